Background: an optimization exercise with open tools, aiming at small area. Do not read the settings as production practice. The RTL was checked by simulation tests, not by an equivalence proof against the original design. Order is by start time. A run may have started before the one above it ended, and the first run may already hold edits. Not every run is shown, and edits may drop behaviour that the tests do not exercise.

File: flow/run.sh
#!/bin/bash
# synth_recipe.tcl (not shown) runs the flow's synth.tcl, then flattens the netlist and writes it again
# the make line also repeats each setting of config.mk as NAME=value (left out here)
make -C /OpenROAD-flow-scripts/flow DESIGN_CONFIG=/design/flow/config.mk WORK_HOME=/design/flow/orfs CLKGATE_MAP_FILE= SYNTH_SCRIPT=/design/flow/synth_recipe.tcl finish
File: flow/config.mk
export PLATFORM = sky130hd
export DESIGN_NAME = io_map_sync
export DESIGN_NICKNAME = io_map_sync
export VERILOG_FILES = /design/flow/design.v
export SDC_FILE = /design/flow/constraint.sdc
export NUM_CORES = 4
export LEC_CHECK = 0
export CAP_MARGIN = 20
export CORE_MARGIN = 2
export CORE_UTILIZATION = 40
export SLEW_MARGIN = 20
File: flow/constraint.sdc
create_clock -name core_clock -period 7.0 [get_ports {clk}]
set_input_delay 1.4000 -clock core_clock [delete_from_list [all_inputs] [get_ports {clk}]]
set_output_delay 1.4000 -clock core_clock [all_outputs]
set_load 0.01 [all_outputs]
File: flow/design.v
module io_map_sync #(
  parameter int PIN_NUM     = 24,
  parameter int CFG_NBIT    = 8,
  parameter int MIPI_GP_NUM = 4,
  parameter int FREQ_GP_NUM = 4,
  parameter int SYNC_STAGES = 2,
  parameter int TURN_CYCLES = 4
) (
  input  logic                        clk,
  input  logic                        rst,
  input  logic [PIN_NUM*CFG_NBIT-1:0] i_cfg,
  input  logic                        i_cfg_vld,
  output logic                        o_cfg_busy,
  output logic                        o_cfg_done,
  output logic                        o_cfg_err,
  input  logic [PIN_NUM-1:0]          o_ioctrl_dir,
  input  logic [PIN_NUM-1:0]          o_ioctrl_db,
  output logic [PIN_NUM-1:0]          i_ioctrl_db,
  input  logic [MIPI_GP_NUM-1:0]      mipi_sclk,
  input  logic [MIPI_GP_NUM-1:0]      mipi_sdo,
  input  logic [MIPI_GP_NUM-1:0]      mipi_sdo_en,
  output logic [MIPI_GP_NUM-1:0]      mipi_sdi,
  output logic [FREQ_GP_NUM-1:0]      freq_io,
  input  logic [PIN_NUM-1:0]          i_io_db,
  output logic [PIN_NUM-1:0]          o_io_dir,
  output logic [PIN_NUM-1:0]          o_io_db
);
  localparam int SDA0 = 1 + MIPI_GP_NUM;
  localparam int FRQ0 = 'h19;
  localparam int CW = $clog2(TURN_CYCLES + 1);
  localparam logic [1:0] K_GPIO = 2'd0, K_SCLK = 2'd1, K_SDA = 2'd2, K_FRQ = 2'd3;
  typedef enum logic [1:0] {IDLE, DRAIN, APPLY} state_t;
  state_t state, state_nxt;
  logic [PIN_NUM-1:0][CFG_NBIT-1:0] cfg, active, shadow, eff;
  logic [PIN_NUM-1:0] chg, chg_new, mask_d, dir_d, db_d, sp;
  logic [SYNC_STAGES-1:0][PIN_NUM-1:0] sync;
  logic [CW-1:0] cnt;
  logic [MIPI_GP_NUM-1:0] seen_sclk, seen_sda;
  logic conflict;
  function automatic logic [1:0] kind_of(input logic [CFG_NBIT-1:0] c);
    int v;
    v = int'(c);
    kind_of = (v >= 1 && v < SDA0) ? K_SCLK :
              (v >= SDA0 && v < SDA0 + MIPI_GP_NUM) ? K_SDA :
              (v >= FRQ0 && v < FRQ0 + FREQ_GP_NUM) ? K_FRQ : K_GPIO;
  endfunction
  function automatic int grp_of(input logic [CFG_NBIT-1:0] c);
    int v;
    v = int'(c);
    grp_of = kind_of(c) == K_SCLK ? v - 1 : kind_of(c) == K_SDA ? v - SDA0 : v - FRQ0;
  endfunction
  assign cfg = i_cfg;
  assign o_cfg_busy = state != IDLE;
  assign o_cfg_done = state == APPLY;
  always_comb begin
    chg_new = '0;
    for (int m = 0; m < PIN_NUM; m++) chg_new[m] = cfg[m] != active[m];
    state_nxt = state;
    if (state == IDLE && i_cfg_vld) state_nxt = |chg_new ? DRAIN : APPLY;
    if (state == DRAIN && cnt == '0) state_nxt = APPLY;
    if (state == APPLY) state_nxt = IDLE;
    mask_d = state == IDLE ? (i_cfg_vld ? chg_new : '0) : state == DRAIN ? chg : '0;
    eff = state == APPLY ? shadow : active;
  end
  always_comb begin
    dir_d = '0;
    db_d = '0;
    for (int m = 0; m < PIN_NUM; m++) begin
      if (kind_of(eff[m]) == K_GPIO) begin
        dir_d[m] = o_ioctrl_dir[m];
        db_d[m] = o_ioctrl_db[m];
      end
      for (int k = 0; k < MIPI_GP_NUM; k++) begin
        if (kind_of(eff[m]) == K_SCLK && grp_of(eff[m]) == k) begin
          dir_d[m] = 1'b1;
          db_d[m] = mipi_sclk[k];
        end
        if (kind_of(eff[m]) == K_SDA && grp_of(eff[m]) == k) begin
          dir_d[m] = mipi_sdo_en[k];
          db_d[m] = mipi_sdo[k];
        end
      end
    end
  end
  always_comb begin
    sp = sync[SYNC_STAGES-1] & ~chg;
    i_ioctrl_db = '0;
    mipi_sdi = '0;
    freq_io = '0;
    for (int m = 0; m < PIN_NUM; m++) begin
      i_ioctrl_db[m] = kind_of(active[m]) == K_GPIO && sp[m];
      for (int k = 0; k < MIPI_GP_NUM; k++)
        mipi_sdi[k] = mipi_sdi[k] | (kind_of(active[m]) == K_SDA && grp_of(active[m]) == k && sp[m]);
      for (int k = 0; k < FREQ_GP_NUM; k++)
        freq_io[k] = freq_io[k] | (kind_of(active[m]) == K_FRQ && grp_of(active[m]) == k && sp[m]);
    end
  end
  always_comb begin
    seen_sclk = '0;
    seen_sda = '0;
    conflict = 1'b0;
    for (int m = 0; m < PIN_NUM; m++) begin
      for (int k = 0; k < MIPI_GP_NUM; k++) begin
        if (kind_of(shadow[m]) == K_SCLK && grp_of(shadow[m]) == k) begin
          conflict = conflict | seen_sclk[k];
          seen_sclk[k] = 1'b1;
        end
        if (kind_of(shadow[m]) == K_SDA && grp_of(shadow[m]) == k) begin
          conflict = conflict | seen_sda[k];
          seen_sda[k] = 1'b1;
        end
      end
    end
  end
  always_ff @(posedge clk) begin
    if (rst) begin
      state <= IDLE;
      active <= '0;
      shadow <= '0;
      chg <= '0;
      cnt <= '0;
      sync <= '0;
      o_cfg_err <= 1'b0;
      o_io_dir <= '0;
      o_io_db <= '0;
    end else begin
      state <= state_nxt;
      sync <= {sync[SYNC_STAGES-2:0], i_io_db};
      o_io_dir <= dir_d & ~mask_d;
      o_io_db <= db_d & ~mask_d;
      if (state == IDLE && i_cfg_vld) begin
        shadow <= cfg;
        chg <= chg_new;
        cnt <= CW'(TURN_CYCLES - 1);
      end
      if (state == DRAIN && cnt != '0) cnt <= cnt - CW'(1);
      if (state == APPLY) begin
        active <= shadow;
        chg <= '0;
        o_cfg_err <= conflict;
      end
    end
  end
endmodule
==> flow_summary.ini, run 1 <==
[routing]
viasPerCell = 6.160
wl_per_cell_um = 25.45
ant_nets = 0
routed_wl_um = 157900
dr_total_vias = 38210
dr.pass1.iters = 6
drc = 0
initialDrtViolationCount = 4116

[yosys]
avgSynthCellArea_um2 = 7.183
yosysTopAreaCell = dfxtp_1
yosys-top-cells-area = dfxtp_1 (29%), nand2_1 (9.9%), a21oi_1 (6.9%)
async_flop_share_pct = 0
synth_top_area_share_pct = 29.32
synth_fp_nets = 5129
ys.warnings.count = 1
syn_area_um2 = 34820
ys_seq_area_share_pct = 29.32
synth-edff-count = 0
synth-seq-cells = 510
synth.most_common_cell = nand2_1
synthTopCellsByCount = nand2_1 (920), dfxtp_1 (510), a21oi_1 (483)
synth_cell_type_count = 106
synth_top_flop_cell = dfxtp_1
syn_inst = 4848

[place]
port_buffers = 361
place.gp.congestion = 1.098
dp_hpwl_um = 118600
place_ws_ns = 2.164

[run]
max-cap-violations = 0

[critical_path]
crit_chain = nor2_1 > nor2b_1 > or4_1 > o22ai_1 > a211oi_1 > o2111ai_1 > a2111oi_0 > o21ai_0 > or4_1 > clkdlybuf4s50_1
critPathLaunchType = flip-flop
critPathMaxFanout = 11
end_kind = output port
worst_path_most_repeated_cell = or4_1
cp_slowest_cell = or4_1
slowest_delay_ns = 0.72
crit_buf_inv = 1
cp_data_required_time_ns = 5.60
crit_family = simple AND/OR/NAND/NOR gates
crit_arrival_ns = 4.32
critPathKind = flip-flop to output port

[sta]
period_share_pct = 81.65
setup-tns-final_ns = 0
grt_setup_unrepaired = no
setup_ws_ns = 1.284
tightest_slew_ns = 1.273
hold_viol = 0
max_slew_margin_pct = 14.51
clock_skew_ns = 0.02331
worst_hold_slack_ns = 0.4298
setup_viol = 0
clock.fmax_mhz = 175.0
fin_crit_ns = 5.716
slew_viol_final = 0

[global_routing]
grt_start_max_net_pins = 181
grt-ovfl-total = 0
grt_pass1_vias = 34890
grt_pass1_wl_um = 228400
grt.total_usage_pct = 33.61
grt_antenna_before_repair = 7

[final_layout]
layout.nets = 5278
final_layout_size_suffix_gt1_share_pct = 5.430
area_growth_pct = 17.65

[cts]
htree_num_levels = 2
cts-buffers-inserted = 60
ctsResizeCount = 0
cts_tree = done
clk_pin_slew_ns = 0.06
clockBufferDepth = 3
cts_root_buffer = clkbuf_16
hold_buffers = 0
post-cts-setup-buffers = 0
clkLatencyLatePin_ns = 0.66
cts_sinks = 510

[outcome]
status = no timing/DRC/antenna violations

[min_path]
hp-class = flip-flop to flip-flop

[floorplan]
rows = 108
die_w_um = 299.1
core_um2 = 86480
die_h_um = 299.1
initial_core_util_pct = 40.27
io_pins = 362
die_area_um2 = 89440
## per-layer routing
metal  wire (µm)  vias up  global-route usage (%)  part of all wire, %
met5          19        -                       0                0.012
met4        9233        4                   17.69                  5.8
met3       13410      404                   5.074                  8.5
met2       70720     1878                   53.36                   45
met1       64500    18220                   44.10                   41
li1            -    17700                       -                    -
## final timing paths
check / startpoint / endpoint / slack (ns) / depth (start not counted)
min reg2reg: sync[1] / sync[25] / 0.43 / 1
min: sync[1] / sync[25] / 0.43 / 1
max reg2reg: shadow[14] / o_cfg_err / 2.73 / 11
max: active[105] / freq_io[1] / 1.28 / 10
## cell type report
type	count	area, µm²
multi-input cells	3945	22960
clock buffers	87	1774
clock inverters	24	192.7
inverters	57	216.5
repair buffers	423	4167
flip-flops and latches	510	10210
well taps	1155	1445
fillers	8812	45510
diodes	2	5.005
## cell usage in the layout, fill, tap and decap left out, types with 41 or more instances in the layout
master and instances:
nand2_1 919, dfxtp_1 510, a21oi_1 483, nor2_1 410, clkdlybuf4s50_1 359, xor2_1 219, nor3_1 176, o21ai_0 154
nand3_1 140, nor4_1 133, mux2i_1 131, nor2b_1 113, nand2b_1 76, nor3b_1 67, clkbuf_16 61, inv_1 55
buf_4 55, nand4_1 51, a31oi_1 44, o22ai_1 41
## stage by stage
step / utilization, % / instances / area [µm²]
final: 47.38 / 6203 / 40970
after global routing: 47.37 / 6201 / 40970
after CTS: 47.36 / 6201 / 40960
after detailed placement: 45.09 / 6090 / 38990
after global placement: 45.08 / 6090 / 38990
after floorplan: - / 4848 / 34820
## cell families (layout without fill, tap and decap cells)
logic type	Yosys count	after routing	share of synthesized area, %
buffers and inverters	393	591	4.854
AOI/OAI and AO/OA	1119	1119	20.18
and+or+nand+nor	2405	2405	34.26
xor gates and xnor gates	250	250	6.288
adders and majority gates	10	10	0.3018
DFF	510	510	29.32
other	0	2	0
muxes	161	161	4.800
## state kept, by name, indices dropped and copies added (netlist names)
signal,count
o_cfg_err,1
shadow,192
state,2
o_io_db,24
sync,48
chg,24
o_io_dir,24
active,192
cnt,3
Power of run 1 is not shown: the default activity estimate is doubtful for this run.
==> run 2, diff against run 1 <==
==> flow/design.v (replaced) <==
module io_map_sync #(
  parameter int PIN_NUM     = 24,
  parameter int CFG_NBIT    = 8,
  parameter int MIPI_GP_NUM = 4,
  parameter int FREQ_GP_NUM = 4,
  parameter int SYNC_STAGES = 2,
  parameter int TURN_CYCLES = 4
) (
  input  logic                        clk,
  input  logic                        rst,
  input  logic [PIN_NUM*CFG_NBIT-1:0] i_cfg,
  input  logic                        i_cfg_vld,
  output logic                        o_cfg_busy,
  output logic                        o_cfg_done,
  output logic                        o_cfg_err,
  input  logic [PIN_NUM-1:0]          o_ioctrl_dir,
  input  logic [PIN_NUM-1:0]          o_ioctrl_db,
  output logic [PIN_NUM-1:0]          i_ioctrl_db,
  input  logic [MIPI_GP_NUM-1:0]      mipi_sclk,
  input  logic [MIPI_GP_NUM-1:0]      mipi_sdo,
  input  logic [MIPI_GP_NUM-1:0]      mipi_sdo_en,
  output logic [MIPI_GP_NUM-1:0]      mipi_sdi,
  output logic [FREQ_GP_NUM-1:0]      freq_io,
  input  logic [PIN_NUM-1:0]          i_io_db,
  output logic [PIN_NUM-1:0]          o_io_dir,
  output logic [PIN_NUM-1:0]          o_io_db
);
  localparam int CW = $clog2(TURN_CYCLES + 2);
  localparam int NW = $clog2(PIN_NUM + 1);
  logic [PIN_NUM-1:0][CFG_NBIT-1:0] cfg, active;
  logic [PIN_NUM-1:0] chg, chg_new, dir_d, db_d, sp, is_gpio, is_mipi;
  logic [PIN_NUM-1:0] r_dir_n, r_db_n;
  logic [SYNC_STAGES-1:0][PIN_NUM-1:0] sync_n;
  logic [PIN_NUM-1:0][MIPI_GP_NUM-1:0] is_sclk, is_sda;
  logic [PIN_NUM-1:0][FREQ_GP_NUM-1:0] is_frq;
  logic [CW-1:0] cnt, cnt_d;
  logic ld, ld_ok, hold_ok, keep_chg, conflict;
  assign cfg = i_cfg;
  assign o_cfg_busy = cnt != '0;
  assign o_cfg_done = cnt == CW'(1);
  assign ld = i_cfg_vld && cnt == '0;
  assign ld_ok = ld && !rst;
  assign hold_ok = !ld && !rst;
  assign keep_chg = cnt > CW'(1) && !rst;
  for (genvar m = 0; m < PIN_NUM; m++) begin : g_pin
    logic [7:0] lo;
    logic hz, blk0, blk1, blk3;
    assign chg_new[m] = cfg[m] != active[m];
    assign hz = active[m][7:5] == 3'd0;
    assign blk0 = hz & active[m][4:3] == 2'b00;
    assign blk1 = hz & active[m][4:3] == 2'b01;
    assign blk3 = hz & active[m][4:3] == 2'b11;
    for (genvar j = 0; j < 8; j++) begin : g_lo
      assign lo[j] = active[m][2:0] == 3'(j);
    end
    assign is_sclk[m] = {4{blk0}} & lo[4:1];
    assign is_sda[m] = {blk1 & lo[0], {3{blk0}} & lo[7:5]};
    assign is_frq[m] = {4{blk3}} & lo[4:1];
    assign is_mipi[m] = |is_sclk[m] | |is_sda[m];
    assign is_gpio[m] = !(is_mipi[m] || |is_frq[m]);
    assign dir_d[m] = (is_gpio[m] & o_ioctrl_dir[m]) | (|is_sclk[m]) |
                      (|(is_sda[m] & mipi_sdo_en));
    assign db_d[m] = (is_gpio[m] & o_ioctrl_db[m]) | (|(is_sclk[m] & mipi_sclk)) |
                     (|(is_sda[m] & mipi_sdo));
  end
  assign o_io_dir = ~(r_dir_n | chg);
  assign o_io_db = ~(r_db_n | chg);
  assign sp = ~(sync_n[SYNC_STAGES-1] | chg);
  always_comb begin
    mipi_sdi = '0;
    freq_io = '0;
    for (int m = 0; m < PIN_NUM; m++) begin
      i_ioctrl_db[m] = is_gpio[m] & sp[m];
      mipi_sdi = mipi_sdi | (is_sda[m] & {MIPI_GP_NUM{sp[m]}});
      freq_io = freq_io | (is_frq[m] & {FREQ_GP_NUM{sp[m]}});
    end
  end
  logic [2*MIPI_GP_NUM-1:0] seen;
  logic [NW-1:0] n_pins, n_seen;
  always_comb begin
    seen = '0;
    n_pins = '0;
    n_seen = '0;
    for (int m = 0; m < PIN_NUM; m++) begin
      seen = seen | {is_sda[m], is_sclk[m]};
      n_pins = n_pins + NW'(is_mipi[m]);
    end
    for (int g = 0; g < 2 * MIPI_GP_NUM; g++) n_seen = n_seen + NW'(seen[g]);
    conflict = n_pins != n_seen;
  end
  always_comb begin
    cnt_d = cnt;
    if (ld) cnt_d = |chg_new ? CW'(TURN_CYCLES + 1) : CW'(1);
    else if (cnt != '0) cnt_d = cnt - CW'(1);
  end
  always_ff @(posedge clk) begin
    for (int m = 0; m < PIN_NUM; m++)
      active[m] <= (cfg[m] & {CFG_NBIT{ld_ok}}) | (active[m] & {CFG_NBIT{hold_ok}});
    chg <= {PIN_NUM{rst}} | (chg_new & {PIN_NUM{ld_ok}}) | (chg & {PIN_NUM{keep_chg}});
    r_dir_n <= ~dir_d;
    r_db_n <= ~db_d;
    sync_n[0] <= ~(i_io_db & {PIN_NUM{!rst}});
    sync_n[SYNC_STAGES-1:1] <= sync_n[SYNC_STAGES-2:0];
    if (rst) begin
      cnt <= '0;
      o_cfg_err <= 1'b0;
    end else begin
      cnt <= cnt_d;
      if (cnt == CW'(1)) o_cfg_err <= conflict;
    end
  end
endmodule
==> flow/flow/run.sh (new file) <==
#!/bin/bash
# The standard ORFS layout with two changes:
# - synthesis maps logic with flow/abc_area.script (a stronger area-recovery ABC script) in
#   place of ORFS's abc_area.script; everything else in synthesis is the standard
#   synthesis (synth_recipe.tcl), so the registers and their names are unchanged;
# - every port gets the smallest buffer (buf_1) instead of buffer_ports' default choice.
set -euo pipefail
here=$(pwd)
rm -rf "$here/scripts_abc"
cp -r "$FLOW_HOME/scripts" "$here/scripts_abc"
cp "$here/flow/abc_area.script" "$here/scripts_abc/abc_area.script"
SCRIPTS_DIR="$here/scripts_abc" bash standard.sh synth > synth.log 2>&1
export BUFFER_PORTS_ARGS="-buffer_cell sky130_fd_sc_hd__buf_1"
bash standard.sh > layout.log 2>&1
==> flow/flow/abc_area.script (new file) <==
&get -n
&st
&dch -f
&nf -R 1000
&st
&dch -f
&nf -R 1000
&put
topo
==> flow/standard.sh (new file) <==
#!/bin/bash
# synth_recipe.tcl (not shown) runs the flow's synth.tcl, then flattens the netlist and writes it again
# the make line also repeats each setting of config.mk as NAME=value (left out here)
make -C /OpenROAD-flow-scripts/flow DESIGN_CONFIG=/design/flow/config.mk WORK_HOME=/design/flow/orfs CLKGATE_MAP_FILE= SYNTH_SCRIPT=/design/flow/synth_recipe.tcl "${@:-finish}"
--- a/flow/config.mk
+++ b/flow/config.mk
@@ -5,7 +5,8 @@
 export SDC_FILE = /design/flow/constraint.sdc
 export NUM_CORES = 4
 export LEC_CHECK = 0
+export ABC_AREA = 1
 export CAP_MARGIN = 20
 export CORE_MARGIN = 2
-export CORE_UTILIZATION = 40
+export CORE_UTILIZATION = 45
 export SLEW_MARGIN = 20
removed: flow/run.sh
==> run 2 against run 1 <==
Still clean on timing, DRC and antenna. Sequential cell count decreased by 194. Register-to-register slack worse by 1.8 ns. Die area is 53% lower. Fmax is 6.2% lower. Worst hold slack worse by 0.11 ns. Via count decreased by 47%. Global-route usage rose by 5.3 points. Sequential share of layout area up 4.6 points. Critical endpoint is now o_cfg_err. Largest cell class unchanged.
==> flow_summary.ini, run 2 <==
[routing]
initialDrtViolationCount = 2458
dr.pass1.iters = 7
wl_per_cell_um = 27.20
dr_total_vias = 20230
routed_wl_um = 83510
ant_nets = 0
viasPerCell = 6.591
drc = 0

[critical_path]
critPathMaxFanout = 5
end_kind = flip-flop
critPathKind = flip-flop to flip-flop
slowest_delay_ns = 0.68
worst_path_most_repeated_cell = fa_1
crit_buf_inv = 4
crit_family = adder cells
r2r_setup_slack_ns = 0.91
r2r_start = active[174]
reg2reg_depth = 19
cp_slowest_cell = nor3_1
crit_chain = or3_1 > nor3_1 > o21bai_1 > fa_1 > clkinv_1 > fa_1 > clkinv_1 > fa_1 > clkinv_1 > fa_1 > clkinv_1 > fa_1 > ha_1 > fa_1 > xnor2_1 > xnor2_1 > o21ai_0 > nor3_1 > a211oi_1
critPathLaunchType = flip-flop
rr_endpoint = o_cfg_err
cp_data_required_time_ns = 7.40
crit_arrival_ns = 6.49

[sta]
period_share_pct = 87.03
grt_setup_unrepaired = no
hold_viol = 0
fin_crit_ns = 6.092
clock.fmax_mhz = 164.2
clock_skew_ns = 0.01714
setup_ws_ns = 0.9080
slew_viol_final = 0
setup-tns-final_ns = 0
tightest_slew_ns = 1.246
setup_viol = 0
worst_hold_slack_ns = 0.3209
max_slew_margin_pct = 16.20

[cts]
cts_sinks = 316
cts_root_buffer = clkbuf_16
cts_tree = done
clockBufferDepth = 3
clkLatencyLatePin_ns = 0.55
ctsResizeCount = 0
post-cts-setup-buffers = 0
htree_num_levels = 2
clk_pin_slew_ns = 0.06
hold_buffers = 0
cts-buffers-inserted = 36

[min_path]
hp-class = flip-flop to flip-flop
hold_end = sync_n[46]
worstHoldStart = sync_n[22]
hold_depth = 0

[yosys]
synth_top_area_share_pct = 35.15
synthTopCellsByCount = dfxtp_1 (316), nor2_1 (258), xor2_1 (206)
ys.warnings.count = 1
syn_inst = 2091
synth_top_flop_cell = dfxtp_1
avgSynthCellArea_um2 = 8.608
syn_area_um2 = 18000
synth.most_common_cell = dfxtp_1
yosysTopAreaCell = dfxtp_1
ys_seq_area_share_pct = 35.15
synth_fp_nets = 2403
synth_cell_type_count = 50
synth-edff-count = 0
synth-seq-cells = 316
async_flop_share_pct = 0
yosys-top-cells-area = dfxtp_1 (35%), xor2_1 (10%), a22o_1 (10%)

[global_routing]
grt_pass1_wl_um = 121000
grt_pass1_vias = 19320
grt-ovfl-total = 0
grt_antenna_before_repair = 4
grt.total_usage_pct = 38.90
grt_start_max_net_pins = 102

[final_layout]
largest_register = active
final_common_cell = buf_1
largest_reg_flops = 192
fill_cells = 3864
final_layout_size_suffix_gt1_share_pct = 3.577
area_growth_pct = 19.05
layout_common_cells = buf_1 (356), dfxtp_1 (316), nor2_1 (257)
largestRegisters = active (192), sync_n (48)
layout.nets = 2833

[outcome]
status = no timing/DRC/antenna violations

[floorplan]
core_um2 = 39640
die_h_um = 204
die_area_um2 = 41620
rows = 73
initial_core_util_pct = 45.41
die_w_um = 204
io_pins = 362

[place]
port_buffers = 361
place_ws_ns = 1.023
place.gp.congestion = 1.031
dp_hpwl_um = 64180

[run]
max-cap-violations = 0
## run 2: cell count changes after synthesis, sizes merged, moves of 46 or more
cell	previous run	this run
nand3	141	37
nand2	920	189
a21oi	484	33
buf	65	0
a22o	16	205
nor2	410	258
dfxtp	510	316
clkbuf	271	0
mux2i	134	0
o21ai	159	12
nor2b	114	2
inv	56	0
nor3b	70	9
a22oi	37	83
## run 2: metal layers
| metal | vias up | share of wire (%) | global-route usage, % |
|---|---|---|---|
| met3 | 289 | 11 | 8.514 |
| met4 | 2 | 5.9 | 19.77 |
| li1 | 8991 | - | - |
| met5 | - | 0.013 | 0 |
| met1 | 9678 | 40 | 50.24 |
| met2 | 1274 | 44 | 61.15 |
## run 2: final cells by class
| class | instances | area (µm²) | area share [%] |
|---|---|---|---|
| clock inverters | 10 | 115.1 | 0.5372 |
| inverters | 35 | 131.4 | 0.6131 |
| well taps | 525 | 656.9 | 3.065 |
| diodes | 1 | 2.502 | 0.01168 |
| clock buffers | 51 | 1018 | 4.753 |
| repair buffers | 392 | 1607 | 7.497 |
| multi-input cells | 1740 | 11570 | 54.00 |
| flip-flops and latches | 316 | 6326 | 29.52 |
## run 2: kinds of logic (layout without fill, tap and decap cells)
| kind of cell | Yosys count | count (layout) | synth area share, % |
|---|---|---|---|
| and+or+nand+nor | 974 | 974 | 26.60 |
| adders and majority gates | 33 | 33 | 3.170 |
| AOI/OAI and AO/OA | 510 | 510 | 23.50 |
| DFF | 316 | 316 | 35.15 |
| other | 0 | 1 | 0 |
| buffers and inverters | 35 | 488 | 0.7299 |
| xor gates and xnor gates | 223 | 223 | 10.85 |
## run 2: how the worst max path moves through the flow
stage / from / endpoint / slack (ns) / depth (start not counted)
3_5_place_dp: active[174] / o_cfg_err / 1.02 / 19
2_1_floorplan: rst / cnt[2] / 1.10 / 4
3_3_place_gp: active[142] / o_cfg_err / 1.09 / 20
6_report: active[174] / o_cfg_err / 0.91 / 19
4_1_cts: active[174] / o_cfg_err / 1.01 / 19
5_1_grt: active[170] / o_cfg_err / 0.69 / 20
## run 2: worst reg2reg max path: stages (launching register included)
cell      delay, ns
dfxtp_1        0.34
or3_1          0.43
nor3_1         0.69
o21bai_1       0.33
fa_1           0.30
clkinv_1       0.12
fa_1           0.52
clkinv_1       0.10
fa_1           0.55
clkinv_1       0.08
fa_1           0.54
clkinv_1       0.08
fa_1           0.48
ha_1           0.25
fa_1           0.46
xnor2_1        0.20
xnor2_1        0.13
o21ai_0        0.10
nor3_1         0.14
a211oi_1       0.10
## run 2: through the flow
stage               utilization (%)  area [µm²]  cells
floorplan                         -       18000   2091
global placement              51.18       20290   3008
detailed placement            51.18       20290   3008
CTS                           54.04       21420   3069
global route                  54.05       21430   3069
finish                        54.06       21430   3070
Power of run 2 is not shown: the default activity estimate is doubtful for this run.
==> run 3, diff against run 2 <==
==> flow/flow/run.sh (replaced) <==
#!/bin/bash
# The standard ORFS layout with two changes:
# - synthesis maps logic with flow/abc_area.script (a stronger area-recovery ABC script) in
#   place of ORFS's abc_area.script; everything else in synthesis is the standard
#   synthesis (synth_recipe.tcl), so the registers and their names are unchanged;
# - every port gets the smallest buffer (buf_1) instead of buffer_ports' default choice;
# - the clock tree is built from clkbuf_4 cells, without dummy loads.
set -euo pipefail
here=$(pwd)
rm -rf "$here/scripts_abc"
cp -r "$FLOW_HOME/scripts" "$here/scripts_abc"
cp "$here/flow/abc_area.script" "$here/scripts_abc/abc_area.script"
SCRIPTS_DIR="$here/scripts_abc" bash standard.sh synth > synth.log 2>&1
export BUFFER_PORTS_ARGS="-buffer_cell sky130_fd_sc_hd__buf_1"
export CTS_ARGS="-sink_clustering_enable -repair_clock_nets -buf_list sky130_fd_sc_hd__clkbuf_4 -dont_use_dummy_load"
bash standard.sh > layout.log 2>&1
==> run 3 against run 2 <==
Largest cell class unchanged. Global-route usage grew 0.14 points. Cell count grew 0.85%. Worst hold slack lost 0.017 ns. Register-to-register slack is essentially flat. Via count grew 0.32%. Critical path type unchanged. First-iteration DRC count grew 2.3%. Sequential share of layout area grew 0.68 points. Die area is the same.
==> flow_summary.ini, run 3 <==
[yosys]
synthXorXnorAreaFrac_pct = 10.85
async_flop_share_pct = 0
synth_top_flop_cell = dfxtp_1
yosys-top-cells-area = dfxtp_1 (35%), xor2_1 (10%), a22o_1 (10%)
synthMuxAreaShare_pct = 0
synth-edff-count = 0
synth-adder-area-share_pct = 3.170
synth_top_area_share_pct = 35.15
ys_seq_area_share_pct = 35.15
synth.most_common_cell = dfxtp_1
synth_fp_nets = 2403
syn_area_um2 = 18000
synth_cell_type_count = 50
synth-seq-cells = 316
yosysTopAreaCell = dfxtp_1
synth_comb_area_leader = simple AND/OR/NAND/NOR gates
avgSynthCellArea_um2 = 8.608
ys.warnings.count = 1
synth-simple-area-share_pct = 26.60
syn_inst = 2091
synth-compound-area-share_pct = 23.50
synthTopCellsByCount = dfxtp_1 (316), nor2_1 (258), xor2_1 (206)

[min_path]
hold_end = sync_n[36]
hp-class = flip-flop to flip-flop
hold_depth = 0
worstHoldStart = sync_n[12]

[sta]
max_slew_margin_pct = 15.70
fin_crit_ns = 6.095
tightest_slew_ns = 1.233
grt_setup_unrepaired = no
clock.fmax_mhz = 164.1
period_share_pct = 87.07
hold_viol = 0
slew_viol_final = 0
clock_skew_ns = 0.04165
setup_viol = 0
setup-tns-final_ns = 0

[final_layout]
layout_common_cells = buf_1 (356), dfxtp_1 (316), nor2_1 (257)
layout.nets = 2884
final_layout_size_suffix_gt1_share_pct = 4.942
largest_register = active
area_growth_pct = 16.38
fin_cells = 3096
stdcell_area_um2 = 20950
largestRegisters = active (192), sync_n (48)
final_common_cell = buf_1
largest_reg_flops = 192
fin_util_pct = 52.85

[cts]
cts-buffers-inserted = 87
clkLatencyLatePin_ns = 0.80
cts_sinks = 316
clk_pin_slew_ns = 0.06
clockBufferDepth = 3
hold_buffers = 0
ctsResizeCount = 0
cts_tree = done
htree_num_levels = 3
post-cts-setup-buffers = 0
cts_root_buffer = clkbuf_4

[routing]
dr.pass1.iters = 7
routed_wl_um = 83290
ant_nets = 0
dr_total_vias = 20300
wl_per_cell_um = 26.90
drc = 0
initialDrtViolationCount = 2514
viasPerCell = 6.557

[floorplan]
rows = 73
die_h_um = 204
die_area_um2 = 41620
die_w_um = 204
initial_core_util_pct = 45.41
core_um2 = 39640
io_pins = 362

[place]
dpl.cell_count = 3008
placed_area_um2 = 20290
place.gp.congestion = 1.031
port_buffers = 361
dp_hpwl_um = 64180

[global_routing]
grt-ovfl-total = 0
grt_start_max_net_pins = 102
grt_pass1_vias = 19630
grt_antenna_before_repair = 4
grt_pass1_wl_um = 121200
grt.total_usage_pct = 39.04

[outcome]
status = no timing/DRC/antenna violations

[critical_path]
critPathMaxFanout = 5
end_kind = flip-flop
rr_endpoint = o_cfg_err
critPathLaunchType = flip-flop
crit_start = active[14]
r2r_setup_slack_ns = 0.90
r2r_start = active[14]
critPathKind = flip-flop to flip-flop
crit_arrival_ns = 6.72
reg2reg_depth = 17
cp_data_required_time_ns = 7.62

[run]
max-cap-violations = 0
-- run 3: cell types whose count changed in the layout (fill, tap and decap cells not counted) --
cell | before | now
clkbuf_4 | 0 | 87
clkbuf_16 | 37 | 0
clkbuf_1 | 10 | 0
clkbuf_8 | 4 | 0
clkinv_2 | 3 | 0
clkinvlp_4 | 3 | 0
bufinv_16 | 2 | 0
clkinv_4 | 1 | 0
inv_6 | 1 | 0
-- run 3: kinds of logic (layout without fill, tap and decap cells) --
family	after synthesis	count (layout)
other cells	0	1
xor+xnor	223	223
flops	316	316
simple gates	974	974
buf+inv	35	514
compound gates	510	510
fa+ha+maj	33	33
-- run 3: how the worst max path moves through the flow --
stage                     end  slack [ns]  depth (start not counted)
CTS                 o_cfg_err        1.01                         19
floorplan              cnt[2]        1.10                          4
global route        o_cfg_err        0.66                         20
detailed placement  o_cfg_err        1.02                         19
global placement    o_cfg_err        1.09                         20
finish              o_cfg_err        0.90                         17
-- run 3: metal layers --
layer,global-route usage [%],wire [µm],vias up
met2,61.14,36540,1277
met3,9.327,9074,283
met4,20.34,4895,2
li1,-,-,9090
met1,49.93,32760,9647
met5,0,13,-
-- run 3: cell type report --
class	count	area, µm²
antenna	1	2.502
sequential	316	6326
timing repair buffer	392	1607
tap	525	656.9
fill	3949	18690
inverter	35	131.4
clock buffer	87	653.1
multi-input combinational	1740	11570
-- run 3: worst max-delay path: stages (launching register included) --
cell and delay, ns:
dfxtp_1 0.33, nor3_1 0.39, nand2_1 0.10, nor3_1 0.72, a21oi_1 0.24, fa_1 0.69, fa_1 0.49, fa_1 0.51
fa_1 0.52, clkinv_1 0.08, fa_1 0.48, ha_1 0.25, fa_1 0.47, xnor2_1 0.20, xnor2_1 0.13, o21ai_0 0.10
nor3_1 0.14, a211oi_1 0.10
-- run 3: metrics by stage --
step	setup WS, ns	hold slack [ns]
after global placement	1.093	0.3100
after CTS	1.015	0.3160
after detailed placement	1.023	0.3121
after floorplan	1.102	0.3096
after global routing	0.6631	0.3187
final	0.9049	0.3038
Power of run 3 is not shown: the default activity estimate is doubtful for this run.
==> run 4, diff against run 3 <==
--- a/flow/flow/run.sh
+++ b/flow/flow/run.sh
@@ -12,5 +12,5 @@
 cp "$here/flow/abc_area.script" "$here/scripts_abc/abc_area.script"
 SCRIPTS_DIR="$here/scripts_abc" bash standard.sh synth > synth.log 2>&1
 export BUFFER_PORTS_ARGS="-buffer_cell sky130_fd_sc_hd__buf_1"
-export CTS_ARGS="-sink_clustering_enable -repair_clock_nets -buf_list sky130_fd_sc_hd__clkbuf_4 -dont_use_dummy_load"
+export CTS_ARGS="-sink_clustering_enable -repair_clock_nets -buf_list sky130_fd_sc_hd__clkbuf_8 -dont_use_dummy_load"
 bash standard.sh > layout.log 2>&1
==> run 4 against run 3 <==
Critical path depth stayed put. Global-route usage is 0.24 points lower. Synthesized cell count stayed put. Worst hold slack improved by 0.0073 ns. Clock skew fell by 0.014 ns. Sequential share of layout area is 0.15 points lower. Sequential cell count stayed put. Critical endpoint unchanged. Highest routed layer is now met4. Fmax grew 0.36%. Cell count shrank 1.0%. First-iteration DRC count decreased by 4.5%. Clock-buffer cell count is 32 lower. Still clean. Register-to-register slack improved by 0.02 ns.
==> flow_summary.ini, run 4 <==
[final_layout]
layout.nets = 2852
final_layout_size_suffix_gt1_share_pct = 3.743
final_common_cell = buf_1
area_growth_pct = 16.97
largestRegisters = active (192), sync_n (48)
largest_reg_flops = 192
layout_common_cells = buf_1 (356), dfxtp_1 (316), nor2_1 (257)
stdcell_area_um2 = 21060
largest_register = active
fill_cells = 3894

[yosys]
async_flop_share_pct = 0
ys_seq_area_share_pct = 35.15
synth_cell_type_count = 50
yosys-top-cells-area = dfxtp_1 (35%), xor2_1 (10%), a22o_1 (10%)
ys.warnings.count = 1
synthTopCellsByCount = dfxtp_1 (316), nor2_1 (258), xor2_1 (206)
avgSynthCellArea_um2 = 8.608
synth_fp_nets = 2403
synth.most_common_cell = dfxtp_1
syn_area_um2 = 18000
yosysTopAreaCell = dfxtp_1
synth_top_area_share_pct = 35.15
synth-seq-cells = 316
syn_inst = 2091
synth-edff-count = 0
synth_top_flop_cell = dfxtp_1

[global_routing]
grt_pass1_wl_um = 120800
grt_antenna_before_repair = 3
grt.total_usage_pct = 38.80
grtUsageMet2_pct = 60.92
grt_start_max_net_pins = 102
grt_pass1_vias = 19390
use_met3_pct = 8.131
busiest_layer = met2
grt-ovfl-total = 0
met1_usage_pct = 50.31

[place]
port_buffers = 361
place.gp.congestion = 1.031
dp_hpwl_um = 64180
placed_area_um2 = 20290

[cts]
cts_sinks = 316
clockBufferDepth = 3
post-cts-setup-buffers = 0
htree_num_levels = 2
clk_pin_slew_ns = 0.06
ctsResizeCount = 0
cts_root_buffer = clkbuf_8
cts-buffers-inserted = 55
clkLatencyLatePin_ns = 0.64
hold_buffers = 0
cts_tree = done

[floorplan]
die_area_um2 = 41620
core_um2 = 39640
rows = 73
initial_core_util_pct = 45.41
io_pins = 362
die_h_um = 204
die_w_um = 204

[critical_path]
crit_arrival_ns = 6.56
crit_chain = nor3_1 > nand2_1 > nor3_1 > a21oi_1 > fa_1 > fa_1 > fa_1 > fa_1 > clkinv_1 > fa_1 > ha_1 > fa_1 > xnor2_1 > xnor2_1 > o21ai_0 > nor3_1 > a211oi_1
critPathKind = flip-flop to flip-flop
critPathLaunchType = flip-flop
worst_path_most_repeated_cell = fa_1
cp_data_required_time_ns = 7.48
slowest_delay_ns = 0.72
end_kind = flip-flop
cp_slowest_cell = nor3_1
critPathMaxFanout = 5

[sta]
tightest_slew_ns = 1.191
grt_setup_unrepaired = no
clock_skew_ns = 0.02810
max_slew_margin_pct = 20.01
setup-tns-final_ns = 0
fin_crit_ns = 6.073
clock.fmax_mhz = 164.7
hold_viol = 0
period_share_pct = 86.76
setup_viol = 0
slew_viol_final = 0

[routing]
wl_per_cell_um = 27.06
drc = 0
dr.pass1.iters = 8
viasPerCell = 6.593
ant_nets = 0
dr_total_vias = 20210
initialDrtViolationCount = 2401
routed_wl_um = 82930

[outcome]
status = no timing/DRC/antenna violations

[run]
max-cap-violations = 0

[min_path]
hp-class = flip-flop to flip-flop
[run 4: worst max-delay path: cells and delay by family, from the launching register on]
| family | cells | cell delay, ns |
|---|---|---|
| AND/OR/NAND/NOR | 4 | 1.34 |
| buffers and inverters | 1 | 0.08 |
| AO/OA/AOI/OAI | 3 | 0.43 |
| XOR/XNOR | 2 | 0.33 |
| adder cells (fa/ha/maj) | 7 | 3.41 |
| flip-flops | 1 | 0.33 |
[run 4: kinds of logic (layout without fill, tap and decap cells)]
logic type      after synthesis  in the layout  synth area share (%)
simple gates                974            974                 26.60
compound gates              510            510                 23.50
flops                       316            316                 35.15
xor+xnor                    223            223                 10.85
buf+inv                      35            482                0.7299
fa+ha+maj                    33             33                 3.170
other cells                   0              2                     0
[run 4: through the flow]
step	util [%]	std cells	hold WS (ns)	setup WS [ns]
3_3_place_gp	51.18	3008	0.3100	1.093
5_1_grt	53.10	3063	0.3141	0.7105
2_1_floorplan	-	2091	0.3096	1.102
6_report	53.12	3065	0.3111	0.9267
3_5_place_dp	51.18	3008	0.3121	1.023
4_1_cts	53.09	3063	0.3144	1.032
[run 4: path summary, 6_finish.rpt]
kind                                  from    endpoint  slack [ns]  cells after the start
worst min-delay path            sync_n[13]  sync_n[37]        0.31                      0
worst max register to register  active[14]   o_cfg_err        0.93                     17
worst max-delay path            active[14]   o_cfg_err        0.93                     17
worst min register to register  sync_n[13]  sync_n[37]        0.31                      0
[run 4: cell type report]
| class | count | area (µm²) | share of cell area [%] |
|---|---|---|---|
| flip-flops and latches | 316 | 6326 | 30.05 |
| clock buffers | 55 | 757.0 | 3.595 |
| diodes | 2 | 5.005 | 0.02377 |
| repair buffers | 392 | 1607 | 7.630 |
| multi-input cells | 1740 | 11570 | 54.96 |
| well taps | 525 | 656.9 | 3.120 |
| inverters | 35 | 131.4 | 0.6240 |
[run 4: layer usage]
metal	wire [µm]	share of wire [%]	vias to the layer above
met5	0	0	-
met4	4756	5.7	0
met3	8360	10	275
met2	36670	44	1243
met1	33150	40	9682
li1	-	-	9009
Power of run 4 is not shown: the default activity estimate is doubtful for this run.
==> run 5, diff against run 4 <==
--- a/flow/flow/run.sh
+++ b/flow/flow/run.sh
@@ -12,5 +12,5 @@
 cp "$here/flow/abc_area.script" "$here/scripts_abc/abc_area.script"
 SCRIPTS_DIR="$here/scripts_abc" bash standard.sh synth > synth.log 2>&1
 export BUFFER_PORTS_ARGS="-buffer_cell sky130_fd_sc_hd__buf_1"
-export CTS_ARGS="-sink_clustering_enable -repair_clock_nets -buf_list sky130_fd_sc_hd__clkbuf_8 -dont_use_dummy_load"
+export CTS_ARGS="-sink_clustering_enable -repair_clock_nets -buf_list sky130_fd_sc_hd__clkbuf_8 -dont_use_dummy_load -sink_buffer_max_cap_derate 1.0 -sink_clustering_size 18 -sink_clustering_max_diameter 80"
 bash standard.sh > layout.log 2>&1
==> run 5 against run 4 <==
Still clean. Cell count is 1.1% lower. Fmax decreased by 0.96%. Register-to-register slack got worse by 0.06 ns. Synthesized cell count is the same. Setup slack worse by 0.059 ns. Sequential cell count unchanged. Clock-buffer cell count is 32 lower. Critical path type unchanged. Largest cell class unchanged.
==> flow_summary.ini, run 5 <==
[place]
place.gp.congestion = 1.031
dp_hpwl_um = 64180
port_buffers = 361

[routing]
dr.pass1.iters = 7
initialDrtViolationCount = 2477
dr_total_vias = 19980
ant_nets = 0
routed_wl_um = 82420
viasPerCell = 6.589
wl_per_cell_um = 27.18
drc = 0

[yosys]
synthXorXnorAreaFrac_pct = 10.85
yosys-top-cells-area = dfxtp_1 (35%), xor2_1 (10%), a22o_1 (10%)
avgSynthCellArea_um2 = 8.608
ys.warnings.count = 1
synth-adder-area-share_pct = 3.170
synth-edff-count = 0
syn_inst = 2091
syn_area_um2 = 18000
synth.most_common_cell = dfxtp_1
synth_top_area_share_pct = 35.15
ys_seq_area_share_pct = 35.15
synth_fp_nets = 2403
synth_cell_type_count = 50
synthTopCellsByCount = dfxtp_1 (316), nor2_1 (258), xor2_1 (206)
synthMuxAreaShare_pct = 0
synth-compound-area-share_pct = 23.50
async_flop_share_pct = 0
synth-simple-area-share_pct = 26.60
yosysTopAreaCell = dfxtp_1
synth_comb_area_leader = simple AND/OR/NAND/NOR gates
synth_top_flop_cell = dfxtp_1
synth-seq-cells = 316

[floorplan]
die_area_um2 = 41620
initial_core_util_pct = 45.41
die_w_um = 204
rows = 73
die_h_um = 204
core_um2 = 39640
io_pins = 362

[final_layout]
fin_util_pct = 52.00
largest_register = active
layout.nets = 2820
largestRegisters = active (192), sync_n (48)
fill_cells = 3940
final_layout_size_suffix_gt1_share_pct = 2.514
area_growth_pct = 14.51
layout_common_cells = buf_1 (356), dfxtp_1 (316), nor2_1 (257)
final_common_cell = buf_1
largest_reg_flops = 192

[sta]
setup_viol = 0
clock_skew_ns = 0.03903
clock.fmax_mhz = 163.1
hold_viol = 0
grt_setup_unrepaired = no
fin_crit_ns = 6.132
tightest_slew_ns = 1.334
worst_hold_slack_ns = 0.3185
period_share_pct = 87.60
setup-tns-final_ns = 0
max_slew_margin_pct = 10.28
slew_viol_final = 0

[min_path]
hp-class = flip-flop to flip-flop

[cts]
cts-buffers-inserted = 23
cts_sinks = 316
cts_tree = done
clockBufferDepth = 3
hold_buffers = 0
cts_root_buffer = clkbuf_8
ctsResizeCount = 0
post-cts-setup-buffers = 0
clkLatencyLatePin_ns = 0.62
clk_pin_slew_ns = 0.11
htree_num_levels = 1

[global_routing]
grt_pass1_wl_um = 119500
grt_antenna_before_repair = 4
grt.total_usage_pct = 38.27
grt-ovfl-total = 0
grt_pass1_vias = 19100
grt_start_max_net_pins = 102

[critical_path]
critPathLaunchType = flip-flop
end_kind = flip-flop
critPathKind = flip-flop to flip-flop
critPathMaxFanout = 5
crit_arrival_ns = 6.61
cp_data_required_time_ns = 7.48

[outcome]
status = no timing/DRC/antenna violations

[run]
max-cap-violations = 0
run 5: cell count changes in the layout (fill, tap and decap cells not counted), sizes merged:
| cell | before | now |
|---|---|---|
| clkbuf | 60 | 28 |
| diode | 2 | 1 |
run 5: stage by stage:
stage,area [µm²],worst slack (ns),cells
global placement,20290,1.093,3008
CTS,20600,0.9999,3031
floorplan,18000,1.102,2091
finish,20610,0.8682,3032
global route,20610,0.6825,3031
detailed placement,20290,1.023,3008
run 5: final timing paths:
check	from	to	slack (ns)	cells after the start
max reg2reg	active[174]	o_cfg_err	0.87	19
max	active[174]	o_cfg_err	0.87	19
min	sync_n[20]	sync_n[44]	0.32	0
min reg2reg	sync_n[20]	sync_n[44]	0.32	0
run 5: final cells by class:
cell class / instances / area (µm²) / area share (%)
sequential: 316 / 6326 / 30.69
inverter: 35 / 131.4 / 0.6374
clock buffer: 23 / 316.6 / 1.536
tap: 525 / 656.9 / 3.187
multi-input combinational: 1740 / 11570 / 56.14
antenna: 1 / 2.502 / 0.01214
timing repair buffer: 392 / 1607 / 7.794
run 5: routing by layer:
metal / vias up / share of wire (%) / global-route usage [%]
met1: 9628 / 40 / 49.73
met5: - / 0.022 / 0
met2: 1174 / 44 / 60.24
li1: 8928 / - / -
met3: 247 / 10 / 8.084
met4: 2 / 5.7 / 19.00
run 5: cells by family (layout without fill, tap and decap cells):
| family | after synthesis | count (layout) |
|---|---|---|
| DFF | 316 | 316 |
| other | 0 | 1 |
| and+or+nand+nor | 974 | 974 |
| AOI/OAI and AO/OA | 510 | 510 |
| xor gates and xnor gates | 223 | 223 |
| buffers and inverters | 35 | 450 |
| adders and majority gates | 33 | 33 |
run 5: worst max-delay path, cell delays in order (launching register included):
cell,delay [ns]
dfxtp_1,0.36
or3_1,0.43
nor3_1,0.71
o21bai_1,0.33
fa_1,0.29
clkinv_1,0.11
fa_1,0.52
clkinv_1,0.09
fa_1,0.55
clkinv_1,0.08
fa_1,0.54
clkinv_1,0.08
fa_1,0.48
ha_1,0.25
fa_1,0.47
xnor2_1,0.20
xnor2_1,0.13
o21ai_0,0.10
nor3_1,0.14
a211oi_1,0.10
Power of run 5 is not shown: the default activity estimate is doubtful for this run.
==> run 6, diff against run 5 <==
--- a/flow/flow/run.sh
+++ b/flow/flow/run.sh
@@ -12,5 +12,5 @@
 cp "$here/flow/abc_area.script" "$here/scripts_abc/abc_area.script"
 SCRIPTS_DIR="$here/scripts_abc" bash standard.sh synth > synth.log 2>&1
 export BUFFER_PORTS_ARGS="-buffer_cell sky130_fd_sc_hd__buf_1"
-export CTS_ARGS="-sink_clustering_enable -repair_clock_nets -buf_list sky130_fd_sc_hd__clkbuf_8 -dont_use_dummy_load -sink_buffer_max_cap_derate 1.0 -sink_clustering_size 18 -sink_clustering_max_diameter 80"
+export CTS_ARGS="-sink_clustering_enable -repair_clock_nets -buf_list sky130_fd_sc_hd__clkbuf_4 -dont_use_dummy_load -sink_buffer_max_cap_derate 1.0 -sink_clustering_size 9 -sink_clustering_max_diameter 60"
 bash standard.sh > layout.log 2>&1
==> run 6 against run 5 <==
Highest routed layer unchanged. Fmax increased by 1.0%. Utilization barely moved. Area after synthesis unchanged. Cell count is 0.69% higher. Via count rose by 0.80%. Critical endpoint unchanged. Clock-buffer cell count grew 21. Wire length up 0.47%.
==> flow_summary.ini, run 6 <==
[outcome]
status = no timing/DRC/antenna violations

[yosys]
synth_cell_type_count = 50
synth_top_area_share_pct = 35.15
synth_fp_nets = 2403
yosys-top-cells-area = dfxtp_1 (35%), xor2_1 (10%), a22o_1 (10%)
async_flop_share_pct = 0
synth-seq-cells = 316
syn_inst = 2091
synth-edff-count = 0
synth.most_common_cell = dfxtp_1
yosysTopAreaCell = dfxtp_1
synthTopCellsByCount = dfxtp_1 (316), nor2_1 (258), xor2_1 (206)
avgSynthCellArea_um2 = 8.608
ys.warnings.count = 1
synth_top_flop_cell = dfxtp_1
syn_area_um2 = 18000
ys_seq_area_share_pct = 35.15

[cts]
cts_root_buffer = clkbuf_4
cts_sinks = 316
cts_tree = done
cts-buffers-inserted = 44
clkLatencyLatePin_ns = 0.79
clk_pin_slew_ns = 0.11
post-cts-setup-buffers = 0
hold_buffers = 0
ctsResizeCount = 0
htree_num_levels = 2
clockBufferDepth = 3

[critical_path]
r2r_setup_slack_ns = 0.93
cp_slowest_cell = nor3_1
critPathMaxFanout = 5
worst_path_most_repeated_cell = fa_1
end_kind = flip-flop
crit_family = adder cells
critPathLaunchType = flip-flop
crit_chain = or3_1 > nor3_1 > o21bai_1 > fa_1 > clkinv_1 > fa_1 > clkinv_1 > fa_1 > clkinv_1 > fa_1 > clkinv_1 > fa_1 > ha_1 > fa_1 > xnor2_1 > xnor2_1 > o21ai_0 > nor3_1 > a211oi_1
crit_arrival_ns = 6.73
r2r_start = active[174]
rr_endpoint = o_cfg_err
reg2reg_depth = 19
slowest_delay_ns = 0.69
cp_data_required_time_ns = 7.66
crit_end = o_cfg_err
critPathKind = flip-flop to flip-flop
path_depth = 19
crit_start = active[174]
crit_buf_inv = 4

[final_layout]
largest_register = active
multi_input_comb_area_um2 = 11570
seq_area_um2 = 6326
largest_reg_flops = 192
layout_common_cells = buf_1 (356), dfxtp_1 (316), nor2_1 (257)
area_growth_pct = 14.59
fill_cells = 3947
layout.nets = 2841
largestRegisters = active (192), sync_n (48)
final_common_cell = buf_1
final_layout_size_suffix_gt1_share_pct = 3.324

[place]
dp_hpwl_um = 64180
place.gp.congestion = 1.031
place_ws_ns = 1.023
port_buffers = 361

[floorplan]
die_h_um = 204
initial_core_util_pct = 45.41
die_w_um = 204
rows = 73
core_um2 = 39640
die_area_um2 = 41620
io_pins = 362

[global_routing]
met1_usage_pct = 50.36
grt_pass1_wl_um = 120300
busiest_layer = met2
grt_start_max_net_pins = 102
use_met3_pct = 7.685
grt_antenna_before_repair = 4
grtUsageMet2_pct = 60.63
grt-ovfl-total = 0
grt.total_usage_pct = 38.75
grt_pass1_vias = 19280

[sta]
setup_viol = 0
clock.fmax_mhz = 164.7
slew_viol_final = 0
period_share_pct = 86.72
grt_setup_unrepaired = no
max_slew_margin_pct = 14.25
fin_crit_ns = 6.071
setup_ws_ns = 0.9294
clock_skew_ns = 0.04836
tightest_slew_ns = 1.275
setup-tns-final_ns = 0
hold_viol = 0

[routing]
routed_wl_um = 82810
viasPerCell = 6.596
drc = 0
dr_total_vias = 20140
initialDrtViolationCount = 2699
wl_per_cell_um = 27.12
dr.pass1.iters = 7
ant_nets = 0

[min_path]
hold_depth = 0
hp-class = flip-flop to flip-flop

[run]
max-cap-violations = 0
-- run 6: cell types whose count changed in the layout (fill, tap and decap cells not counted), sizes merged --
cell / delta
clkbuf: +21
-- run 6: stage by stage --
stage | cell area (µm²) | cells | hold slack [ns] | util [%]
2_1_floorplan | 18000 | 2091 | 0.3096 | -
3_3_place_gp | 20290 | 3008 | 0.3100 | 51.18
3_5_place_dp | 20290 | 3008 | 0.3121 | 51.18
4_1_cts | 20620 | 3052 | 0.2853 | 52.01
5_1_grt | 20630 | 3053 | 0.2865 | 52.03
6_report | 20630 | 3053 | 0.2848 | 52.03
-- run 6: final cells by class --
cell class	count	share of cell area, %
Multi-Input combinational cell	1740	56.11
Inverter	35	0.6369
Clock buffer	44	1.601
Tap cell	525	3.185
Sequential cell	316	30.67
Antenna cell	1	0.01213
Timing Repair Buffer	392	7.789
-- run 6: how the worst min path moves through the flow --
stage / to / start
after global placement: sync_n[37] / sync_n[13]
after CTS: sync_n[46] / sync_n[22]
after global routing: sync_n[46] / sync_n[22]
after floorplan: sync_n[24] / sync_n[0]
after detailed placement: sync_n[44] / sync_n[20]
final: sync_n[46] / sync_n[22]
-- run 6: cell families after synthesis --
logic type,Yosys count,synth area share [%]
and+or+nand+nor,974,26.60
AOI/OAI and AO/OA,510,23.50
DFF,316,35.15
xor gates and xnor gates,223,10.85
buffers and inverters,35,0.7299
adders and majority gates,33,3.170
-- run 6: routing by layer --
layer	vias to the layer above	share of wire (%)
met2	1213	44
met5	-	0.016
met1	9640	40
li1	9014	-
met4	2	5.8
met3	269	10
-- run 6: worst register-to-register path: stages, from the launching register on --
cell      delay [ns]
dfxtp_1         0.36
or3_1           0.43
nor3_1          0.69
o21bai_1        0.34
fa_1            0.29
clkinv_1        0.11
fa_1            0.52
clkinv_1        0.09
fa_1            0.55
clkinv_1        0.09
fa_1            0.54
clkinv_1        0.08
fa_1            0.48
ha_1            0.25
fa_1            0.46
xnor2_1         0.20
xnor2_1         0.13
o21ai_0         0.09
nor3_1          0.14
a211oi_1        0.10
Power of run 6 is not shown: the default activity estimate is doubtful for this run.
==> run 7, diff against run 6 <==
--- a/flow/config.mk
+++ b/flow/config.mk
@@ -8,5 +8,5 @@
 export ABC_AREA = 1
 export CAP_MARGIN = 20
 export CORE_MARGIN = 2
-export CORE_UTILIZATION = 45
+export CORE_UTILIZATION = 55
 export SLEW_MARGIN = 20
==> run 7 against run 6 <==
The layout now fails its checks (max-capacitance violations, max-slew violations). Clock-buffer cell count fell by 1. Clock skew increased by 0.012 ns. Sequential cell count stayed put. Highest routed layer unchanged. Utilization is 11 points higher. Worst hold slack gained 0.032 ns. Wire length down 4.1%. Critical path type unchanged. Fmax down 2.6%. Cell area down 0.86%. Global-route usage rose by 6.4 points. Synthesized cell count stayed put. Cell count down 3.1%. Non-clock buffer count down 11.
==> flow_summary.ini, run 7 <==
[final_layout]
largest_register = active
seq_area_um2 = 6326
layout_common_cells = buf_1 (350), dfxtp_1 (316), nor2_1 (257)
area_growth_pct = 13.60
final_layout_size_suffix_gt1_share_pct = 3.101
layout.nets = 2829
multi_input_comb_area_um2 = 11570
largestRegisters = active (192), sync_n (48)
fill_cells = 2769
stdcell_area_um2 = 20450
final_common_cell = buf_1
largest_reg_flops = 192
fin_cells = 2959

[global_routing]
grt_pass1_vias = 19460
grt_antenna_before_repair = 4
grt-ovfl-total = 0
grt.total_usage_pct = 45.16
grt_pass1_wl_um = 115600
grt_start_max_net_pins = 205

[yosys]
avgSynthCellArea_um2 = 8.608
ys.warnings.count = 1
yosysTopAreaCell = dfxtp_1
ys_seq_area_share_pct = 35.15
synth_fp_nets = 2403
yosys-top-cells-area = dfxtp_1 (35%), xor2_1 (10%), a22o_1 (10%)
synth_top_area_share_pct = 35.15
async_flop_share_pct = 0
synth-edff-count = 0
synth_cell_type_count = 50
synth.most_common_cell = dfxtp_1
syn_area_um2 = 18000
synthTopCellsByCount = dfxtp_1 (316), nor2_1 (258), xor2_1 (206)
synth_top_flop_cell = dfxtp_1
synth-seq-cells = 316
syn_inst = 2091

[sta]
clock_skew_ns = 0.06016
period_share_pct = 89.05
slew_viol_final = 1
setup-tns-final_ns = 0
hold_viol = 0
tightest_slew_ns = 1.475
grt_setup_unrepaired = no
worst_hold_slack_ns = 0.3165
max_slew_margin_pct = -0.8767
fin_crit_ns = 6.234
clock.fmax_mhz = 160.4
setup_viol = 0

[floorplan]
io_pins = 362
core_um2 = 32370
die_w_um = 184.9
initial_core_util_pct = 55.60
rows = 66
die_h_um = 184.9
die_area_um2 = 34190

[outcome]
status = finished with violations
violations = max-capacitance violations, max-slew violations

[place]
placed_area_um2 = 20110
dpl.cell_count = 2914
port_buffers = 361
place.gp.congestion = 1.075
dp_hpwl_um = 59700

[routing]
dr.pass1.iters = 10
dr_total_vias = 20660
viasPerCell = 6.983
ant_nets = 0
drc = 0
initialDrtViolationCount = 2782
routed_wl_um = 79380
wl_per_cell_um = 26.83

[critical_path]
r2r_start = active[126]
crit_arrival_ns = 6.86
slowest_delay_ns = 0.71
crit_chain = or3_1 > nor3_1 > o21bai_1 > fa_1 > fa_1 > clkinv_1 > fa_1 > fa_1 > clkinv_1 > fa_1 > ha_1 > fa_1 > xnor2_1 > xnor2_1 > o21ai_0 > nor3_1 > a211oi_1
cp_slowest_cell = nor3_1
critPathMaxFanout = 5
worst_path_most_repeated_cell = fa_1
critPathKind = flip-flop to flip-flop
crit_buf_inv = 2
critPathLaunchType = flip-flop
crit_family = adder cells
cp_data_required_time_ns = 7.62
end_kind = flip-flop
path_depth = 17
crit_start = active[126]
reg2reg_depth = 17

[run]
max-cap-violations = 1

[min_path]
worstHoldStart = sync_n[11]
hold_depth = 0
hp-class = flip-flop to flip-flop

[cts]
ctsResizeCount = 0
cts_root_buffer = clkbuf_4
cts_tree = done
htree_num_levels = 2
clkLatencyLatePin_ns = 0.81
cts-buffers-inserted = 43
clockBufferDepth = 3
cts_sinks = 316
post-cts-setup-buffers = 0
clk_pin_slew_ns = 0.12
hold_buffers = 0
==> run 7: cell counts after synthesis <==
Identical to the previous run, type by type.
==> run 7: final cells by class <==
type                    instances  share of cell area [%]
clock buffers                  43                   1.579
diodes                          2                 0.02448
multi-input cells            1740                   56.56
inverters                      35                  0.6425
flip-flops and latches        316                   30.94
well taps                     442                   2.705
repair buffers                381                   7.551
==> run 7: final timing paths <==
kind | slack, ns | endpoint
max | 0.77 | o_cfg_err
min | 0.32 | sync_n[35]
max reg2reg | 0.77 | o_cfg_err
min reg2reg | 0.32 | sync_n[35]
==> run 7: logic make-up (layout without fill, tap and decap cells) <==
logic type	count (synthesis)	in the layout	synth area share [%]
and+or+nand+nor	974	974	26.60
adders and majority gates	33	33	3.170
buffers and inverters	35	459	0.7299
DFF	316	316	35.15
AOI/OAI and AO/OA	510	510	23.50
other	0	2	0
xor gates and xnor gates	223	223	10.85
==> run 7: routing by layer <==
layer	vias up	global-route usage, %	share of wire, %
met5	-	0	0.034
met4	4	30.38	7.6
met3	386	13.37	13
met2	1618	67.93	42
met1	9708	55.85	37
li1	8947	-	-
==> run 7: metrics by stage <==
| step | worst slack, ns | util [%] |
|---|---|---|
| 2_1_floorplan | 1.102 | - |
| 3_3_place_gp | 1.084 | 62.14 |
| 3_5_place_dp | 0.8318 | 62.14 |
| 4_1_cts | 0.8016 | 63.13 |
| 5_1_grt | 0.4845 | 63.16 |
| 6_report | 0.7662 | 63.17 |
Power of run 7 is not shown: the default activity estimate is doubtful for this run.
==> run 8, diff against run 7 <==
--- a/flow/config.mk
+++ b/flow/config.mk
@@ -6,7 +6,7 @@
 export NUM_CORES = 4
 export LEC_CHECK = 0
 export ABC_AREA = 1
-export CAP_MARGIN = 20
+export CAP_MARGIN = 5
 export CORE_MARGIN = 2
-export CORE_UTILIZATION = 55
-export SLEW_MARGIN = 20
+export CORE_UTILIZATION = 45
+export SLEW_MARGIN = 5
==> run 8 against run 7 <==
The run now finishes clean. Register-to-register slack better by 0.13 ns. Fmax up 2.2%. Global-route usage down 6.4 points. Non-clock buffer count up 11. Worst hold slack worse by 0.031 ns. Via count down 2.6%. Cell count up 3.2%. Cell area up 0.84%. Sequential cell count unchanged.
==> flow_summary.ini, run 8 <==
[floorplan]
die_w_um = 204
io_pins = 362
core_um2 = 39640
die_area_um2 = 41620
die_h_um = 204
rows = 73
initial_core_util_pct = 45.41

[cts]
clk_pin_slew_ns = 0.11
cts_root_buffer = clkbuf_4
clockBufferDepth = 3
htree_num_levels = 2
cts_sinks = 316
cts-buffers-inserted = 44
clkLatencyLatePin_ns = 0.81
ctsResizeCount = 0
post-cts-setup-buffers = 0
cts_tree = done
hold_buffers = 0

[sta]
clock_skew_ns = 0.04677
setup-tns-final_ns = 0
setup_viol = 0
tightest_slew_ns = 1.282
setup_ws_ns = 0.8992
grt_setup_unrepaired = no
max_slew_margin_pct = 12.34
slew_viol_final = 0
hold_viol = 0
clock.fmax_mhz = 163.9
fin_crit_ns = 6.101
period_share_pct = 87.15

[yosys]
synth-seq-cells = 316
ys_seq_area_share_pct = 35.15
synth_top_flop_cell = dfxtp_1
synth_cell_type_count = 50
synth_fp_nets = 2403
synth.most_common_cell = dfxtp_1
async_flop_share_pct = 0
yosysTopAreaCell = dfxtp_1
synth-edff-count = 0
syn_area_um2 = 18000
syn_inst = 2091
synth_top_area_share_pct = 35.15
ys.warnings.count = 1
avgSynthCellArea_um2 = 8.608
synthTopCellsByCount = dfxtp_1 (316), nor2_1 (258), xor2_1 (206)
yosys-top-cells-area = dfxtp_1 (35%), xor2_1 (10%), a22o_1 (10%)

[final_layout]
fin_util_pct = 52.02
largest_register = active
multi_input_comb_area_um2 = 11570
layout_common_cells = buf_1 (356), dfxtp_1 (316), nor2_1 (257)
fill_cells = 3949
layout.nets = 2841
largestRegisters = active (192), sync_n (48)
largest_reg_flops = 192
final_layout_size_suffix_gt1_share_pct = 3.285
final_common_cell = buf_1
seq_area_um2 = 6326
area_growth_pct = 14.56
stdcell_area_um2 = 20620

[critical_path]
end_kind = flip-flop
critPathKind = flip-flop to flip-flop
cp_data_required_time_ns = 7.66
rr_endpoint = o_cfg_err
r2r_setup_slack_ns = 0.90
reg2reg_depth = 19
critPathLaunchType = flip-flop
r2r_start = active[174]
critPathMaxFanout = 5
crit_arrival_ns = 6.76

[min_path]
hold_end = sync_n[46]
worstHoldStart = sync_n[22]
hp-class = flip-flop to flip-flop
hold_depth = 0

[routing]
dr_total_vias = 20120
dr_wl_met3_um = 8626
dr.pass1.iters = 6
ant_nets = 0
routed_wl_um = 82830
routed-wl-met2_um = 36520
initialDrtViolationCount = 2551
wl_per_cell_um = 27.13
drc = 0
top_layer_used = met5
viasPerCell = 6.589
met1_length_um = 32830

[global_routing]
grt-ovfl-total = 0
grt_pass1_wl_um = 120300
grt_pass1_vias = 19280
grt.total_usage_pct = 38.75
grt_antenna_before_repair = 4
grt_start_max_net_pins = 102

[place]
port_buffers = 361
place.gp.congestion = 1.031
place_ws_ns = 1.023
dp_hpwl_um = 64180
placed_area_um2 = 20290

[outcome]
status = no timing/DRC/antenna violations

[run]
max-cap-violations = 0
run 8: changes by cell type in the layout (fill, tap and decap cells not counted):
cell / change
buf_4: +12
buf_1: +6
clkbuf_2: -5
buf_12: -1
buf_2: -1
clkbuf_4: +1
diode_2: -1
nor3_2: -1
nor3_4: +1
nor4_1: +1
nor4_2: -1
run 8: area by class of cell:
type,count,share of cell area (%)
multi-input combinational,1740,56.09
timing repair buffer,392,7.791
clock buffer,44,1.602
tap,525,3.186
antenna,1,0.01214
inverter,35,0.6371
sequential,316,30.68
run 8: how the worst max path moves through the flow:
| stage | slack, ns | cells past startpoint | endpoint | startpoint |
|---|---|---|---|---|
| 5_1_grt | 0.69 | 20 | o_cfg_err | active[170] |
| 4_1_cts | 1.01 | 19 | o_cfg_err | active[174] |
| 2_1_floorplan | 1.10 | 4 | cnt[2] | rst |
| 6_report | 0.90 | 19 | o_cfg_err | active[174] |
| 3_3_place_gp | 1.09 | 20 | o_cfg_err | active[142] |
| 3_5_place_dp | 1.02 | 19 | o_cfg_err | active[174] |
run 8: critical path, cell delays in order, from the launching register on:
cell and delay (ns):
dfxtp_1 0.36, or3_1 0.43, nor3_1 0.70, o21bai_1 0.35
fa_1 0.29, clkinv_1 0.11, fa_1 0.52, clkinv_1 0.09
fa_1 0.55, clkinv_1 0.08, fa_1 0.54, clkinv_1 0.08
fa_1 0.48, ha_1 0.25, fa_1 0.47, xnor2_1 0.20
xnor2_1 0.13, o21ai_0 0.09, nor3_1 0.14, a211oi_1 0.10
run 8: metrics by stage:
| step | instances | hold slack [ns] |
|---|---|---|
| 2_1_floorplan | 2091 | 0.3096 |
| 3_3_place_gp | 3008 | 0.3100 |
| 3_5_place_dp | 3008 | 0.3121 |
| 4_1_cts | 3052 | 0.2853 |
| 5_1_grt | 3053 | 0.2865 |
| 6_report | 3053 | 0.2850 |
run 8: cells by family after synthesis:
logic type / share of synthesized area, %
buffers and inverters: 0.7299
and+or+nand+nor: 26.60
DFF: 35.15
AOI/OAI and AO/OA: 23.50
adders and majority gates: 3.170
xor gates and xnor gates: 10.85
run 8: layer usage:
metal,vias up,GRT usage (%)
met4,2,20.78
met1,9640,50.36
met2,1220,60.63
li1,8989,-
met3,266,7.685
met5,-,0
Power of run 8 is not shown: the default activity estimate is doubtful for this run.
==> run 9, diff against run 8 <==
--- a/flow/flow/run.sh
+++ b/flow/flow/run.sh
@@ -1,10 +1,12 @@
 #!/bin/bash
-# The standard ORFS layout with two changes:
+# The standard ORFS layout with three changes:
 # - synthesis maps logic with flow/abc_area.script (a stronger area-recovery ABC script) in
 #   place of ORFS's abc_area.script; everything else in synthesis is the standard
 #   synthesis (synth_recipe.tcl), so the registers and their names are unchanged;
 # - every port gets the smallest buffer (buf_1) instead of buffer_ports' default choice;
-# - the clock tree is built from clkbuf_4 cells, without dummy loads.
+# - the clock tree is built from clkbuf_4 cells in clusters of at most 9 sinks, without
+#   dummy loads (the default uses clkbuf_16 cells).
+# Each step's full output goes to synth.log / layout.log here and to ORFS's own logs under orfs/.
 set -euo pipefail
 here=$(pwd)
 rm -rf "$here/scripts_abc"
--- a/flow/config.mk
+++ b/flow/config.mk
@@ -6,7 +6,7 @@
 export NUM_CORES = 4
 export LEC_CHECK = 0
 export ABC_AREA = 1
-export CAP_MARGIN = 5
+export CAP_MARGIN = 20
 export CORE_MARGIN = 2
 export CORE_UTILIZATION = 45
-export SLEW_MARGIN = 5
+export SLEW_MARGIN = 20
==> run 9 against run 8 <==
Sequential cell count unchanged. Global-route usage unchanged. Via count is 0.10% higher. Clock-buffer cell count unchanged. Die area unchanged. Critical path type unchanged. Highest routed layer unchanged.
==> flow_summary.ini, run 9 <==
[outcome]
status = no timing/DRC/antenna violations

[routing]
wl_per_cell_um = 27.12
ant_nets = 0
initialDrtViolationCount = 2699
dr.pass1.iters = 7
drc = 0
viasPerCell = 6.596
dr_total_vias = 20140
routed_wl_um = 82810

[floorplan]
die_h_um = 204
io_pins = 362
initial_core_util_pct = 45.41
core_um2 = 39640
die_w_um = 204
die_area_um2 = 41620
rows = 73

[critical_path]
critPathLaunchType = flip-flop
r2r_setup_slack_ns = 0.93
end_kind = flip-flop
critPathKind = flip-flop to flip-flop
cp_data_required_time_ns = 7.66
crit_arrival_ns = 6.73
rr_endpoint = o_cfg_err
critPathMaxFanout = 5
reg2reg_depth = 19
r2r_start = active[174]

[sta]
tightest_slew_ns = 1.275
setup-tns-final_ns = 0
clock_skew_ns = 0.04836
slew_viol_final = 0
setup_viol = 0
clock.fmax_mhz = 164.7
period_share_pct = 86.72
hold_viol = 0
grt_setup_unrepaired = no
max_slew_margin_pct = 14.25
fin_crit_ns = 6.071

[yosys]
synth-seq-cells = 316
synth.most_common_cell = dfxtp_1
yosys-top-cells-area = dfxtp_1 (35%), xor2_1 (10%), a22o_1 (10%)
yosysTopAreaCell = dfxtp_1
ys.warnings.count = 1
syn_inst = 2091
synth_fp_nets = 2403
avgSynthCellArea_um2 = 8.608
ys_seq_area_share_pct = 35.15
async_flop_share_pct = 0
synth_top_flop_cell = dfxtp_1
synth-edff-count = 0
syn_area_um2 = 18000
synth_top_area_share_pct = 35.15
synthTopCellsByCount = dfxtp_1 (316), nor2_1 (258), xor2_1 (206)
synth_cell_type_count = 50

[final_layout]
largestRegisters = active (192), sync_n (48)
largest_reg_flops = 192
final_layout_size_suffix_gt1_share_pct = 3.324
layout.nets = 2841
largest_register = active
final_common_cell = buf_1
area_growth_pct = 14.59
layout_common_cells = buf_1 (356), dfxtp_1 (316), nor2_1 (257)

[cts]
cts-buffers-inserted = 44
ctsResizeCount = 0
clockBufferDepth = 3
hold_buffers = 0
cts_root_buffer = clkbuf_4
cts_tree = done
clk_pin_slew_ns = 0.11
clkLatencyLatePin_ns = 0.79
htree_num_levels = 2
post-cts-setup-buffers = 0
cts_sinks = 316

[global_routing]
grt-ovfl-total = 0
grt_start_max_net_pins = 102
grt_antenna_before_repair = 4
grt_pass1_wl_um = 120300
grt_pass1_vias = 19280
grt.total_usage_pct = 38.75

[min_path]
hold_end = sync_n[46]
hold_depth = 0
worstHoldStart = sync_n[22]
hp-class = flip-flop to flip-flop

[place]
port_buffers = 361
dp_hpwl_um = 64180
place.gp.congestion = 1.031

[run]
max-cap-violations = 0
==> run 9: metal layers <==
layer / vias up / GRT usage, % / routed length, µm
met1: 9640 / 50.36 / 33040
met3: 269 / 7.685 / 8428
met2: 1213 / 60.63 / 36500
met5: - / 0 / 13
li1: 9014 / - / -
met4: 2 / 20.78 / 4829
==> run 9: worst max-delay path by stage <==
stage / start / endpoint / slack, ns / depth (start not counted)
floorplan: rst / cnt[2] / 1.10 / 4
global placement: active[142] / o_cfg_err / 1.09 / 20
detailed placement: active[174] / o_cfg_err / 1.02 / 19
CTS: active[174] / o_cfg_err / 1.01 / 19
global route: active[170] / o_cfg_err / 0.69 / 20
finish: active[174] / o_cfg_err / 0.93 / 19
==> run 9: layout make-up <==
cell class,count,area [µm²]
clock buffers,44,330.3
flip-flops and latches,316,6326
diodes,1,2.502
fillers,3947,19010
repair buffers,392,1607
inverters,35,131.4
well taps,525,656.9
multi-input cells,1740,11570
==> run 9: critical path, cell delays in order, from the launching register on <==
cell	delay [ns]
dfxtp_1	0.36
or3_1	0.43
nor3_1	0.69
o21bai_1	0.34
fa_1	0.29
clkinv_1	0.11
fa_1	0.52
clkinv_1	0.09
fa_1	0.55
clkinv_1	0.09
fa_1	0.54
clkinv_1	0.08
fa_1	0.48
ha_1	0.25
fa_1	0.46
xnor2_1	0.20
xnor2_1	0.13
o21ai_0	0.09
nor3_1	0.14
a211oi_1	0.10
==> run 9: logic make-up after synthesis <==
kind of cell / after synthesis / share of synthesized area, %
AOI/OAI and AO/OA: 510 / 23.50
xor gates and xnor gates: 223 / 10.85
adders and majority gates: 33 / 3.170
buffers and inverters: 35 / 0.7299
DFF: 316 / 35.15
and+or+nand+nor: 974 / 26.60
==> run 9: through the flow <==
stage | utilization, % | cell area [µm²] | std cells | hold slack (ns) | worst slack (ns)
after floorplan | - | 18000 | 2091 | 0.3096 | 1.102
after global placement | 51.18 | 20290 | 3008 | 0.3100 | 1.093
after detailed placement | 51.18 | 20290 | 3008 | 0.3121 | 1.023
after CTS | 52.01 | 20620 | 3052 | 0.2853 | 1.009
after global routing | 52.03 | 20630 | 3053 | 0.2865 | 0.6875
final | 52.03 | 20630 | 3053 | 0.2848 | 0.9294
Power of run 9 is not shown: the default activity estimate is doubtful for this run.
==> run 10, diff against run 9 <==
--- a/flow/config.mk
+++ b/flow/config.mk
@@ -9,4 +9,5 @@
 export CAP_MARGIN = 20
 export CORE_MARGIN = 2
 export CORE_UTILIZATION = 45
+export PLACE_DENSITY = 0.75
 export SLEW_MARGIN = 20
==> run 10 against run 9 <==
First-iteration DRC count increased by 0.85%. Area after synthesis is the same. Sequential cell count is the same. Die area stayed put. Worst hold slack improved by 0.048 ns. Critical path type unchanged.
==> flow_summary.ini, run 10 <==
[outcome]
status = no timing/DRC/antenna violations

[global_routing]
grt_start_max_net_pins = 193
grt_pass1_vias = 19390
grt.total_usage_pct = 38.61
grt-ovfl-total = 0
grt_antenna_before_repair = 2
grt_pass1_wl_um = 120300

[yosys]
avgSynthCellArea_um2 = 8.608
synth-edff-count = 0
synth-seq-cells = 316
ys.warnings.count = 1
syn_area_um2 = 18000
synth_cell_type_count = 50
synthTopCellsByCount = dfxtp_1 (316), nor2_1 (258), xor2_1 (206)
synth.most_common_cell = dfxtp_1
syn_inst = 2091
synth_top_flop_cell = dfxtp_1
yosys-top-cells-area = dfxtp_1 (35%), xor2_1 (10%), a22o_1 (10%)
async_flop_share_pct = 0
synth_fp_nets = 2403
synth_top_area_share_pct = 35.15
yosysTopAreaCell = dfxtp_1
ys_seq_area_share_pct = 35.15

[critical_path]
end_kind = flip-flop
cp_slowest_cell = o21ai_0
worst_path_most_repeated_cell = fa_1
r2r_setup_slack_ns = 0.85
crit_family = adder cells
slowest_delay_ns = 0.79
cp_data_required_time_ns = 7.63
critPathMaxFanout = 5
crit_buf_inv = 2
critPathKind = flip-flop to flip-flop
critPathLaunchType = flip-flop
crit_chain = or3_1 > or3_1 > o21ai_0 > fa_1 > clkinv_1 > fa_1 > fa_1 > fa_1 > clkinv_1 > fa_1 > ha_1 > fa_1 > xnor2_1 > xnor2_1 > o21ai_0 > nor3_1 > a211oi_1
crit_arrival_ns = 6.78

[run]
max-cap-violations = 0

[final_layout]
stdcell_area_um2 = 20570
layout_common_cells = buf_1 (355), dfxtp_1 (316), nor2_1 (257)
area_growth_pct = 14.28
fin_util_pct = 51.89
seq_area_um2 = 6326
final_common_cell = buf_1
fill_cells = 3842
largestRegisters = active (192), sync_n (48)
largest_reg_flops = 192
multi_input_comb_area_um2 = 11570
largest_register = active
layout.nets = 2833
final_layout_size_suffix_gt1_share_pct = 3.096

[routing]
dr_total_vias = 20280
viasPerCell = 6.657
wl_per_cell_um = 27.24
routed_wl_um = 82970
initialDrtViolationCount = 2722
dr.pass1.iters = 7
drc = 0
ant_nets = 0

[floorplan]
initial_core_util_pct = 45.41
io_pins = 362
die_h_um = 204
core_um2 = 39640
die_w_um = 204
die_area_um2 = 41620
rows = 73

[cts]
clk_pin_slew_ns = 0.11
cts-buffers-inserted = 42
hold_buffers = 0
clkLatencyLatePin_ns = 0.78
ctsResizeCount = 0
htree_num_levels = 2
post-cts-setup-buffers = 0
clockBufferDepth = 3
cts_root_buffer = clkbuf_4
cts_sinks = 316
cts_tree = done

[place]
placed_area_um2 = 20240
place.gp.congestion = 1.068
dp_hpwl_um = 64240
port_buffers = 361

[sta]
clock.fmax_mhz = 162.7
hold_viol = 0
fin_crit_ns = 6.145
tightest_slew_ns = 1.119
setup-tns-final_ns = 0
grt_setup_unrepaired = no
max_slew_margin_pct = 24.81
slew_viol_final = 0
period_share_pct = 87.79
setup_viol = 0
worst_hold_slack_ns = 0.3332
clock_skew_ns = 0.04998

[min_path]
hp-class = flip-flop to flip-flop
-- run 10: per-layer routing --
layer / GRT usage, % / up-vias / wire, µm
met1: 48.84 / 9799 / 33340
met3: 8.275 / 255 / 8235
met2: 62.06 / 1250 / 36650
met4: 19.44 / 4 / 4663
li1: - / 8969 / -
met5: 1.190 / - / 81
-- run 10: cell type report --
cell class / instances / area share, %
inverters: 35 / 0.6387
repair buffers: 386 / 7.597
multi-input cells: 1740 / 56.26
clock buffers: 42 / 1.533
flip-flops and latches: 316 / 30.75
diodes: 2 / 0.02433
well taps: 525 / 3.193
-- run 10: worst register-to-register path, cell delays in order, from the launching register on --
cell      delay (ns)
dfxtp_1         0.35
or3_1           0.43
or3_1           0.41
o21ai_0         0.79
fa_1            0.56
clkinv_1        0.08
fa_1            0.41
fa_1            0.51
fa_1            0.52
clkinv_1        0.08
fa_1            0.48
ha_1            0.25
fa_1            0.47
xnor2_1         0.21
xnor2_1         0.13
o21ai_0         0.10
nor3_1          0.16
a211oi_1        0.09
-- run 10: metrics by stage --
stage	worst slack [ns]	cells
global placement	0.9980	3002
finish	0.8546	3046
CTS	0.9107	3044
global route	0.4775	3046
floorplan	1.102	2091
detailed placement	0.9274	3002
-- run 10: cell families (layout without fill, tap and decap cells) --
group / count (synthesis) / count (layout) / synth area share, %
flip-flops: 316 / 316 / 35.15
AO/OA/AOI/OAI: 510 / 510 / 23.50
AND/OR/NAND/NOR: 974 / 974 / 26.60
adder cells (fa/ha/maj): 33 / 33 / 3.170
other: 0 / 2 / 0
XOR/XNOR: 223 / 223 / 10.85
buffers and inverters: 35 / 463 / 0.7299
-- run 10: worst paths after layout --
kind                                    to  depth (start not counted)       start
worst max register to register   o_cfg_err                         17  active[78]
worst min register to register  sync_n[40]                          0  sync_n[16]
worst max-delay path             o_cfg_err                         17  active[78]
worst min-delay path            sync_n[40]                          0  sync_n[16]
Power of run 10 is not shown: the default activity estimate is doubtful for this run.
==> run 11, diff against run 10 <==
--- a/flow/config.mk
+++ b/flow/config.mk
@@ -8,6 +8,5 @@
 export ABC_AREA = 1
 export CAP_MARGIN = 20
 export CORE_MARGIN = 2
-export CORE_UTILIZATION = 45
-export PLACE_DENSITY = 0.75
+export CORE_UTILIZATION = 50
 export SLEW_MARGIN = 20
==> run 11 against run 10 <==
Non-clock buffer count up 2. Setup slack improved by 0.060 ns. Clock-buffer cell count up 1. Sequential cell count is the same. Cell area fell by 0.32%. Critical path depth down 1. Utilization is 5.9 points higher. Synthesized cell count stayed put. Via count fell by 0.23%. Cell count shrank 2.0%.
==> flow_summary.ini, run 11 <==
[critical_path]
crit_family = adder cells
end_kind = flip-flop
cp_data_required_time_ns = 7.63
crit_chain = or3_1 > nor3_1 > o21bai_1 > fa_1 > fa_1 > clkinv_1 > fa_1 > fa_1 > clkinv_1 > fa_1 > ha_1 > fa_1 > xor2_1 > nand4b_1 > nor3_1 > a211oi_1
crit_arrival_ns = 6.72
cp_slowest_cell = nor3_1
slowest_delay_ns = 0.71
worst_path_most_repeated_cell = fa_1
crit_buf_inv = 2
critPathKind = flip-flop to flip-flop
critPathLaunchType = flip-flop
critPathMaxFanout = 5
r2r_setup_slack_ns = 0.92

[sta]
setup-tns-final_ns = 0
slew_viol_final = 0
clock.fmax_mhz = 164.3
clock_skew_ns = 0.1021
hold_viol = 0
tightest_slew_ns = 1.070
grt_setup_unrepaired = no
setup_viol = 0
max_slew_margin_pct = 27.99
fin_crit_ns = 6.085
period_share_pct = 86.93

[final_layout]
layout_common_cells = buf_1 (355), dfxtp_1 (316), nor2_1 (257)
largest_reg_flops = 192
final_layout_size_suffix_gt1_share_pct = 3.172
layout.nets = 2836
largestRegisters = active (192), sync_n (48)
area_growth_pct = 13.92
largest_register = active
final_common_cell = buf_1

[cts]
cts_tree = done
post-cts-setup-buffers = 0
clkLatencyLatePin_ns = 0.80
cts_root_buffer = clkbuf_4
hold_buffers = 0
htree_num_levels = 2
clockBufferDepth = 3
clk_pin_slew_ns = 0.10
cts-buffers-inserted = 43
cts_sinks = 316
ctsResizeCount = 0

[yosys]
syn_inst = 2091
yosys-top-cells-area = dfxtp_1 (35%), xor2_1 (10%), a22o_1 (10%)
ys.warnings.count = 1
synth_cell_type_count = 50
synth_top_area_share_pct = 35.15
ys_seq_area_share_pct = 35.15
synth_fp_nets = 2403
syn_area_um2 = 18000
avgSynthCellArea_um2 = 8.608
synth_top_flop_cell = dfxtp_1
synthTopCellsByCount = dfxtp_1 (316), nor2_1 (258), xor2_1 (206)
synth.most_common_cell = dfxtp_1
synth-seq-cells = 316
synth-edff-count = 0
async_flop_share_pct = 0
yosysTopAreaCell = dfxtp_1

[routing]
viasPerCell = 6.779
dr_total_vias = 20230
routed_wl_um = 79970
drc = 0
wl_per_cell_um = 26.80
initialDrtViolationCount = 3019
dr.pass1.iters = 12
ant_nets = 0

[place]
port_buffers = 361
place.gp.congestion = 1.076
dp_hpwl_um = 61090

[floorplan]
die_area_um2 = 37530
io_pins = 362
core_um2 = 35480
initial_core_util_pct = 50.73
die_h_um = 193.7
rows = 69
die_w_um = 193.7

[global_routing]
grt_antenna_before_repair = 4
grt_start_max_net_pins = 193
grt_pass1_wl_um = 117300
grt_pass1_vias = 19070
grt.total_usage_pct = 40.83
grt-ovfl-total = 0

[min_path]
hp-class = flip-flop to flip-flop

[outcome]
status = no timing/DRC/antenna violations

[run]
max-cap-violations = 0
## run 11: cell counts after synthesis
Identical to the previous run, type by type.
## run 11: worst register-to-register path: cells and delay by family, from the launching register on
kind / cells / cell delay [ns]
flip-flops: 1 / 0.34
XOR/XNOR: 1 / 0.16
buffers and inverters: 2 / 0.17
AO/OA/AOI/OAI: 2 / 0.39
AND/OR/NAND/NOR: 4 / 1.50
adder cells (fa/ha/maj): 7 / 3.41
## run 11: final cells by class
type,count,area (µm²)
inverter,35,131.4
multi-input combinational,1740,11570
tap,461,576.8
fill,3321,14980
clock buffer,43,322.8
antenna,1,2.502
timing repair buffer,388,1578
sequential,316,6326
## run 11: final timing paths
| kind | startpoint | end | depth (start not counted) |
|---|---|---|---|
| worst max-delay path | active[126] | o_cfg_err | 16 |
| worst max register to register | active[126] | o_cfg_err | 16 |
| worst min register to register | sync_n[8] | sync_n[32] | 0 |
| worst min-delay path | sync_n[8] | sync_n[32] | 0 |
## run 11: stage by stage
| stage | cells | worst slack (ns) | util (%) | instance area (µm²) | hold WS (ns) |
|---|---|---|---|---|---|
| after floorplan | 2091 | 1.102 | - | 18000 | 0.3096 |
| after global placement | 2940 | 1.082 | 56.85 | 20170 | 0.3101 |
| final | 2984 | 0.9151 | 57.79 | 20500 | 0.3320 |
| after global routing | 2984 | 0.5915 | 57.79 | 20500 | 0.3374 |
| after CTS | 2983 | 0.9878 | 57.78 | 20500 | 0.3348 |
| after detailed placement | 2940 | 1.005 | 56.87 | 20180 | 0.3132 |
## run 11: metal layers
layer	wire length, µm	track usage (%)	vias up	share of wire [%]
li1	-	-	8967	-
met1	31300	53.92	9531	39
met2	34260	62.22	1444	43
met3	9390	9.028	284	12
met4	4988	22.11	4	6.2
met5	26	0	-	0.033
## run 11: cells by family after synthesis
family                     after synthesis  share of synthesized area, %
xor gates and xnor gates               223                         10.85
AOI/OAI and AO/OA                      510                         23.50
buffers and inverters                   35                        0.7299
adders and majority gates               33                         3.170
DFF                                    316                         35.15
and+or+nand+nor                        974                         26.60
Power of run 11 is not shown: the default activity estimate is doubtful for this run.
==> run 12, diff against run 11 <==
--- a/flow/config.mk
+++ b/flow/config.mk
@@ -9,4 +9,5 @@
 export CAP_MARGIN = 20
 export CORE_MARGIN = 2
 export CORE_UTILIZATION = 50
+export PLACE_DENSITY = 0.75
 export SLEW_MARGIN = 20
==> run 12 against run 11 <==
Sequential share of layout area about the same. Fmax down 0.28%. Register-to-register slack worse by 0.02 ns. Global-route usage up 0.61 points. Synthesized cell count unchanged. Sequential cell count unchanged. Worst hold slack worse by 0.0095 ns. Clock skew down 0.059 ns. Non-clock buffer count up 1. Cell count up 0.10%. Die area unchanged. Critical path type unchanged.
==> flow_summary.ini, run 12 <==
[outcome]
status = no timing/DRC/antenna violations

[place]
dp_hpwl_um = 62040
port_buffers = 361
place.gp.congestion = 1.060

[routing]
dr_total_vias = 20320
routed_wl_um = 80870
ant_nets = 0
viasPerCell = 6.804
drc = 0
dr.pass1.iters = 9
wl_per_cell_um = 27.07
initialDrtViolationCount = 2791

[critical_path]
critPathKind = flip-flop to flip-flop
cp_data_required_time_ns = 7.62
critPathMaxFanout = 5
crit_arrival_ns = 6.73
end_kind = flip-flop
critPathLaunchType = flip-flop

[global_routing]
met1_usage_pct = 53.21
grt_pass1_vias = 19310
grt.total_usage_pct = 41.44
grtUsageMet2_pct = 64.68
grt_start_max_net_pins = 104
grt_pass1_wl_um = 119300
grt-ovfl-total = 0
use_met3_pct = 9.202
busiest_layer = met2
grt_antenna_before_repair = 6

[sta]
setup_viol = 0
hold_viol = 0
clock_skew_ns = 0.04323
clock.fmax_mhz = 163.9
grt_setup_unrepaired = no
max_slew_margin_pct = 17.22
setup-tns-final_ns = 0
fin_crit_ns = 6.102
slew_viol_final = 0
tightest_slew_ns = 1.230
period_share_pct = 87.17

[floorplan]
rows = 69
core_um2 = 35480
die_area_um2 = 37530
die_w_um = 193.7
io_pins = 362
initial_core_util_pct = 50.73
die_h_um = 193.7

[cts]
hold_buffers = 0
cts_root_buffer = clkbuf_4
post-cts-setup-buffers = 0
clk_pin_slew_ns = 0.11
clockBufferDepth = 3
htree_num_levels = 2
cts_sinks = 316
ctsResizeCount = 0
clkLatencyLatePin_ns = 0.79
cts_tree = done
cts-buffers-inserted = 44

[yosys]
yosys-top-cells-area = dfxtp_1 (35%), xor2_1 (10%), a22o_1 (10%)
synth.most_common_cell = dfxtp_1
ys.warnings.count = 1
syn_area_um2 = 18000
synth_top_flop_cell = dfxtp_1
yosysTopAreaCell = dfxtp_1
syn_inst = 2091
synth_top_area_share_pct = 35.15
async_flop_share_pct = 0
avgSynthCellArea_um2 = 8.608
synth-edff-count = 0
synth_cell_type_count = 50
synth_fp_nets = 2403
synthTopCellsByCount = dfxtp_1 (316), nor2_1 (258), xor2_1 (206)
ys_seq_area_share_pct = 35.15
synth-seq-cells = 316

[min_path]
hp-class = flip-flop to flip-flop

[final_layout]
largestRegisters = active (192), sync_n (48)
area_growth_pct = 14.09
fill_cells = 3330
largest_register = active
layout_common_cells = buf_1 (353), dfxtp_1 (316), nor2_1 (257)
final_common_cell = buf_1
layout.nets = 2838
largest_reg_flops = 192
final_layout_size_suffix_gt1_share_pct = 3.288

[run]
max-cap-violations = 0
run 12: per-stage QoR:
step / hold WS (ns) / instance area [µm²] / worst slack [ns] / instances / utilization (%)
3_3_place_gp: 0.3106 / 20200 / 1.092 / 2941 / 56.93
3_5_place_dp: 0.3136 / 20200 / 1.027 / 2941 / 56.93
5_1_grt: 0.3268 / 20530 / 0.6820 / 2986 / 57.87
2_1_floorplan: 0.3096 / 18000 / 1.102 / 2091 / -
4_1_cts: 0.3327 / 20530 / 0.9685 / 2985 / 57.86
6_report: 0.3224 / 20540 / 0.8982 / 2987 / 57.88
run 12: path summary, 6_finish.rpt:
kind | start | slack [ns] | depth (start not counted) | end
worst max-delay path | active[142] | 0.90 | 20 | o_cfg_err
worst min-delay path | sync_n[23] | 0.32 | 0 | sync_n[47]
worst max register to register | active[142] | 0.90 | 20 | o_cfg_err
worst min register to register | sync_n[23] | 0.32 | 0 | sync_n[47]
run 12: cells by family after synthesis:
kind of cell	after synthesis	share of synthesized area, %
and+or+nand+nor	974	26.60
xor gates and xnor gates	223	10.85
adders and majority gates	33	3.170
DFF	316	35.15
buffers and inverters	35	0.7299
AOI/OAI and AO/OA	510	23.50
run 12: worst max-delay path, stage by stage (launching register included):
cell	delay, ns
dfxtp_1	0.35
nor3_1	0.47
nand2_1	0.11
nor3_1	0.72
a21o_1	0.22
fa_1	0.22
clkinv_1	0.09
fa_1	0.51
clkinv_1	0.09
fa_1	0.54
clkinv_1	0.09
fa_1	0.54
clkinv_1	0.08
fa_1	0.49
ha_1	0.25
fa_1	0.47
xnor2_1	0.21
xnor2_1	0.14
o21ai_0	0.10
nor3_1	0.14
a211oi_1	0.09
run 12: routing by layer:
metal,part of all wire [%],vias up,wire length (µm)
met5,0.014,-,11
met4,5.9,2,4794
met3,12,289,9449
met2,44,1412,35630
met1,38,9629,30990
li1,-,8992,-
run 12: layout make-up:
| cell class | instances | area (µm²) | area share [%] |
|---|---|---|---|
| repair buffers | 389 | 1600 | 7.793 |
| diodes | 2 | 5.005 | 0.02437 |
| multi-input cells | 1740 | 11570 | 56.32 |
| flip-flops and latches | 316 | 6326 | 30.80 |
| clock buffers | 44 | 330.3 | 1.608 |
| inverters | 35 | 131.4 | 0.6397 |
| well taps | 461 | 576.8 | 2.809 |
Power of run 12 is not shown: the default activity estimate is doubtful for this run.
==> run 13, diff against run 12 <==
--- a/flow/config.mk
+++ b/flow/config.mk
@@ -8,6 +8,6 @@
 export ABC_AREA = 1
 export CAP_MARGIN = 20
 export CORE_MARGIN = 2
-export CORE_UTILIZATION = 50
-export PLACE_DENSITY = 0.75
+export CORE_UTILIZATION = 45
+export PLACE_DENSITY = 0.85
 export SLEW_MARGIN = 20
==> run 13 against run 12 <==
First-iteration DRC count up 5.6%. Area after synthesis unchanged. Register-to-register slack better by 0.097 ns. Fmax up 1.6%. Cell count up 2.1%. Setup slack better by 0.097 ns. Clock skew up 0.026 ns. Worst hold slack worse by 0.017 ns. Synthesized cell count unchanged. Wire length up 2.7%. Sequential share of layout area about the same. Cell area up 0.14%. Critical endpoint unchanged.
==> flow_summary.ini, run 13 <==
[place]
dp_hpwl_um = 64260
port_buffers = 361
dpl.cell_count = 3004
placed_area_um2 = 20240
place.gp.congestion = 1.047

[sta]
slew_viol_final = 0
clock.fmax_mhz = 166.5
grt_setup_unrepaired = no
clock_skew_ns = 0.06932
setup-tns-final_ns = 0
period_share_pct = 85.78
hold_viol = 0
setup_viol = 0
max_slew_margin_pct = 20.88
tightest_slew_ns = 1.157
fin_crit_ns = 6.005

[yosys]
synth_top_area_share_pct = 35.15
yosys-top-cells-area = dfxtp_1 (35%), xor2_1 (10%), a22o_1 (10%)
yosysTopAreaCell = dfxtp_1
syn_area_um2 = 18000
synth.most_common_cell = dfxtp_1
ys_seq_area_share_pct = 35.15
synth-seq-cells = 316
synthTopCellsByCount = dfxtp_1 (316), nor2_1 (258), xor2_1 (206)
synth_top_flop_cell = dfxtp_1
synth_cell_type_count = 50
async_flop_share_pct = 0
avgSynthCellArea_um2 = 8.608
ys.warnings.count = 1
synth_fp_nets = 2403
synth-edff-count = 0
syn_inst = 2091

[cts]
hold_buffers = 0
htree_num_levels = 2
cts_root_buffer = clkbuf_4
cts_tree = done
clkLatencyLatePin_ns = 0.80
clk_pin_slew_ns = 0.11
cts_sinks = 316
clockBufferDepth = 3
post-cts-setup-buffers = 0
ctsResizeCount = 0
cts-buffers-inserted = 42

[final_layout]
final_layout_size_suffix_gt1_share_pct = 3.173
fin_util_pct = 51.88
largest_register = active
final_common_cell = buf_1
area_growth_pct = 14.25
layout_common_cells = buf_1 (353), dfxtp_1 (316), nor2_1 (257)
seq_area_um2 = 6326
multi_input_comb_area_um2 = 11560
largestRegisters = active (192), sync_n (48)
layout.nets = 2835
largest_reg_flops = 192
fin_cells = 3049
stdcell_area_um2 = 20560
fill_cells = 3771

[critical_path]
end_kind = flip-flop
crit_arrival_ns = 6.65
critPathMaxFanout = 5
slowest_delay_ns = 0.67
cp_slowest_cell = nor3_1
critPathLaunchType = flip-flop
r2r_start = active[141]
crit_start = active[141]
cp_data_required_time_ns = 7.64
critPathKind = flip-flop to flip-flop
crit_chain = nor3_1 > nand2_1 > nor3_1 > a21o_1 > fa_1 > clkinv_1 > fa_1 > clkinv_1 > fa_1 > clkinv_1 > fa_1 > clkinv_1 > fa_1 > ha_1 > fa_1 > xnor2_1 > xnor2_1 > o21ai_0 > nor3_1 > a211oi_1
worst_path_most_repeated_cell = fa_1

[global_routing]
grt_pass1_vias = 19400
grt_start_max_net_pins = 96
grt.total_usage_pct = 38.69
grt_antenna_before_repair = 4
grt-ovfl-total = 0
grt_pass1_wl_um = 121600

[outcome]
status = no timing/DRC/antenna violations

[run]
max-cap-violations = 0

[routing]
met1_length_um = 33100
wl_per_cell_um = 27.23
ant_nets = 0
dr_wl_met3_um = 8415
viasPerCell = 6.689
dr_total_vias = 20400
top_layer_used = met5
dr.pass1.iters = 8
initialDrtViolationCount = 2948
routed-wl-met2_um = 37320
routed_wl_um = 83020
drc = 0

[floorplan]
die_area_um2 = 41620
die_w_um = 204
io_pins = 362
initial_core_util_pct = 45.41
die_h_um = 204
core_um2 = 39640
rows = 73

[min_path]
hp-class = flip-flop to flip-flop
worstHoldStart = sync_n[20]
[run 13: cell counts after synthesis]
No cell type changed its count.
[run 13: final timing paths]
kind | slack (ns) | cells after the start | end
worst max-delay path | 1.0 | 20 | o_cfg_err
worst min-delay path | 0.31 | 0 | sync_n[44]
worst max register to register | 1.0 | 20 | o_cfg_err
worst min register to register | 0.31 | 0 | sync_n[44]
[run 13: per-layer routing]
metal  vias to the layer above  global-route usage (%)
met5                         -                       0
met1                      9801                   50.08
li1                       8958                       -
met3                       259                   7.972
met2                      1375                   62.38
met4                         2                   16.90
[run 13: metrics by stage]
stage          hold WS, ns  setup slack [ns]
2_1_floorplan       0.3096             1.102
3_3_place_gp        0.3096             1.116
3_5_place_dp        0.3121             1.060
4_1_cts             0.3014            0.9992
5_1_grt             0.3196            0.6468
6_report            0.3056            0.9952
[run 13: layout make-up]
| class | instances | area share (%) |
|---|---|---|
| Tap cell | 525 | 3.194 |
| Multi-Input combinational cell | 1740 | 56.21 |
| Sequential cell | 316 | 30.76 |
| Clock buffer | 42 | 1.533 |
| Inverter | 35 | 0.6388 |
| Antenna cell | 3 | 0.03651 |
| Timing Repair Buffer | 388 | 7.624 |
[run 13: cell families after synthesis]
logic type / count (synthesis) / synth area share (%)
AOI/OAI and AO/OA: 510 / 23.50
xor gates and xnor gates: 223 / 10.85
adders and majority gates: 33 / 3.170
buffers and inverters: 35 / 0.7299
DFF: 316 / 35.15
and+or+nand+nor: 974 / 26.60
[run 13: critical path, delay by kind of cell, from the launching register on]
kind,cells,cell delay (ns)
AO/OA/AOI/OAI,3,0.44
XOR/XNOR,2,0.34
AND/OR/NAND/NOR,4,1.29
buffers and inverters,4,0.35
adder cells (fa/ha/maj),7,3.06
flip-flops,1,0.35
Power of run 13 is not shown: the default activity estimate is doubtful for this run.

static timing again, ports no longer ideal:
In the flow no input, the clock included, has a driving cell. The finished layouts below were timed again as built, in two steps. Step 1, drivers: a clkbuf_16 drives clk and a buf_2 each remaining input, both assumed. Step 2 times the ports against the registers' clock, not the clock port: input delays grow and output delays shrink by t, the midpoint of the rising clock arrivals with the driver on. Slacks: ideal / step 1 / step 2; pairs: ideal / step 1.
run | t, ns | setup WS [ns] | worst data-port slew with drivers (ns) | cell pins on the clock port's net
run 1 | 0.716 | 1.284 / 1.212 / 1.927 | 0.05 | 1
run 2 | 0.604 | 0.908 / 0.908 / 0.908 | 0.08 | 1
run 3 | 0.828 | 0.905 / 0.905 / 0.905 | 0.09 | 1
run 4 | 0.682 | 0.927 / 0.927 / 0.927 | 0.08 | 1
run 5 | 0.664 | 0.868 / 0.868 / 0.868 | 0.09 | 1
run 6 | 0.836 | 0.929 / 0.929 / 0.929 | 0.07 | 1
run 7 | 0.832 | 0.766 / 0.766 / 0.766 | 0.05 | 1
run 8 | 0.837 | 0.899 / 0.899 / 0.899 | 0.07 | 1
run 9 | 0.836 | 0.929 / 0.929 / 0.929 | 0.07 | 1
run 10 | 0.807 | 0.855 / 0.855 / 0.855 | 0.06 | 1
run 11 | 0.810 | 0.915 / 0.915 / 0.915 | 0.05 | 1
run 12 | 0.824 | 0.898 / 0.898 / 0.898 | 0.06 | 1
run 13 | 0.825 | 0.995 / 0.995 / 0.995 | 0.07 | 1
